Background: an optimization exercise with open tools, aiming at small area, a short achievable clock period and few clock cycles per item. Do not read the settings as production practice. Where RTL was checked, it was by simulation tests only, not by an equivalence proof against the original. Runs are listed by start time; runs that overlapped did not see each other's results, and the first one shown may already differ from the original design. The series may have gaps, and a smaller design here may also do less where the tests do not look. The RTL of runs 1, 3 and 6 was laid out without a check of its function.

### design/flow/run.sh
#!/bin/bash
# synth_recipe.tcl (not shown) runs the flow's synth.tcl, then flattens the netlist and writes it again
# the make line also repeats each setting of config.mk as NAME=value (left out here)
make -C /OpenROAD-flow-scripts/flow DESIGN_CONFIG=/design/flow/config.mk WORK_HOME=/design/flow/orfs CLKGATE_MAP_FILE= SYNTH_SCRIPT=/design/flow/synth_recipe.tcl finish
### design/flow/config.mk
export PLATFORM = sky130hd
export DESIGN_NAME = sptc_ctrl
export DESIGN_NICKNAME = sptc_ctrl
export VERILOG_FILES = /design/flow/design.v
export SDC_FILE = /design/flow/constraint.sdc
export NUM_CORES = 4
export LEC_CHECK = 0
export CAP_MARGIN = 20
export CELL_PAD_IN_SITES_DETAIL_PLACEMENT = 1
export CELL_PAD_IN_SITES_GLOBAL_PLACEMENT = 1
export CORE_MARGIN = 2
export CORE_UTILIZATION = 30
export PLACE_DENSITY = 0.45
export SLEW_MARGIN = 20
### design/flow/constraint.sdc
create_clock -name core_clock -period 8.0 [get_ports {reset}]
set_input_delay 1.6000 -clock core_clock [delete_from_list [all_inputs] [get_ports {reset}]]
set_output_delay 1.6000 -clock core_clock [all_outputs]
set_load 0.01 [all_outputs]
### design/flow/design.v
package sptc_ctrl_pkg;
  localparam logic [1:0] st_idle    = 2'd0;
  localparam logic [1:0] st_load    = 2'd1;
  localparam logic [1:0] st_compute = 2'd2;
  localparam logic [1:0] st_drain   = 2'd3;
  localparam logic tgt_a = 1'b0;
  localparam logic tgt_b = 1'b1;
endpackage
package sptc_data_pkg;
  localparam int TAG_M_W = $clog2(8 / 4);
  localparam int TAG_K_W = $clog2(8 / 4);
  localparam int TAG_N_W = $clog2(8 / 2);
  localparam int TAG_W = TAG_M_W + TAG_K_W + TAG_N_W;
endpackage
`timescale 1ns/100ps
module sp_core (
  input  logic [3:0][7:0]       a,
  input  logic [3:0][1:0]       idx,
  input  logic [7:0][7:0][7:0]  b,       
  output logic [7:0][17:0]      c
);
  logic [3:0][7:0][7:0] bsel;
  always_comb begin
    for (int j = 0; j < 4; j++) begin
      bsel[j] = b[4 * (j / 2) + int'(idx[j])];
    end
    for (int n = 0; n < 8; n++) begin
      c[n] = 18'($signed(a[0]) * $signed(bsel[0][n]))
           + 18'($signed(a[1]) * $signed(bsel[1][n]))
           + 18'($signed(a[2]) * $signed(bsel[2][n]))
           + 18'($signed(a[3]) * $signed(bsel[3][n]));
    end
  end
endmodule
`timescale 1ns/100ps
module sptc_ctrl (
  input  logic                 reset,
  input  logic                 clk,
  input  logic                 load_valid,
  input  logic                 load_target,
  input  logic [7:0][7:0]      load_data,
  input  logic [3:0][1:0]      load_index,
  input  logic                 start,
  output logic [1:0]           state,
  output logic                 result_valid,
  output logic [2:0]           result_row,
  output logic [7:0][31:0]     result_data
);
  logic [3:0][7:0]      a_val [8];
  logic [3:0][1:0]      a_idx [8];
  logic [7:0][7:0][7:0] b_mem;
  logic [2:0] pa_q, pb_q;
  logic [2:0] rd_row_q;      
  logic       v1_q;
  logic       ready, load_wr, go;
  logic [3:0][7:0] s1_a;
  logic [3:0][1:0] s1_idx;
  logic [7:0][17:0] c_nxt;
  logic [7:0][17:0] c_q;
  assign ready   = ~state[1];
  assign load_wr = load_valid & ready;
  assign go      = start & ready;
  always_ff @(posedge reset or posedge clk) begin
    if (clk) begin
      state        <= sptc_ctrl_pkg::st_idle;
      pa_q         <= '0;
      pb_q         <= '0;
      rd_row_q     <= '0;
      v1_q         <= 1'b0;
      result_valid <= 1'b0;
      result_row   <= '0;
    end else begin
      if (go) rd_row_q <= 3'd1;
      else if (rd_row_q != 3'd0) rd_row_q <= rd_row_q + 3'd1;
      v1_q         <= go | (rd_row_q != 3'd0);
      result_valid <= v1_q;
      if (result_valid) result_row <= result_row + 3'd1;
      if (go) begin
        pa_q <= '0;
        pb_q <= '0;
      end else if (load_wr) begin
        if (load_target == sptc_ctrl_pkg::tgt_a) pa_q <= pa_q + 3'd1;
        else                                     pb_q <= pb_q + 3'd1;
      end
      if (ready) begin
        if (go)           state <= sptc_ctrl_pkg::st_compute;
        else if (load_wr) state <= sptc_ctrl_pkg::st_load;
      end else if (result_valid && result_row == 3'd7) begin
        state <= sptc_ctrl_pkg::st_idle;
      end
    end
  end
  always_ff @(posedge reset) begin
    if (load_wr) begin
      if (load_target == sptc_ctrl_pkg::tgt_a) begin
        a_val[pa_q] <= load_data[3:0];
        a_idx[pa_q] <= load_index;
      end else begin
        b_mem[pb_q] <= load_data;
      end
    end
  end
  always_ff @(posedge reset) begin
    s1_a   <= a_val[rd_row_q];
    s1_idx <= a_idx[rd_row_q];
    c_q    <= c_nxt;
  end
  sp_core u_core (
    .a   (s1_a),
    .idx (s1_idx),
    .b   (b_mem),
    .c   (c_nxt)
  );
  always_comb begin
    for (int n = 0; n < 8; n++) result_data[n] = {{14{c_q[n][17]}}, c_q[n]};
  end
endmodule
==> flow_metrics.env, run 1 <==
export IMPL_status="complete, no violations"
export IMPL_ys_warnings_count=2
export IMPL_drive_above_1_share_pct=10.19
export IMPL_clock_latency_ns=0.88
export IMPL_start_util_pct=30.17
export IMPL_synth_edf_count=832
export IMPL_wl_per_cell_um=23.97
export IMPL_setup_viol=0
export IMPL_cp_end_kind="flop"
export IMPL_min_path_type="reg2reg"
export IMPL_drt_total_wl_um=461300
export IMPL_synth_compound_gate_area_share_pct=7.442
export IMPL_fp_row_count=245
export IMPL_worstMarginPinSlew_ns=1.182
export IMPL_stdcell_area_um2=153000
export IMPL_synthFlopType="edfxtp_1"
export IMPL_cap_violations=0
export IMPL_port_buffers=338
export IMPL_cts_sinks=1032
export IMPL_h_tree_depth=4
export IMPL_period_share_pct=96.78
export IMPL_synth_distinct_cells=81
export IMPL_fin_cells=19250
export IMPL_synth_fp_nets=15950
export IMPL_worstSetupPathType="reg2reg"
export IMPL_grtUsageTotal_pct=20.40
export IMPL_postSynth_asyncResetShare_pct=1.550
export IMPL_seqCellArea_um2=29220
export IMPL_fin_nets=16350
export IMPL_core_area_um2=446000
export IMPL_slew_violations=0
export IMPL_grt_max_degree=139
export IMPL_synth_seq_cells=1032
export IMPL_ys_seq_area_share_pct=21.60
export IMPL_grt_first_pass_wirelength_um=692200
export IMPL_overflow=0
export IMPL_synth_area_mux_share_pct=6.021
export IMPL_layout_commonest_cell="inv_1"
export IMPL_drtAntennaViolNets=0
export IMPL_syn2layout_area_growth_pct=13.68
export IMPL_start_kind="flop"
export IMPL_antenna_found_initial=91
export IMPL_fin_worst_skew_ns=0.06995
export IMPL_synth_xor_area_share_pct=4.211
export IMPL_fp_dieH_um=673.8
export IMPL_period_minus_slack_ns=7.743
export IMPL_drc=0
export IMPL_routed_via_density=4.788
export IMPL_max_stage_delay_ns=0.61
export IMPL_slowest_stage="mux4_2"
export IMPL_placedInstanceArea_um2=146500
export IMPL_synthSimpleGateAreaFrac_pct=10.37
export IMPL_gp_congestion=0.8080
export IMPL_netlist_instances=12780
export IMPL_max_clock_path_buffers=4
export IMPL_clock_root_buffer="clkbuf_16"
export IMPL_die_area_um2=453900
export IMPL_drt_iter0_markers=5151
export IMPL_placed_cells=18840
export IMPL_hold_buffers=0
export IMPL_fmax_mhz=129.2
export IMPL_pin_count=339
export IMPL_grt_pass1_vias=103800
export IMPL_worstPathMaxFanout=7
export IMPL_layout_common_cells="2960 x inv_1, 2021 x fa_1, 1250 x and2_1"
export IMPL_via_count=92150
export IMPL_dieWidth_um=673.8
export IMPL_synthAdderAreaFrac_pct=40.10
export IMPL_max_slew_margin_pct=20.96
export IMPL_tns_ns=0
export IMPL_cts_buffers=144
export IMPL_syn_area_um2=134600
export IMPL_synth_comb_area_leader="adder cells"
export IMPL_syn_area_per_cell_um2=10.53
export IMPL_nFillCells=49370
export IMPL_clk_pin_slew_worst_paths_ns=0.06
export IMPL_rsz0062_at_grt="yes"
export IMPL_report_final_hold_viol_count=0
export IMPL_cp_required_ns=8.74
export IMPL_crit_arrival_ns=8.48
export IMPL_first_pass_iters=5
export IMPL_multi_input_area_um2=92590
export IMPL_cts_tree="built"
export IMPL_critical_path_most_common_cell="fa_1"
export IMPL_dpl_hpwl_um=362200
[per-layer routing]
layer / wire, um / track usage (%)
met5: 106 / 0
met4: 11560 / 4.534
met3: 20000 / 2.185
met2: 218800 / 34.25
met1: 210800 / 28.30
[final timing paths]
path | to | slack, ns | startpoint | cells after the start
setup / recovery | c_q[53] | 0.26 | s1_idx[2] | 28
max in group asynchronous | rd_row_q[1] | 6.01 | clk | 2
hold / removal | result_valid | 0.36 | v1_q | 0
min in group asynchronous | result_row[1] | 1.26 | clk | 2
setup reg to reg | c_q[53] | 0.26 | s1_idx[2] | 28
hold reg to reg | result_valid | 0.36 | v1_q | 0
[registers in the layout, summed over array words and instances, names as in the netlist]
name and cells:
s1_idx 8, s1_a 32, result_row 3, a_val 256
pa_q 3, v1_q 1, b_mem 512, c_q 144
result_valid 1, pb_q 3, state 2, rd_row_q 3
a_idx 64
[synthesized netlist by cell type, types with 42 or more instances]
library cell | count | area share [%]
o21a_1 | 42 | 0.23
xor2_1 | 143 | 0.93
mux2_2 | 68 | 0.57
nor3_1 | 42 | 0.16
nor2_1 | 309 | 0.86
buf_4 | 112 | 0.62
nand3_1 | 43 | 0.16
o21bai_1 | 46 | 0.26
a22o_1 | 512 | 3.3
nand2_1 | 708 | 2.0
buf_2 | 45 | 0.17
a21o_1 | 143 | 0.80
nor2b_1 | 66 | 0.31
mux4_2 | 312 | 5.2
buf_1 | 108 | 0.30
o21ai_0 | 169 | 0.63
and2_1 | 1259 | 5.9
a21oi_1 | 312 | 1.2
dfxtp_1 | 184 | 2.7
edfxtp_1 | 832 | 19
xnor2_1 | 504 | 3.3
inv_1 | 2960 | 8.3
or2_2 | 51 | 0.24
clkbuf_1 | 327 | 0.91
fa_1 | 2024 | 30
nand2b_1 | 89 | 0.41
ha_1 | 1074 | 10
[stage by stage]
| step | hold slack [ns] | utilization [%] | setup slack [ns] |
|---|---|---|---|
| floorplan | 0.3312 | - | -1.927 |
| global placement | 0.3390 | 32.85 | -0.1872 |
| detailed placement | 0.3371 | 32.86 | -0.07834 |
| CTS | 0.3574 | 33.88 | -0.03070 |
| global route | 0.3593 | 34.28 | -0.08264 |
| finish | 0.3566 | 34.30 | 0.2572 |
[what timing repair did]
item	CTS	global route
gates cloned	1	6
setup endpoints to repair	3	37
resized for setup	8	198
pin swaps	1	46
setup buffers	7	99
[cells by family after synthesis]
| kind of cell | Yosys count |
|---|---|
| fa+ha+maj | 3098 |
| mux | 411 |
| compound gates | 1391 |
| flops | 1032 |
| xor+xnor | 647 |
| simple gates | 2644 |
| buf+inv | 3552 |
[worst max-delay path, delay by kind of cell (launching register included)]
kind                       cells  cell delay, ns
AOI/OAI and AO/OA              9            1.48
xor gates and xnor gates       1            0.14
adders and majority gates      8            3.54
buffers and inverters          5            0.63
DFF                            1            0.50
muxes                          1            0.61
and+or+nand+nor                4            0.72
[layout make-up]
class | count | area share [%]
Multi-Input combinational cell | 8191 | 60.53
Sequential cell | 1032 | 19.10
Inverter | 2960 | 7.263
Timing Repair Buffer | 842 | 5.290
Tap cell | 5928 | 4.849
Clock buffer | 171 | 2.456
Clock inverter | 86 | 0.4531
Antenna cell | 36 | 0.05889
Power of run 1 is left out: the tool's default activity adds up to more than one toggle a clock period on the data nets, which glitch-free logic cannot reach.
## Run 2: large edit since run 1, in outline
design/flow/design.v: 117 -> 3573 lines; modules unchanged: 0
  booth_enc: new, 16 lines
  sp_core: edited, 19 -> 3407 lines, shown in part
  sptc_ctrl: edited, 82 -> 133 lines
  code outside the modules changed too, not shown
==> module booth_enc as of run 2 <==
module booth_enc (
  input  logic [7:0]  a,
  output logic [3:0]  one,
  output logic [3:0]  two,
  output logic [3:0]  neg
);
  logic [8:0] ax;
  assign ax = {a, 1'b0};
  always_comb begin
    for (int i = 0; i < 4; i++) begin
      one[i] = ax[2*i+1] ^ ax[2*i];
      two[i] = (ax[2*i+2] & ~ax[2*i+1] & ~ax[2*i]) | (~ax[2*i+2] & ax[2*i+1] & ax[2*i]);
      neg[i] = ax[2*i+2];
    end
  end
endmodule
==> module sp_core, changes in run 2, first 37 of 3423 lines <==
@@ -1,19 +1,3407 @@
 module sp_core (
-  input  logic [3:0][7:0]       a,
-  input  logic [3:0][1:0]       idx,
-  input  logic [7:0][7:0][7:0]  b,       
-  output logic [7:0][17:0]      c
+  input  logic                 ck,
+  input  logic [3:0][3:0]      one,
+  input  logic [3:0][3:0]      two,
+  input  logic [3:0][3:0]      neg,
+  input  logic [3:0][3:0][7:0] x,      
+  output logic [3:0][17:0]    c
 );
-  logic [3:0][7:0][7:0] bsel;
-  always_comb begin
-    for (int j = 0; j < 4; j++) begin
-      bsel[j] = b[4 * (j / 2) + int'(idx[j])];
-    end
-    for (int n = 0; n < 8; n++) begin
-      c[n] = 18'($signed(a[0]) * $signed(bsel[0][n]))
-           + 18'($signed(a[1]) * $signed(bsel[1][n]))
-           + 18'($signed(a[2]) * $signed(bsel[2][n]))
-           + 18'($signed(a[3]) * $signed(bsel[3][n]));
-    end
+  logic [8:0] n0_p00;
+  assign n0_p00 = ((({9{one[0][0]}} & {x[0][0][7], x[0][0]}) | ({9{two[0][0]}} & {x[0][0], 1'b0})) ^ {9{neg[0][0]}}) ^ 9'h100;
+  logic [8:0] n0_p01;
+  assign n0_p01 = ((({9{one[0][1]}} & {x[0][0][7], x[0][0]}) | ({9{two[0][1]}} & {x[0][0], 1'b0})) ^ {9{neg[0][1]}}) ^ 9'h100;
+  logic [8:0] n0_p02;
+  assign n0_p02 = ((({9{one[0][2]}} & {x[0][0][7], x[0][0]}) | ({9{two[0][2]}} & {x[0][0], 1'b0})) ^ {9{neg[0][2]}}) ^ 9'h100;
+  logic [8:0] n0_p03;
+  assign n0_p03 = ((({9{one[0][3]}} & {x[0][0][7], x[0][0]}) | ({9{two[0][3]}} & {x[0][0], 1'b0})) ^ {9{neg[0][3]}}) ^ 9'h100;
+  logic [8:0] n0_p10;
+  assign n0_p10 = ((({9{one[1][0]}} & {x[1][0][7], x[1][0]}) | ({9{two[1][0]}} & {x[1][0], 1'b0})) ^ {9{neg[1][0]}}) ^ 9'h100;
+  logic [8:0] n0_p11;
+  assign n0_p11 = ((({9{one[1][1]}} & {x[1][0][7], x[1][0]}) | ({9{two[1][1]}} & {x[1][0], 1'b0})) ^ {9{neg[1][1]}}) ^ 9'h100;
+  logic [8:0] n0_p12;
==> module sptc_ctrl as of run 2 <==
module sptc_ctrl (
  input  logic                 reset,
  input  logic                 clk,
  input  logic                 load_valid,
  input  logic                 load_target,
  input  logic [7:0][7:0]      load_data,
  input  logic [3:0][1:0]      load_index,
  input  logic                 start,
  output logic [1:0]           state,
  output logic                 result_valid,
  output logic [2:0]           result_row,
  output logic [7:0][31:0]     result_data
);
  logic [3:0][7:0]      a_val [8];
  logic [3:0][1:0]      a_idx [8];
  logic [7:0][7:0][7:0] b_mem;
  logic [2:0] pa_q, pb_q;
  logic       ready, load_wr, go, wr_a, wr_b;
  logic [3:0] oc_q;        
  logic [3:0] nk;          
  logic       v3_q, h3_q;  
  logic [2:0]       nr;
  logic [3:0][7:0]  rd_a;
  logic [3:0][1:0]  rd_idx;
  logic [3:0][3:0]  e_one, e_two, e_neg;
  logic [3:0][3:0][7:0] x_nxt;
  logic [3:0][3:0]      s1_one, s1_two, s1_neg;
  logic [3:0][3:0][7:0] s1_x;
  logic [3:0][17:0] c_nxt;
  logic [3:0][17:0] lo_q;
  logic [7:0][17:0] c_q;
  assign ready   = ~state[1];
  assign load_wr = load_valid & ready;
  assign go      = start & ready;
  assign wr_a    = load_wr & (load_target == sptc_ctrl_pkg::tgt_a);
  assign wr_b    = load_wr & (load_target == sptc_ctrl_pkg::tgt_b);
  always_ff @(posedge reset or posedge clk) begin
    if (clk) begin
      state        <= sptc_ctrl_pkg::st_idle;
      pa_q         <= '0;
      pb_q         <= '0;
      oc_q         <= '0;
      v3_q         <= 1'b0;
      h3_q         <= 1'b0;
      result_valid <= 1'b0;
      result_row   <= '0;
    end else begin
      oc_q         <= nk;
      v3_q         <= go | (oc_q != 4'd0);
      h3_q         <= oc_q[0];
      result_valid <= v3_q & h3_q;
      if (result_valid) result_row <= result_row + 3'd1;
      if (go) begin
        pa_q <= '0;
        pb_q <= '0;
      end else begin
        if (wr_a) pa_q <= pa_q + 3'd1;
        if (wr_b) pb_q <= pb_q + 3'd1;
      end
      if (ready) begin
        if (go)           state <= sptc_ctrl_pkg::st_compute;
        else if (load_wr) state <= sptc_ctrl_pkg::st_load;
      end else if (result_valid && result_row == 3'd7) begin
        state <= sptc_ctrl_pkg::st_idle;
      end
    end
  end
  always_ff @(posedge reset) begin
    if (wr_a) begin
      a_val[pa_q] <= load_data[3:0];
      a_idx[pa_q] <= load_index;
    end
    if (wr_b) begin
      b_mem[pb_q] <= load_data;
    end
  end
  assign nk = go ? 4'd1 : ((oc_q != 4'd0) ? oc_q + 4'd1 : 4'd0);
  assign nr = (oc_q == 4'd0) ? 3'd0 : 3'(oc_q[3:1] + {2'd0, oc_q[0]});
  always_comb begin
    if (nr == 3'd0 && wr_a && pa_q == 3'd0) begin
      rd_a   = load_data[3:0];
      rd_idx = load_index;
    end else begin
      rd_a   = a_val[nr];
      rd_idx = a_idx[nr];
    end
  end
  for (genvar j = 0; j < 4; j++) begin : g_enc
    booth_enc u_enc (
      .a   (rd_a[j]),
      .one (e_one[j]),
      .two (e_two[j]),
      .neg (e_neg[j])
    );
  end
  always_comb begin
    for (int j = 0; j < 4; j++) begin
      for (int n = 0; n < 4; n++) begin
        x_nxt[j][n] = '0;
        for (int r = 0; r < 4; r++) begin
          if (rd_idx[j] == 2'(r)) begin
            if (wr_b && pb_q == 3'(4 * (j / 2) + r))
              x_nxt[j][n] = nk[0] ? load_data[n + 4] : load_data[n];
            else
              x_nxt[j][n] = nk[0] ? b_mem[4 * (j / 2) + r][n + 4] : b_mem[4 * (j / 2) + r][n];
          end
        end
      end
    end
  end
  always_ff @(posedge reset) begin
    s1_one <= e_one;
    s1_two <= e_two;
    s1_neg <= e_neg;
    s1_x   <= x_nxt;
  end
  sp_core u_core (
    .ck   (reset),
    .one  (s1_one),
    .two  (s1_two),
    .neg  (s1_neg),
    .x    (s1_x),
    .c    (c_nxt)
  );
  always_ff @(posedge reset) begin
    lo_q     <= c_nxt;
    c_q[3:0] <= lo_q;
    c_q[7:4] <= c_nxt;
  end
  always_comb begin
    for (int n = 0; n < 8; n++) result_data[n] = {{14{c_q[n][17]}}, c_q[n]};
  end
endmodule
--- a/design/flow/config.mk
+++ b/design/flow/config.mk
@@ -5,10 +5,12 @@
 export SDC_FILE = /design/flow/constraint.sdc
 export NUM_CORES = 4
 export LEC_CHECK = 0
+export ABC_CLOCK_PERIOD_IN_PS = 3200
 export CAP_MARGIN = 20
 export CELL_PAD_IN_SITES_DETAIL_PLACEMENT = 1
 export CELL_PAD_IN_SITES_GLOBAL_PLACEMENT = 1
 export CORE_MARGIN = 2
 export CORE_UTILIZATION = 30
 export PLACE_DENSITY = 0.45
+export SETUP_SLACK_MARGIN = 4.8
 export SLEW_MARGIN = 20
==> run 2 against run 1 <==
Routed wire length decreased by 18%. Core utilization increased by 2.7 points. Worst setup slack improved by 4.2 ns. Area after synthesis decreased by 37%. Die area decreased by 37%. Synthesized cell count decreased by 42%. Cell area decreased by 32%. Highest routed layer unchanged.
==> flow_metrics.env, run 2 <==
export IMPL_ys_warnings_count=3
export IMPL_cts_tree="built"
export IMPL_critical_path_most_common_cell="fa_2"
export IMPL_synth_fp_nets=8123
export IMPL_period_minus_slack_ns=3.557
export IMPL_largest_register_ffs=512
export IMPL_dieWidth_um=534.3
export IMPL_r2r_cells=9
export IMPL_cap_violations=0
export IMPL_fp_dieH_um=534.3
export IMPL_routed_via_density=5.541
export IMPL_hold_buffers=0
export IMPL_max_stage_delay_ns=0.58
export IMPL_synth_area_top_cells="edfxtp_1 30%, dfxtp_1 13%, fa_1 12%, a22o_1 5.3%, mux2i_1 4.2%"
export IMPL_synthFlopType="edfxtp_1"
export IMPL_syn2layout_area_growth_pct=22.54
export IMPL_yosysTopAreaCell="edfxtp_1"
export IMPL_fp_row_count=194
export IMPL_fmax_mhz=281.1
export IMPL_cp_required_ns=8.70
export IMPL_via_count=63470
export IMPL_holdPathStages=0
export IMPL_cp_end_kind="flop"
export IMPL_crit_arrival_ns=4.25
export IMPL_syn_area_per_cell_um2=11.40
export IMPL_max_clock_path_buffers=4
export IMPL_max_slew_margin_pct=19.71
export IMPL_grt_pass1_vias=65920
export IMPL_cp_depth=9
export IMPL_clk_pin_slew_worst_paths_ns=0.06
export IMPL_cp_top_family="adder cells"
export IMPL_first_pass_iters=5
export IMPL_port_buffers=338
export IMPL_cts_buffers=181
export IMPL_syn_area_um2=84360
export IMPL_worstSetupPathType="reg2reg"
export IMPL_period_share_pct=44.47
export IMPL_status="complete, no violations"
export IMPL_drt_iter0_markers=5446
export IMPL_h_tree_depth=4
export IMPL_drc=0
export IMPL_tns_ns=0
export IMPL_synthMostInstantiatedCell="edfxtp_1"
export IMPL_path_buf_inv=2
export IMPL_endpoint="u_core.n1_q615"
export IMPL_synth_common_cells="832 x edfxtp_1, 559 x dfxtp_1, 511 x a22o_1"
export IMPL_synth_seq_cells=1409
export IMPL_grt_first_pass_wirelength_um=521600
export IMPL_layout_common_cells="832 x edfxtp_1, 511 x a22o_1, 436 x nand2_1"
export IMPL_rsz0062_at_grt="yes"
export IMPL_clock_latency_ns=0.92
export IMPL_die_area_um2=285500
export IMPL_antenna_found_initial=28
export IMPL_reg_top3="b_mem: 512 flops, a_val: 256 flops, c_q: 143 flops"
export IMPL_synth_edf_count=832
export IMPL_pin_count=339
export IMPL_fin_worst_skew_ns=0.1006
export IMPL_start_kind="flop"
export IMPL_netlist_instances=7397
export IMPL_dpl_hpwl_um=220300
export IMPL_ys_seq_area_share_pct=43.41
export IMPL_postSynth_asyncResetShare_pct=1.278
export IMPL_top_register="b_mem"
export IMPL_layout_commonest_cell="edfxtp_1"
export IMPL_worstPathMaxFanout=8
export IMPL_report_final_hold_viol_count=0
export IMPL_slowest_stage="fa_2"
export IMPL_fin_nets=8303
export IMPL_grt_max_degree=70
export IMPL_drive_above_1_share_pct=20.79
export IMPL_wl_per_cell_um=32.83
export IMPL_synth_top_area_share_pct=29.62
export IMPL_start_util_pct=30.17
export IMPL_r2r_slack_ns=4.44
export IMPL_overflow=0
export IMPL_min_path_type="reg2reg"
export IMPL_slew_violations=0
export IMPL_clock_root_buffer="clkbuf_16"
export IMPL_cp_cell_sequence="a22oi_2, xnor2_1, ha_1, fa_2, inv_2, fa_2, inv_2, fa_2, fa_2"
export IMPL_gp_congestion=0.7910
export IMPL_worstMarginPinSlew_ns=1.192
export IMPL_grtUsageTotal_pct=25.39
export IMPL_cts_sinks=1409
export IMPL_drtAntennaViolNets=0
export IMPL_rr_startpoint="s1_x[14]"
export IMPL_nFillCells=29610
export IMPL_core_area_um2=279600
export IMPL_drt_total_wl_um=376100
export IMPL_setup_worst_path_start="s1_x[14]"
export IMPL_synth_distinct_cells=70
export IMPL_reg2reg_to="u_core.n1_q615"
export IMPL_setup_viol=0
[run 2: per-stage QoR]
| stage | hold slack [ns] | setup slack, ns | util (%) | cell area (um^2) | instances |
|---|---|---|---|---|---|
| CTS | 0.3468 | 4.461 | 36.36 | 101700 | 11360 |
| finish | 0.3442 | 4.443 | 36.97 | 103400 | 11450 |
| floorplan | 0.3290 | 3.815 | - | 84830 | 7397 |
| global route | 0.3517 | 4.388 | 36.97 | 103400 | 11450 |
| global placement | 0.3341 | 2.294 | 32.41 | 90630 | 10810 |
| detailed placement | 0.3371 | 2.191 | 32.41 | 90630 | 10810 |
[run 2: cells by family (layout without fill, tap and decap cells)]
family | count (synthesis) | in the layout | share of synthesized area [%]
DFF | 1409 | 1409 | 43.41
and+or+nand+nor | 1085 | 1111 | 5.919
muxes | 528 | 528 | 7.585
xor gates and xnor gates | 642 | 642 | 6.665
other | 0 | 6 | 0
buffers and inverters | 1305 | 1605 | 6.590
adders and majority gates | 649 | 649 | 14.00
AOI/OAI and AO/OA | 1779 | 1780 | 15.82
[run 2: cell type report]
type                            count  area, um^2  share of cell area, %
Timing Repair Buffer              800        9173                  8.873
Inverter                          475        1794                  1.736
Multi-Input combinational cell   4710       44700                  43.23
Clock inverter                     89       963.4                 0.9319
Antenna cell                        6       15.01                0.01452
Clock buffer                      241        5134                  4.966
Tap cell                         3724        4659                  4.507
Sequential cell                  1409       36950                  35.74
[run 2: worst register-to-register path: cells and delay by family (launching register included)]
family                   cells  cell delay, ns
buffers and inverters        2            0.10
flip-flops                   1            0.57
adder cells (fa/ha/maj)      5            2.38
AO/OA/AOI/OAI                1            0.15
XOR/XNOR                     1            0.16
[run 2: worst min path at each step]
stage	from	end
2_1_floorplan	s1_neg[12]	u_core.n0_q236
3_3_place_gp	c_q[88]	c_q[16]
3_5_place_dp	c_q[141]	c_q[69]
4_1_cts	c_q[141]	c_q[69]
5_1_grt	c_q[114]	c_q[42]
6_report	c_q[141]	c_q[69]
[run 2: per-layer routing]
metal	wire [um]	share of wire, %	vias up	GRT usage [%]
met5	52	0.014	-	0
met2	178000	47	2219	42.01
li1	-	-	26910	-
met3	21260	5.7	584	3.301
met1	163100	43	33740	34.45
met4	13570	3.6	8	7.760
[run 2: repair_timing]
item,in CTS,in global routing
setup buffers,165,67
pin swaps,226,154
gates cloned,56,17
resized for setup,1166,283
setup endpoints to repair,1602,367
Testbench counts for the RTL of run 2, summed over its fixed seeds: cycles 10,240, jobs 320.
Power of run 2 is left out for the same reason.
==> run 3: changes to the inputs <==
--- a/design/flow/design.v
+++ b/design/flow/design.v
@@ -3464,6 +3464,8 @@
   logic [3:0][1:0]  rd_idx;
   logic [3:0][3:0]  e_one, e_two, e_neg;
   logic [3:0][3:0][7:0] x_nxt;
+  logic [3:0][7:0]      bh [8];
+  logic [3:0][7:0]      ldh;
   logic [3:0][3:0]      s1_one, s1_two, s1_neg;
   logic [3:0][3:0][7:0] s1_x;
   logic [3:0][17:0] c_nxt;
@@ -3534,18 +3536,13 @@
     );
   end
   always_comb begin
+    for (int k = 0; k < 8; k++) begin
+      bh[k] = nk[0] ? b_mem[k][7:4] : b_mem[k][3:0];
+    end
+    ldh = nk[0] ? load_data[7:4] : load_data[3:0];
     for (int j = 0; j < 4; j++) begin
-      for (int n = 0; n < 4; n++) begin
-        x_nxt[j][n] = '0;
-        for (int r = 0; r < 4; r++) begin
-          if (rd_idx[j] == 2'(r)) begin
-            if (wr_b && pb_q == 3'(4 * (j / 2) + r))
-              x_nxt[j][n] = nk[0] ? load_data[n + 4] : load_data[n];
-            else
-              x_nxt[j][n] = nk[0] ? b_mem[4 * (j / 2) + r][n + 4] : b_mem[4 * (j / 2) + r][n];
-          end
-        end
-      end
+      x_nxt[j] = bh[4 * (j / 2) + int'(rd_idx[j])];
+      if (wr_b && pb_q == 3'(4 * (j / 2) + int'(rd_idx[j]))) x_nxt[j] = ldh;
     end
   end
   always_ff @(posedge reset) begin
==> run 3 against run 2 <==
Still clean on timing, DRC and antenna. Non-clock buffer count up 181. Core utilization rose by 1.7 points. Cell area up 1.0%. Flip-flop and latch count is the same. Cell count decreased by 2.8%. Die area fell by 3.6%. Clock skew fell by 0.037 ns. Count of clock-buffer cells in the layout down 9. Sequential share of layout area decreased by 0.35 points. Via count shrank 3.0%. Largest cell class unchanged.
==> flow_metrics.env, run 3 <==
export IMPL_status="complete, no violations"
export IMPL_synthMostInstantiatedCell="edfxtp_1"
export IMPL_worstPathMaxFanout=3
export IMPL_drtAntennaViolNets=0
export IMPL_setup_worst_path_start="u_core.n1_q595"
export IMPL_reg_top3="b_mem: 512 flops, a_val: 256 flops, c_q: 143 flops"
export IMPL_cts_buffers=181
export IMPL_syn2layout_area_growth_pct=28.49
export IMPL_via_count=61590
export IMPL_synthAdderAreaFrac_pct=14.46
export IMPL_slew_violations=0
export IMPL_synth_common_cells="832 x edfxtp_1, 559 x dfxtp_1, 514 x a22o_1"
export IMPL_synth_area_mux_share_pct=7.868
export IMPL_synth_seq_cells=1409
export IMPL_cap_violations=0
export IMPL_synth_top_area_share_pct=30.74
export IMPL_layout_common_cells="832 x edfxtp_1, 512 x a22o_1, 430 x inv_1"
export IMPL_synth_comb_area_leader="compound AO/OA/AOI/OAI gates"
export IMPL_grtUsageTotal_pct=26.47
export IMPL_ys_warnings_count=4
export IMPL_cts_tree="built"
export IMPL_layout_commonest_cell="edfxtp_1"
export IMPL_start_util_pct=30.10
export IMPL_fp_row_count=191
export IMPL_grt_max_degree=162
export IMPL_syn_area_per_cell_um2=11.66
export IMPL_clock_root_buffer="clkbuf_16"
export IMPL_wl_per_cell_um=33.90
export IMPL_synth_compound_gate_area_share_pct=15.15
export IMPL_drive_above_1_share_pct=23.52
export IMPL_synth_edf_count=832
export IMPL_ys_seq_area_share_pct=45.06
export IMPL_yosysTopAreaCell="edfxtp_1"
export IMPL_cp_required_ns=8.70
export IMPL_clock_latency_ns=0.90
export IMPL_cp_end_kind="flop"
export IMPL_synth_fp_nets=7693
export IMPL_core_area_um2=270000
export IMPL_synthFlopType="edfxtp_1"
export IMPL_crit_arrival_ns=4.32
export IMPL_synth_distinct_cells=77
export IMPL_first_pass_iters=6
export IMPL_setup_viol=0
export IMPL_worstSetupPathType="reg2reg"
export IMPL_die_area_um2=275100
export IMPL_pin_count=339
export IMPL_dpl_hpwl_um=201300
export IMPL_fmax_mhz=276.1
export IMPL_synthSimpleGateAreaFrac_pct=4.001
export IMPL_synth_area_top_cells="edfxtp_1 31%, dfxtp_1 14%, fa_1 12%, mux2i_1 5.6%, a22o_1 5.5%"
export IMPL_h_tree_depth=4
export IMPL_report_final_hold_viol_count=0
export IMPL_cts_sinks=1409
export IMPL_grt_pass1_vias=63840
export IMPL_overflow=0
export IMPL_tns_ns=0
export IMPL_fp_dieH_um=524.5
export IMPL_clk_pin_slew_worst_paths_ns=0.05
export IMPL_worstMarginPinSlew_ns=1.191
export IMPL_rr_startpoint="u_core.n1_q595"
export IMPL_synth_xor_area_share_pct=7.015
export IMPL_whs_ns=0.3348
export IMPL_period_share_pct=45.27
export IMPL_port_buffers=338
export IMPL_grt_first_pass_wirelength_um=519200
export IMPL_start_kind="flop"
export IMPL_rsz0062_at_grt="yes"
export IMPL_netlist_instances=6972
export IMPL_drc=0
export IMPL_postSynth_asyncResetShare_pct=1.278
export IMPL_fin_nets=8136
export IMPL_gp_congestion=0.7877
export IMPL_max_slew_margin_pct=20.58
export IMPL_fin_worst_skew_ns=0.06394
export IMPL_syn_area_um2=81280
export IMPL_dieWidth_um=524.5
export IMPL_period_minus_slack_ns=3.622
export IMPL_worstHoldStart="c_q[110]"
export IMPL_drt_iter0_markers=5540
export IMPL_min_path_type="reg2reg"
export IMPL_antenna_found_initial=26
export IMPL_routed_via_density=5.530
export IMPL_max_clock_path_buffers=4
export IMPL_drt_total_wl_um=377500
export IMPL_largest_register_ffs=512
export IMPL_top_register="b_mem"
## run 3: cell count changes after synthesis, moves of 82 or more
cell | before | now
a211oi_1 | 170 | 2
a21oi_1 | 129 | 284
nand3_1 | 167 | 23
and3_1 | 125 | 10
clkbuf_1 | 496 | 389
o21ai_0 | 170 | 268
mux2i_1 | 358 | 451
a31oi_1 | 95 | 13
## run 3: cells by family (layout without fill, tap and decap cells)
group                    Yosys count  count (layout)
multiplexers                     542             542
AO/OA/AOI/OAI                   1731            1736
other                              0              11
AND/OR/NAND/NOR                  764             773
adder cells (fa/ha/maj)          644             644
XOR/XNOR                         651             651
buffers and inverters           1231            1801
flip-flops                      1409            1409
## run 3: final timing paths
check / to / slack [ns] / cells past startpoint
min: c_q[38] / 0.33 / 0
max in group asynchronous: pb_q[0] / 6.33 / 2
min reg2reg: c_q[38] / 0.33 / 0
min in group asynchronous: pa_q[2] / 1.12 / 2
max reg2reg: c_q[105] / 4.38 / 13
max: c_q[105] / 4.38 / 13
## run 3: area by class of cell
type / instances / area, um^2
clock inverters: 92 / 894.6
multi-input cells: 4346 / 42730
repair inverters: 6 / 77.57
diodes: 11 / 27.53
inverters: 490 / 1864
repair buffers: 981 / 12450
clock buffers: 232 / 4962
well taps: 3570 / 4467
flip-flops and latches: 1409 / 36950
fillers: 28220 / 165600
## run 3: repair_timing
action	CTS	global route
hold buffers	0	0
resized for setup	1371	420
gates cloned	107	15
setup endpoints to repair	1751	677
setup buffers	281	109
pin swaps	304	222
## run 3: through the flow
stage	cell area, um^2	instances	worst slack, ns	util, %
after floorplan	81470	6972	-3.223	-
after global placement	87390	10290	2.083	32.36
after detailed placement	87410	10290	2.111	32.37
after CTS	101600	11000	4.293	37.61
after global routing	104400	11130	4.272	38.67
final	104400	11140	4.378	38.67
## run 3: layer usage
layer  up-vias  track usage (%)  part of all wire, %
met5         -                0                0.021
met4        12            10.55                  4.8
met3       715            4.649                  7.0
met2      2510            42.86                   46
met1     32720            34.99                   42
li1      25640                -                    -
## run 3: critical path, cell delays in order, from the launching register on
cell and delay [ns]:
dfxtp_2 0.32, fa_1 0.54, inv_2 0.04, fa_1 0.55, inv_2 0.06, ha_4 0.20
a21o_1 0.19, a21oi_2 0.15, o21bai_1 0.11, o311a_1 0.34, or3_4 0.44, a31oi_4 0.22
o21ai_4 0.12, xor2_4 0.20
Power of run 3 is left out for the same reason.
==> run 4: changes to the inputs <==
--- a/design/flow/design.v
+++ b/design/flow/design.v
@@ -3464,8 +3464,6 @@
   logic [3:0][1:0]  rd_idx;
   logic [3:0][3:0]  e_one, e_two, e_neg;
   logic [3:0][3:0][7:0] x_nxt;
-  logic [3:0][7:0]      bh [8];
-  logic [3:0][7:0]      ldh;
   logic [3:0][3:0]      s1_one, s1_two, s1_neg;
   logic [3:0][3:0][7:0] s1_x;
   logic [3:0][17:0] c_nxt;
@@ -3536,13 +3534,18 @@
     );
   end
   always_comb begin
-    for (int k = 0; k < 8; k++) begin
-      bh[k] = nk[0] ? b_mem[k][7:4] : b_mem[k][3:0];
-    end
-    ldh = nk[0] ? load_data[7:4] : load_data[3:0];
     for (int j = 0; j < 4; j++) begin
-      x_nxt[j] = bh[4 * (j / 2) + int'(rd_idx[j])];
-      if (wr_b && pb_q == 3'(4 * (j / 2) + int'(rd_idx[j]))) x_nxt[j] = ldh;
+      for (int n = 0; n < 4; n++) begin
+        x_nxt[j][n] = '0;
+        for (int r = 0; r < 4; r++) begin
+          if (rd_idx[j] == 2'(r)) begin
+            if (wr_b && pb_q == 3'(4 * (j / 2) + r))
+              x_nxt[j][n] = nk[0] ? load_data[n + 4] : load_data[n];
+            else
+              x_nxt[j][n] = nk[0] ? b_mem[4 * (j / 2) + r][n + 4] : b_mem[4 * (j / 2) + r][n];
+          end
+        end
+      end
     end
   end
   always_ff @(posedge reset) begin
--- a/design/flow/config.mk
+++ b/design/flow/config.mk
@@ -10,7 +10,7 @@
 export CELL_PAD_IN_SITES_DETAIL_PLACEMENT = 1
 export CELL_PAD_IN_SITES_GLOBAL_PLACEMENT = 1
 export CORE_MARGIN = 2
-export CORE_UTILIZATION = 30
-export PLACE_DENSITY = 0.45
+export CORE_UTILIZATION = 60
+export PLACE_DENSITY = 0.75
 export SETUP_SLACK_MARGIN = 4.8
 export SLEW_MARGIN = 20
==> run 4 against run 3 <==
The flow now stops in global routing (5_1_grt). Area after synthesis increased by 3.8%. Synthesized cell count up 6.1%.
==> flow_metrics.env, run 4 <==
export IMPL_status="aborted with a tool error"
export IMPL_haltStage="global routing (5_1_grt)"
export IMPL_error="[ERROR GRT-0232] Routing congestion too high. Check the congestion heatmap in the GUI."
export IMPL_start_util_pct=60.46
export IMPL_max_clock_path_buffers=3
export IMPL_hold_buffers=0
export IMPL_yosysTopAreaCell="edfxtp_1"
export IMPL_cts_buffers=154
export IMPL_postSynth_asyncResetShare_pct=1.278
export IMPL_synth_area_top_cells="edfxtp_1 30%, dfxtp_1 13%, fa_1 12%, a22o_1 5.3%, mux2i_1 4.2%"
export IMPL_ys_warnings_count=3
export IMPL_synth_edf_count=832
export IMPL_fp_row_count=137
export IMPL_synthFlopType="edfxtp_1"
export IMPL_synth_seq_cells=1409
export IMPL_h_tree_depth=4
export IMPL_dieWidth_um=379.0
export IMPL_synth_common_cells="832 x edfxtp_1, 559 x dfxtp_1, 511 x a22o_1"
export IMPL_endpoint_type="register input"
export IMPL_crit_endpoint="c_q[139]$_DFF_P_/D"
export IMPL_pin_count=339
export IMPL_dpl_hpwl_um=185700
export IMPL_synth_distinct_cells=70
export IMPL_gp_congestion=0.8857
export IMPL_cts_sinks=1409
export IMPL_syn_area_um2=84360
export IMPL_synth_top_area_share_pct=29.62
export IMPL_fp_dieH_um=379.0
export IMPL_netlist_instances=7397
export IMPL_ys_seq_area_share_pct=43.41
export IMPL_synth_fp_nets=8123
export IMPL_synthMostInstantiatedCell="edfxtp_1"
export IMPL_clock_root_buffer="clkbuf_16"
export IMPL_syn_area_per_cell_um2=11.40
export IMPL_grt_max_degree=90
export IMPL_port_buffers=338
-- run 4: worst max-delay path by stage --
stage	from	endpoint	slack (ns)	cells after the start
global placement	load_valid	s1_x[20]	2.16	9
CTS	u_core.n3_q1313	lo_q[71]	4.47	12
floorplan	load_target	s1_x[114]	3.81	10
detailed placement	load_valid	s1_x[18]	2.03	9
-- run 4: repair_timing --
action,CTS
setup endpoints to repair,1612
cloned,69
gates resized for setup,970
pin swaps,214
setup buffers,156
-- run 4: stage by stage --
stage	cell area, um^2	utilization [%]	std cells	worst slack [ns]
floorplan	84830	-	7397	3.815
global placement	88010	63.07	8928	2.156
detailed placement	88030	63.09	8929	2.030
CTS	98390	70.52	9432	4.466
-- run 4: cells by family after synthesis --
| group | after synthesis | synth area share [%] |
|---|---|---|
| AOI/OAI and AO/OA | 1779 | 15.82 |
| xor gates and xnor gates | 642 | 6.665 |
| adders and majority gates | 649 | 14.00 |
| buffers and inverters | 1305 | 6.590 |
| DFF | 1409 | 43.41 |
| muxes | 528 | 7.585 |
| and+or+nand+nor | 1085 | 5.919 |
Testbench counts for the RTL of run 4, summed over its fixed seeds: cycles 10,240, jobs 320.
==> run 5: changes to the inputs <==
--- a/design/flow/config.mk
+++ b/design/flow/config.mk
@@ -10,7 +10,7 @@
 export CELL_PAD_IN_SITES_DETAIL_PLACEMENT = 1
 export CELL_PAD_IN_SITES_GLOBAL_PLACEMENT = 1
 export CORE_MARGIN = 2
-export CORE_UTILIZATION = 60
-export PLACE_DENSITY = 0.75
-export SETUP_SLACK_MARGIN = 4.8
+export CORE_UTILIZATION = 50
+export PLACE_DENSITY = 0.65
+export SETUP_SLACK_MARGIN = 5.0
 export SLEW_MARGIN = 20
==> run 5 against run 4 <==
The run now finishes clean. Synthesized cell count did not move. Area after synthesis did not move.
==> flow_metrics.env, run 5 <==
export IMPL_status="complete, no violations"
export IMPL_slew_violations=0
export IMPL_routed_via_density=6.794
export IMPL_endpoint="u_core.n3_q1331"
export IMPL_first_pass_iters=6
export IMPL_fp_dieH_um=414.8
export IMPL_top_register="b_mem"
export IMPL_grt_max_degree=77
export IMPL_fp_row_count=150
export IMPL_slowest_stage="dfxtp_2"
export IMPL_layout_common_cells="832 x edfxtp_1, 511 x a22o_1, 427 x nand2_1"
export IMPL_period_share_pct=43.78
export IMPL_start_util_pct=50.39
export IMPL_fin_nets=8479
export IMPL_largest_register_ffs=512
export IMPL_fin_worst_skew_ns=0.06260
export IMPL_yosysTopAreaCell="edfxtp_1"
export IMPL_synth_seq_cells=1409
export IMPL_crit_arrival_ns=4.19
export IMPL_clock_root_buffer="clkbuf_16"
export IMPL_synth_fp_nets=8123
export IMPL_synth_area_top_cells="edfxtp_1 30%, dfxtp_1 13%, fa_1 12%, a22o_1 5.3%, mux2i_1 4.2%"
export IMPL_setup_slack_ns=4.498
export IMPL_grt_first_pass_wirelength_um=501500
export IMPL_synth_common_cells="832 x edfxtp_1, 559 x dfxtp_1, 511 x a22o_1"
export IMPL_worstSetupPathType="reg2reg"
export IMPL_cap_violations=0
export IMPL_drtAntennaViolNets=0
export IMPL_postSynth_asyncResetShare_pct=1.278
export IMPL_syn_area_per_cell_um2=11.40
export IMPL_critical_path_most_common_cell="fa_2"
export IMPL_min_path_type="reg2reg"
export IMPL_r2r_cells=9
export IMPL_synthMostInstantiatedCell="edfxtp_1"
export IMPL_placed_cells=9262
export IMPL_nFillCells=16200
export IMPL_dpl_hpwl_um=187300
export IMPL_drc=0
export IMPL_port_buffers=338
export IMPL_max_slew_margin_pct=20.77
export IMPL_r2r_slack_ns=4.50
export IMPL_fmax_mhz=285.6
export IMPL_wl_per_cell_um=36.35
export IMPL_clock_latency_ns=0.86
export IMPL_cts_tree="built"
export IMPL_antenna_found_initial=20
export IMPL_setup_worst_path_start="s1_x[29]"
export IMPL_drt_iter0_markers=8363
export IMPL_drive_above_1_share_pct=26.94
export IMPL_netlist_instances=7397
export IMPL_syn_area_um2=84360
export IMPL_gp_congestion=0.8776
export IMPL_ys_seq_area_share_pct=43.41
export IMPL_setup_viol=0
export IMPL_tns_ns=0
export IMPL_max_clock_path_buffers=3
export IMPL_fin_cells=10110
export IMPL_post_place_ws_ns=1.636
export IMPL_rr_startpoint="s1_x[29]"
export IMPL_reg_top3="b_mem: 512 flops, a_val: 256 flops, c_q: 143 flops"
export IMPL_grt_pass1_vias=69190
export IMPL_overflow=0
export IMPL_pin_count=339
export IMPL_h_tree_depth=4
export IMPL_dieWidth_um=414.8
export IMPL_core_area_um2=167400
export IMPL_via_count=68660
export IMPL_clk_pin_slew_worst_paths_ns=0.06
export IMPL_worstPathMaxFanout=8
export IMPL_synthFlopType="edfxtp_1"
export IMPL_whs_ns=0.3449
export IMPL_synth_edf_count=832
export IMPL_cp_required_ns=8.69
export IMPL_layout_commonest_cell="edfxtp_1"
export IMPL_report_final_hold_viol_count=0
export IMPL_max_stage_delay_ns=0.59
export IMPL_synth_top_area_share_pct=29.62
export IMPL_cp_end_kind="flop"
export IMPL_start_kind="flop"
export IMPL_cp_cell_sequence="a22oi_2, xnor2_1, ha_1, fa_2, inv_2, fa_2, inv_2, fa_2, fa_2"
export IMPL_rsz0062_at_grt="yes"
export IMPL_synth_distinct_cells=70
export IMPL_die_area_um2=172000
export IMPL_cts_buffers=161
export IMPL_reg2reg_to="u_core.n3_q1331"
export IMPL_ys_warnings_count=3
export IMPL_worstMarginPinSlew_ns=1.176
export IMPL_period_minus_slack_ns=3.502
export IMPL_cts_sinks=1409
export IMPL_drt_total_wl_um=367400
export IMPL_syn2layout_area_growth_pct=24.42
export IMPL_grtUsageTotal_pct=40.04
run 5: cells by family (layout without fill, tap and decap cells):
group	count (synthesis)	in the layout	share of synthesized area, %
buffers and inverters	1305	1764	6.590
adders and majority gates	649	649	14.00
and+or+nand+nor	1085	1118	5.919
other	0	11	0
AOI/OAI and AO/OA	1779	1781	15.82
xor gates and xnor gates	642	642	6.665
DFF	1409	1409	43.41
muxes	528	528	7.585
run 5: per-stage QoR:
stage	area (um^2)	utilization, %
3_5_place_dp	88560	52.90
3_3_place_gp	88520	52.88
5_1_grt	105000	62.69
6_report	105000	62.70
4_1_cts	101300	60.52
2_1_floorplan	84940	-
run 5: critical path, delay by kind of cell, from the launching register on:
family / cells / cell delay (ns)
buf+inv: 2 / 0.09
flops: 1 / 0.59
compound gates: 1 / 0.15
xor+xnor: 1 / 0.15
fa+ha+maj: 5 / 2.39
run 5: layer usage:
layer / track usage [%] / vias up / part of all wire (%)
li1: - / 27290 / -
met1: 50.72 / 35340 / 36
met2: 61.58 / 4793 / 44
met3: 11.30 / 1216 / 12
met4: 22.94 / 10 / 7.5
met5: 0 / - / 0.017
run 5: area by class of cell:
class,count,area [um^2],share of cell area (%)
diodes,11,27.53,0.02622
flip-flops and latches,1409,37000,35.25
well taps,2204,2758,2.627
inverters,475,1790,1.706
repair buffers,988,11930,11.36
multi-input cells,4718,45950,43.77
clock buffers,215,4433,4.223
clock inverters,86,1076,1.025
run 5: what timing repair did:
item / CTS / global route
endpoints found under the setup margin: 1887 / 881
setup buffers: 268 / 155
gates resized for setup: 1838 / 582
pin swaps: 294 / 204
hold buffers: 0 / 0
gates cloned: 85 / 24
run 5: worst min path at each step:
stage	slack, ns	depth (start not counted)	endpoint	from
6_report	0.34	0	c_q[14]	c_q[86]
5_1_grt	0.35	0	c_q[12]	c_q[84]
4_1_cts	0.35	0	c_q[14]	c_q[86]
3_5_place_dp	0.34	0	c_q[42]	c_q[114]
3_3_place_gp	0.33	0	c_q[15]	c_q[87]
2_1_floorplan	0.33	0	u_core.n0_q236	s1_neg[12]
Power of run 5 is left out for the same reason.
==> run 6: too many edits to list; what changed since run 5 <==
design/flow/design.v: 3573 -> 3519 lines; modules unchanged: 1
  sp_core: edited, 3407 -> 3348 lines, shown in part
  sptc_ctrl: edited, 133 -> 138 lines
==> module sp_core, changes in run 6, first 38 of 4037 lines <==
@@ -3,6 +3,7 @@
   input  logic [3:0][3:0]      one,
   input  logic [3:0][3:0]      two,
   input  logic [3:0][3:0]      neg,
+  input  logic [3:0][2:0]       pc,     
   input  logic [3:0][3:0][7:0] x,      
   output logic [3:0][17:0]    c
 );
@@ -39,353 +40,348 @@
   logic [8:0] n0_p33;
   assign n0_p33 = ((({9{one[3][3]}} & {x[3][0][7], x[3][0]}) | ({9{two[3][3]}} & {x[3][0], 1'b0})) ^ {9{neg[3][3]}}) ^ 9'h100;
   logic n0_s1, n0_c2;
-  assign n0_s1 = n0_p00[6] ^ n0_p01[4];
-  assign n0_c2 = n0_p00[6] & n0_p01[4];
+  assign n0_s1 = n0_p00[4] ^ n0_p01[2];
+  assign n0_c2 = n0_p00[4] & n0_p01[2];
   logic n0_s3, n0_c4;
-  assign n0_s3 = n0_p00[4] ^ n0_p01[2] ^ n0_p02[0];
-  assign n0_c4 = (n0_p00[4] & n0_p01[2]) | (n0_p00[4] & n0_p02[0]) | (n0_p01[2] & n0_p02[0]);
+  assign n0_s3 = n0_p00[5] ^ n0_p01[3];
+  assign n0_c4 = n0_p00[5] & n0_p01[3];
   logic n0_s5, n0_c6;
-  assign n0_s5 = neg[0][2] ^ n0_p10[4];
-  assign n0_c6 = neg[0][2] & n0_p10[4];
+  assign n0_s5 = n0_p00[6] ^ n0_p01[4] ^ n0_p02[2];
+  assign n0_c6 = (n0_p00[6] & n0_p01[4]) | (n0_p00[6] & n0_p02[2]) | (n0_p01[4] & n0_p02[2]);
   logic n0_s7, n0_c8;
-  assign n0_s7 = n0_p00[5] ^ n0_p01[3];
-  assign n0_c8 = n0_p00[5] & n0_p01[3];
+  assign n0_s7 = n0_p03[0] ^ n0_p10[6] ^ n0_p11[4];
+  assign n0_c8 = (n0_p03[0] & n0_p10[6]) | (n0_p03[0] & n0_p11[4]) | (n0_p10[6] & n0_p11[4]);
   logic n0_s9, n0_c10;
-  assign n0_s9 = n0_s1 ^ n0_p02[2] ^ n0_p03[0];
-  assign n0_c10 = (n0_s1 & n0_p02[2]) | (n0_s1 & n0_p03[0]) | (n0_p02[2] & n0_p03[0]);
+  assign n0_s9 = n0_p12[2] ^ n0_p13[0] ^ n0_p20[6];
+  assign n0_c10 = (n0_p12[2] & n0_p13[0]) | (n0_p12[2] & n0_p20[6]) | (n0_p13[0] & n0_p20[6]);
   logic n0_s11, n0_c12;
-  assign n0_s11 = neg[0][3] ^ n0_p10[6] ^ n0_p11[4];
==> module sptc_ctrl, changes in run 6 <==
@@ -25,6 +25,7 @@
   logic [3:0][3:0]  e_one, e_two, e_neg;
   logic [3:0][3:0][7:0] x_nxt;
   logic [3:0][3:0]      s1_one, s1_two, s1_neg;
+  logic [3:0][2:0]      s1_pc;     
   logic [3:0][3:0][7:0] s1_x;
   logic [3:0][17:0] c_nxt;
   logic [3:0][17:0] lo_q;
@@ -109,6 +110,9 @@
     end
   end
   always_ff @(posedge reset) begin
+    for (int i = 0; i < 4; i++) begin
+      s1_pc[i] <= 3'(e_neg[0][i]) + 3'(e_neg[1][i]) + 3'(e_neg[2][i]) + 3'(e_neg[3][i]);
+    end
     s1_one <= e_one;
     s1_two <= e_two;
     s1_neg <= e_neg;
@@ -119,6 +123,7 @@
     .one  (s1_one),
     .two  (s1_two),
     .neg  (s1_neg),
+    .pc   (s1_pc),
     .x    (s1_x),
     .c    (c_nxt)
   );
--- a/design/flow/config.mk
+++ b/design/flow/config.mk
@@ -12,5 +12,5 @@
 export CORE_MARGIN = 2
 export CORE_UTILIZATION = 50
 export PLACE_DENSITY = 0.65
-export SETUP_SLACK_MARGIN = 5.0
+export SETUP_SLACK_MARGIN = 4.8
 export SLEW_MARGIN = 20
==> run 6 against run 5 <==
Fmax is 0.29% higher. Cell count decreased by 2.4%. Worst hold slack lost 0.0025 ns. Critical path depth grew 3. Still clean. Count of clock-buffer cells in the layout increased by 16. Sequential share of layout area increased by 1.2 points. Global-route usage is 1.8 points lower. Clock skew decreased by 0.012 ns. Routed wire length is 4.1% lower. Cell area shrank 2.8%. Largest cell class unchanged.
==> flow_metrics.env, run 6 <==
export IMPL_status="complete, no violations"
export IMPL_largest_register_ffs=512
export IMPL_synth_common_cells="832 x edfxtp_1, 571 x dfxtp_1, 521 x mux2i_1"
export IMPL_layout_commonest_cell="edfxtp_1"
export IMPL_port_buffers=338
export IMPL_h_tree_depth=4
export IMPL_holdPathStages=0
export IMPL_reg2reg_to="c_q[141]"
export IMPL_cts_sinks=1421
export IMPL_synthMostInstantiatedCell="edfxtp_1"
export IMPL_min_path_type="reg2reg"
export IMPL_synth_area_top_cells="edfxtp_1 30%, dfxtp_1 14%, fa_1 12%, mux2i_1 6.2%, a22o_1 5.3%"
export IMPL_start_util_pct=50.48
export IMPL_drt_iter0_markers=8377
export IMPL_fin_worst_skew_ns=0.05057
export IMPL_period_share_pct=43.65
export IMPL_start_kind="flop"
export IMPL_worstSetupPathType="reg2reg"
export IMPL_synth_fp_nets=8042
export IMPL_dpl_hpwl_um=186100
export IMPL_antenna_found_initial=20
export IMPL_synth_seq_cells=1421
export IMPL_slew_violations=0
export IMPL_rr_startpoint="u_core.n0_q229"
export IMPL_fin_nets=8254
export IMPL_worstPathMaxFanout=3
export IMPL_grt_busiest_layer="met2"
export IMPL_grt_pass1_vias=67160
export IMPL_cts_buffers=162
export IMPL_cp_required_ns=8.71
export IMPL_worstHoldStart="c_q[101]"
export IMPL_hold_end="c_q[29]"
export IMPL_top_register="b_mem"
export IMPL_clock_latency_ns=0.85
export IMPL_routed_via_density=6.724
export IMPL_grtUsageTotal_pct=38.25
export IMPL_r2r_slack_ns=4.51
export IMPL_drive_above_1_share_pct=19.23
export IMPL_clock_root_buffer="clkbuf_16"
export IMPL_synth_distinct_cells=70
export IMPL_cts_tree="built"
export IMPL_grt_use_met3_pct=9.736
export IMPL_die_area_um2=172500
export IMPL_max_slew_margin_pct=29.43
export IMPL_overflow=0
export IMPL_grtUsageMet1_pct=49.85
export IMPL_rsz0062_at_grt="yes"
export IMPL_drc=0
export IMPL_setup_worst_path_start="u_core.n0_q229"
export IMPL_grt_first_pass_wirelength_um=480600
export IMPL_fin_cells=9862
export IMPL_max_clock_path_buffers=3
export IMPL_ys_seq_area_share_pct=43.58
export IMPL_placed_cells=9174
export IMPL_nFillCells=16480
export IMPL_cp_end_kind="flop"
export IMPL_clk_pin_slew_worst_paths_ns=0.06
export IMPL_reg_top3="b_mem: 512 flops, a_val: 256 flops, c_q: 143 flops"
export IMPL_synth_top_area_share_pct=29.53
export IMPL_fmax_mhz=286.4
export IMPL_gp_congestion=0.8671
export IMPL_period_minus_slack_ns=3.492
export IMPL_hold_buffers=0
export IMPL_synthFlopType="edfxtp_1"
export IMPL_fp_dieH_um=415.3
export IMPL_wl_per_cell_um=35.72
export IMPL_multi_input_area_um2=45020
export IMPL_first_pass_iters=7
export IMPL_dieWidth_um=415.3
export IMPL_netlist_instances=7300
export IMPL_via_count=66310
export IMPL_layout_common_cells="832 x edfxtp_1, 513 x a22o_1, 508 x mux2i_1"
export IMPL_yosysTopAreaCell="edfxtp_1"
export IMPL_drt_total_wl_um=352200
export IMPL_setup_viol=0
export IMPL_stdcell_area_um2=102000
export IMPL_gr_usage_met2_pct=59.17
export IMPL_placedInstanceArea_um2=88950
export IMPL_report_final_hold_viol_count=0
export IMPL_pin_count=339
export IMPL_syn_area_um2=84600
export IMPL_fp_row_count=150
export IMPL_grt_max_degree=112
export IMPL_seqCellArea_um2=37230
export IMPL_syn2layout_area_growth_pct=20.57
export IMPL_ys_warnings_count=3
export IMPL_worstMarginPinSlew_ns=1.059
export IMPL_r2r_cells=12
export IMPL_postSynth_asyncResetShare_pct=1.267
export IMPL_synth_edf_count=832
export IMPL_cap_violations=0
export IMPL_core_area_um2=167600
export IMPL_tns_ns=0
export IMPL_whs_ns=0.3424
export IMPL_drtAntennaViolNets=0
export IMPL_crit_arrival_ns=4.20
export IMPL_syn_area_per_cell_um2=11.59
==> run 6: changes by cell type in the layout (fill, tap and decap cells not counted), sizes merged, moves of 42 or more <==
cell,previous run,this run
o21ai,175,132
dlygate4sd2,1,251
and3,130,87
mux2i,358,521
nand3,183,131
and2,28,90
clkdlybuf4s15,60,4
nor2,198,156
mux2,90,33
buf,800,458
==> run 6: cell families after synthesis <==
group,share of synthesized area (%)
AO/OA/AOI/OAI,15.00
XOR/XNOR,6.667
flip-flops,43.58
AND/OR/NAND/NOR,5.141
multiplexers,8.733
adder cells (fa/ha/maj),14.31
buffers and inverters,6.578
==> run 6: timing repair <==
item | in CTS | in global routing
hold endpoints to repair | 0 | 0
setup buffers | 179 | 111
pin swaps | 189 | 211
resized for setup | 909 | 304
endpoints found under the setup margin | 1617 | 562
cloned | 60 | 28
==> run 6: metal layers <==
metal / up-vias / wire length, um
li1: 26570 / -
met1: 34210 / 129800
met2: 4438 / 156500
met3: 1092 / 42460
met4: 4 / 23460
met5: - / 23
==> run 6: worst max path at each step <==
stage / endpoint / slack (ns)
floorplan: s1_x[90] / 3.73
global placement: s1_x[115] / 2.61
detailed placement: s1_x[107] / 2.44
CTS: c_q[141] / 4.51
global route: c_q[141] / 4.39
finish: c_q[141] / 4.51
==> run 6: layout make-up <==
class | count | area share (%)
Antenna cell | 8 | 0.01963
Clock buffer | 231 | 4.396
Clock inverter | 71 | 0.7029
Inverter | 490 | 1.814
Multi-Input combinational cell | 4597 | 44.13
Sequential cell | 1421 | 36.50
Tap cell | 2204 | 2.703
Timing Repair Buffer | 840 | 9.727
==> run 6: critical path, stage by stage, from the launching register on <==
cell and delay (ns):
dfxtp_4 0.39, fa_1 0.51, inv_2 0.04, fa_2 0.57, inv_2 0.05, ha_4 0.21, a211oi_2 0.24, o21bai_2 0.11
o21a_2 0.24, or4b_4 0.55, a31oi_4 0.23, a21oi_2 0.10, xor2_1 0.14
==> run 6: per-stage QoR <==
step / setup slack [ns] / utilization [%]
after floorplan: 3.725 / -
after detailed placement: 2.443 / 53.07
after global placement: 2.612 / 53.07
after CTS: 4.508 / 59.22
after global routing: 4.388 / 60.86
final: 4.508 / 60.86
Power of run 6 is left out for the same reason.
==> run 7: changes to the inputs <==
==> design/flow/design.v: back to that of run 2 <==
==> run 7 against run 6 <==
Still clean on timing, DRC and antenna. Routed wire length is 1.7% lower. Area after synthesis is 0.28% lower. Count of clock-buffer cells in the layout is 1 higher. Critical path depth is 2 higher. Worst setup slack better by 0.020 ns. Synthesized cell count is 1.3% higher. Flip-flop and latch count is 12 lower.
==> flow_metrics.env, run 7 <==
export IMPL_status="complete, no violations"
export IMPL_worstPathMaxFanout=2
export IMPL_rsz0062_at_grt="yes"
export IMPL_largest_register_ffs=512
export IMPL_placedInstanceArea_um2=88580
export IMPL_period_share_pct=43.40
export IMPL_dieWidth_um=414.8
export IMPL_cp_required_ns=8.70
export IMPL_port_buffers=338
export IMPL_tns_ns=0
export IMPL_max_slew_margin_pct=18.38
export IMPL_drc=0
export IMPL_cts_sinks=1409
export IMPL_syn_area_per_cell_um2=11.40
export IMPL_fin_worst_skew_ns=0.08004
export IMPL_period_minus_slack_ns=3.472
export IMPL_top_register="b_mem"
export IMPL_synth_fp_nets=8123
export IMPL_fp_dieH_um=414.8
export IMPL_min_path_type="reg2reg"
export IMPL_pin_count=339
export IMPL_clk_pin_slew_worst_paths_ns=0.06
export IMPL_synthFlopType="edfxtp_1"
export IMPL_clock_latency_ns=0.87
export IMPL_layout_common_cells="832 x edfxtp_1, 511 x a22o_1, 432 x nand2_1"
export IMPL_synth_area_top_cells="edfxtp_1 30%, dfxtp_1 13%, fa_1 12%, a22o_1 5.3%, mux2i_1 4.2%"
export IMPL_antenna_found_initial=21
export IMPL_syn_area_um2=84360
export IMPL_grt_max_degree=124
export IMPL_start_util_pct=50.39
export IMPL_report_final_hold_viol_count=0
export IMPL_yosysTopAreaCell="edfxtp_1"
export IMPL_fmax_mhz=288.0
export IMPL_fin_nets=8218
export IMPL_drt_total_wl_um=346300
export IMPL_via_count=66180
export IMPL_cts_tree="built"
export IMPL_die_area_um2=172000
export IMPL_layout_commonest_cell="edfxtp_1"
export IMPL_whs_ns=0.3386
export IMPL_grt_pass1_vias=68250
export IMPL_gp_congestion=0.8813
export IMPL_clock_root_buffer="clkbuf_16"
export IMPL_start_kind="flop"
export IMPL_fin_util_pct=59.83
export IMPL_r2r_slack_ns=4.53
export IMPL_synth_edf_count=832
export IMPL_synthMostInstantiatedCell="edfxtp_1"
export IMPL_synth_seq_cells=1409
export IMPL_synth_common_cells="832 x edfxtp_1, 559 x dfxtp_1, 511 x a22o_1"
export IMPL_cap_violations=0
export IMPL_ys_warnings_count=3
export IMPL_cp_end_kind="flop"
export IMPL_dpl_hpwl_um=191200
export IMPL_overflow=0
export IMPL_worstMarginPinSlew_ns=1.224
export IMPL_synth_top_area_share_pct=29.62
export IMPL_netlist_instances=7397
export IMPL_ys_seq_area_share_pct=43.41
export IMPL_slew_violations=0
export IMPL_synth_distinct_cells=70
export IMPL_worstSetupPathType="reg2reg"
export IMPL_grtUsageTotal_pct=38.91
export IMPL_max_clock_path_buffers=3
export IMPL_routed_via_density=6.720
export IMPL_syn2layout_area_growth_pct=18.72
export IMPL_stdcell_area_um2=100200
export IMPL_core_area_um2=167400
export IMPL_drtAntennaViolNets=0
export IMPL_drt_iter0_markers=7824
export IMPL_crit_arrival_ns=4.17
export IMPL_reg_top3="b_mem: 512 flops, a_val: 256 flops, c_q: 143 flops"
export IMPL_grt_first_pass_wirelength_um=488700
export IMPL_first_pass_iters=6
export IMPL_fp_row_count=150
export IMPL_h_tree_depth=4
export IMPL_drive_above_1_share_pct=18.74
export IMPL_wl_per_cell_um=35.16
export IMPL_setup_viol=0
export IMPL_postSynth_asyncResetShare_pct=1.278
export IMPL_cts_buffers=160
[run 7: changes by cell type after synthesis, sizes merged, moves of 42 or more]
cell | previous run | this run
mux2i | 521 | 358
nor2 | 153 | 196
o21ai | 132 | 174
mux2 | 33 | 90
nand3 | 122 | 167
and2 | 89 | 28
[run 7: final timing paths]
kind	from	to	cells past startpoint
max in group asynchronous	clk	pb_q[2]	2
worst min-delay path	c_q[135]	c_q[63]	0
worst min register to register	c_q[135]	c_q[63]	0
worst max-delay path	u_core.n3_q1312	c_q[139]	14
min in group asynchronous	clk	pb_q[2]	2
worst max register to register	u_core.n3_q1312	c_q[139]	14
[run 7: cell type report]
type | count | area, um^2
Fill cell | 16690 | 67250
Timing Repair Buffer | 743 | 8583
Sequential cell | 1409 | 36970
Tap cell | 2204 | 2758
Clock inverter | 69 | 920.9
Antenna cell | 14 | 35.03
Multi-Input combinational cell | 4703 | 44510
Clock buffer | 232 | 4596
Inverter | 475 | 1787
[run 7: layer usage]
metal	GRT usage, %	up-vias	share of wire, %
met5	0	-	0.019
met4	19.89	10	5.9
met3	9.940	1071	11
met2	61.30	4098	45
met1	49.68	34300	37
li1	-	26700	-
[run 7: worst max-delay path: stages (launching register included)]
cell and delay (ns):
dfxtp_2 0.32, fa_1 0.55, inv_2 0.04, fa_1 0.53, inv_2 0.06, ha_4 0.22, a211oi_4 0.22, o211ai_1 0.16
nand4_1 0.22, buf_4 0.14, buf_4 0.10, nand2_4 0.04, a2111o_1 0.38, a311oi_2 0.28, a311oi_1 0.10
[run 7: logic make-up (layout without fill, tap and decap cells)]
group           count (synthesis)  count (layout)  share of synthesized area (%)
xor+xnor                      642             642                          6.665
flops                        1409            1409                          43.41
compound gates               1779            1780                          15.82
fa+ha+maj                     649             649                          14.00
other cells                     0              14                              0
simple gates                 1085            1104                          5.919
mux                           528             528                          7.585
buf+inv                      1305            1519                          6.590
[run 7: through the flow]
step / setup WS, ns / cells
after global placement: 2.519 / 9269
after detailed placement: 2.334 / 9269
after CTS: 4.541 / 9765
final: 4.528 / 9849
after floorplan: 3.815 / 7397
after global routing: 4.376 / 9841
[run 7: timing repair]
item | 4_1_cts | 5_1_grt
hold buffers | 0 | 0
pin swaps | 214 | 166
resized for setup | 944 | 250
cloned | 55 | 13
setup buffers | 140 | 57
setup endpoints to repair | 1548 | 657
Testbench counts for the RTL of run 7, summed over its fixed seeds: cycles 10,240, jobs 320.
Power of run 7 is left out for the same reason.
==> run 8: changes to the inputs <==
--- a/design/flow/config.mk
+++ b/design/flow/config.mk
@@ -11,6 +11,8 @@
 export CELL_PAD_IN_SITES_GLOBAL_PLACEMENT = 1
 export CORE_MARGIN = 2
 export CORE_UTILIZATION = 50
+export CTS_CLUSTER_DIAMETER = 60
+export CTS_CLUSTER_SIZE = 22
 export PLACE_DENSITY = 0.65
 export SETUP_SLACK_MARGIN = 4.8
 export SLEW_MARGIN = 20
==> run 8 against run 7 <==
Still clean on timing, DRC and antenna. Via count rose by 0.23%. Register-to-register slack got worse by 0.05 ns. First-iteration DRC count rose by 3.9%. Cell count fell by 0.53%. Clock skew fell by 0.014 ns. Non-clock buffer count rose by 11. Count of clock-buffer cells in the layout fell by 77. Global-route usage rose by 0.52 points. Critical path type unchanged.
==> flow_metrics.env, run 8 <==
export IMPL_status="complete, no violations"
export IMPL_hold_end="c_q[2]"
export IMPL_crit_arrival_ns=4.27
export IMPL_grt_pass1_vias=67920
export IMPL_dpl_hpwl_um=191200
export IMPL_dieWidth_um=414.8
export IMPL_synth_xor_area_share_pct=6.665
export IMPL_slowest_stage="fa_1"
export IMPL_drt_iter0_markers=8132
export IMPL_rsz0062_at_grt="yes"
export IMPL_cp_required_ns=8.75
export IMPL_h_tree_depth=4
export IMPL_syn2layout_area_growth_pct=18.18
export IMPL_synthMostInstantiatedCell="edfxtp_1"
export IMPL_via_count=66340
export IMPL_synth_distinct_cells=70
export IMPL_gp_congestion=0.8813
export IMPL_grt_max_degree=73
export IMPL_core_area_um2=167400
export IMPL_yosysTopAreaCell="edfxtp_1"
export IMPL_worstHoldStart="c_q[74]"
export IMPL_synth_compound_gate_area_share_pct=15.82
export IMPL_synth_seq_cells=1409
export IMPL_fmax_mhz=283.6
export IMPL_synth_fp_nets=8123
export IMPL_port_buffers=338
export IMPL_synth_top_area_share_pct=29.62
export IMPL_netlist_instances=7397
export IMPL_syn_area_um2=84360
export IMPL_fin_nets=8202
export IMPL_min_path_type="reg2reg"
export IMPL_drtAntennaViolNets=0
export IMPL_synthFlopType="edfxtp_1"
export IMPL_worstPathMaxFanout=2
export IMPL_rr_startpoint="u_core.n3_q1313"
export IMPL_setup_viol=0
export IMPL_report_final_hold_viol_count=0
export IMPL_layout_common_cells="832 x edfxtp_1, 511 x a22o_1, 435 x inv_1"
export IMPL_ys_seq_area_share_pct=43.41
export IMPL_stdcell_area_um2=99700
export IMPL_cp_end_kind="flop"
export IMPL_wl_per_cell_um=35.49
export IMPL_largest_register_ffs=512
export IMPL_drc=0
export IMPL_path_buf_inv=2
export IMPL_antenna_found_initial=25
export IMPL_worstMarginPinSlew_ns=1.241
export IMPL_max_slew_margin_pct=16.41
export IMPL_reg2reg_to="lo_q[71]"
export IMPL_start_util_pct=50.39
export IMPL_synth_area_top_cells="edfxtp_1 30%, dfxtp_1 13%, fa_1 12%, a22o_1 5.3%, mux2i_1 4.2%"
export IMPL_top_register="b_mem"
export IMPL_synthSimpleGateAreaFrac_pct=5.919
export IMPL_r2r_cells=12
export IMPL_ys_warnings_count=3
export IMPL_fin_worst_skew_ns=0.06604
export IMPL_postSynth_asyncResetShare_pct=1.278
export IMPL_start_kind="flop"
export IMPL_clock_root_buffer="clkbuf_16"
export IMPL_synthAdderAreaFrac_pct=14.00
export IMPL_holdPathStages=0
export IMPL_hold_buffers=0
export IMPL_max_clock_path_buffers=3
export IMPL_placedInstanceArea_um2=88580
export IMPL_tns_ns=0
export IMPL_cts_sinks=1409
export IMPL_cts_tree="built"
export IMPL_cap_violations=0
export IMPL_reg_top3="b_mem: 512 flops, a_val: 256 flops, c_q: 143 flops"
export IMPL_routed_via_density=6.771
export IMPL_cts_buffers=132
export IMPL_clk_pin_slew_worst_paths_ns=0.07
export IMPL_drive_above_1_share_pct=18.64
export IMPL_syn_area_per_cell_um2=11.40
export IMPL_grtUsageTotal_pct=39.44
export IMPL_pin_count=339
export IMPL_synth_common_cells="832 x edfxtp_1, 559 x dfxtp_1, 511 x a22o_1"
export IMPL_slew_violations=0
export IMPL_period_minus_slack_ns=3.527
export IMPL_period_share_pct=44.08
export IMPL_layout_commonest_cell="edfxtp_1"
export IMPL_die_area_um2=172000
export IMPL_worstSetupPathType="reg2reg"
export IMPL_cp_cell_sequence="fa_1, inv_2, fa_1, inv_2, ha_4, a211oi_4, o211ai_1, nand4_1, a31oi_4, a311o_1, a2111oi_2, or3_4"
export IMPL_drt_total_wl_um=347700
export IMPL_clock_latency_ns=0.85
export IMPL_max_stage_delay_ns=0.55
export IMPL_synth_edf_count=832
export IMPL_grt_first_pass_wirelength_um=492900
export IMPL_first_pass_iters=8
export IMPL_overflow=0
export IMPL_synth_comb_area_leader="compound AO/OA/AOI/OAI gates"
export IMPL_fp_row_count=150
export IMPL_fp_dieH_um=414.8
export IMPL_cp_top_family="adder cells"
export IMPL_r2r_slack_ns=4.47
export IMPL_synth_area_mux_share_pct=7.585
==> run 8: kinds of logic after synthesis <==
family / count (synthesis)
fa+ha+maj: 649
compound gates: 1779
flops: 1409
buf+inv: 1305
simple gates: 1085
mux: 528
xor+xnor: 642
==> run 8: how the worst max path moves through the flow <==
| stage | startpoint | to | slack [ns] | cells past startpoint |
|---|---|---|---|---|
| final | u_core.n3_q1313 | lo_q[71] | 4.47 | 12 |
| after global routing | u_core.n3_q1313 | c_q[139] | 4.33 | 13 |
| after CTS | u_core.n3_q1313 | lo_q[71] | 4.51 | 12 |
| after detailed placement | load_valid | s1_x[124] | 2.33 | 9 |
| after global placement | load_valid | s1_x[127] | 2.52 | 9 |
| after floorplan | load_target | s1_x[114] | 3.81 | 10 |
==> run 8: what timing repair did <==
action / in CTS / in global routing
gates cloned: 66 / 9
resized for setup: 900 / 266
pin swaps: 193 / 146
setup endpoints to repair: 1546 / 739
setup buffers: 156 / 46
==> run 8: layer usage <==
metal  routed length, um  share of wire, %  global-route usage [%]
met4               22270               6.4                   22.64
met1              129300                37                   50.15
met2              155800                45                   60.65
met5                  79             0.023                       0
met3               40240                12                   10.83
==> run 8: layout make-up <==
| cell class | count | area (um^2) |
|---|---|---|
| Inverter | 475 | 1787 |
| Clock buffer | 155 | 3607 |
| Sequential cell | 1409 | 36970 |
| Tap cell | 2204 | 2758 |
| Fill cell | 16680 | 67710 |
| Timing Repair Buffer | 754 | 9002 |
| Antenna cell | 9 | 22.52 |
| Multi-Input combinational cell | 4704 | 44580 |
| Clock inverter | 87 | 974.7 |
==> run 8: through the flow <==
step	hold slack, ns	std cells	setup slack (ns)	util [%]
6_report	0.3455	9797	4.473	59.55
5_1_grt	0.3517	9794	4.331	59.55
4_1_cts	0.3467	9733	4.509	58.66
3_5_place_dp	0.3371	9269	2.334	52.91
3_3_place_gp	0.3321	9269	2.519	52.91
2_1_floorplan	0.3290	7397	3.815	-
==> run 8: worst reg2reg max path: stages, from the launching register on <==
cell and delay, ns:
dfxtp_2 0.32, fa_1 0.55, inv_2 0.04, fa_1 0.55, inv_2 0.06, ha_4 0.25, a211oi_4 0.21, o211ai_1 0.19
nand4_1 0.26, a31oi_4 0.13, a311o_1 0.37, a2111oi_2 0.33, or3_4 0.22
Power of run 8 is left out for the same reason.
==> run 9: changes to the inputs <==
--- a/design/flow/config.mk
+++ b/design/flow/config.mk
@@ -11,8 +11,8 @@
 export CELL_PAD_IN_SITES_GLOBAL_PLACEMENT = 1
 export CORE_MARGIN = 2
 export CORE_UTILIZATION = 50
-export CTS_CLUSTER_DIAMETER = 60
-export CTS_CLUSTER_SIZE = 22
+export CTS_CLUSTER_DIAMETER = 45
+export CTS_CLUSTER_SIZE = 16
 export PLACE_DENSITY = 0.65
 export SETUP_SLACK_MARGIN = 4.8
 export SLEW_MARGIN = 20
==> run 9 against run 8 <==
Flip-flop and latch count unchanged. Core utilization increased by 1.5 points. Count of clock-buffer cells in the layout increased by 64. First-iteration DRC count increased by 4.0%. Cell area increased by 2.6%. Sequential share of layout area decreased by 0.94 points. Global-route usage increased by 0.055 points. Critical path depth decreased by 2. Fmax increased by 0.92%. Via count increased by 1.2%. Clock skew increased by 0.0069 ns.
==> flow_metrics.env, run 9 <==
export IMPL_grt_busiest_layer="met2"
export IMPL_post_place_ws_ns=2.334
export IMPL_max_slew_margin_pct=18.90
export IMPL_synth_distinct_cells=70
export IMPL_pin_count=339
export IMPL_routed_via_density=6.735
export IMPL_path_buf_inv=3
export IMPL_period_share_pct=43.68
export IMPL_max_clock_path_buffers=3
export IMPL_syn_area_per_cell_um2=11.40
export IMPL_cp_end_kind="flop"
export IMPL_slowest_stage="fa_2"
export IMPL_min_path_type="reg2reg"
export IMPL_rsz0062_at_grt="yes"
export IMPL_ys_seq_area_share_pct=43.41
export IMPL_period_minus_slack_ns=3.495
export IMPL_overflow=0
export IMPL_status="complete, no violations"
export IMPL_synth_common_cells="832 x edfxtp_1, 559 x dfxtp_1, 511 x a22o_1"
export IMPL_worstMarginPinSlew_ns=1.216
export IMPL_grtUsageTotal_pct=39.49
export IMPL_fp_row_count=150
export IMPL_h_tree_depth=4
export IMPL_critical_path_most_common_cell="fa_2"
export IMPL_synth_fp_nets=8123
export IMPL_cap_violations=0
export IMPL_setup_slack_ns=4.505
export IMPL_worstPathMaxFanout=6
export IMPL_cp_required_ns=8.74
export IMPL_antenna_found_initial=18
export IMPL_syn_area_um2=84360
export IMPL_drive_above_1_share_pct=21.28
export IMPL_start_kind="flop"
export IMPL_cp_cell_sequence="buf_12, a22oi_2, xnor2_1, ha_1, fa_2, inv_2, fa_2, inv_2, fa_2, fa_2"
export IMPL_grtUsageMet1_pct=49.60
export IMPL_synth_edf_count=832
export IMPL_synthFlopType="edfxtp_1"
export IMPL_grt_pass1_vias=68840
export IMPL_cts_sinks=1409
export IMPL_largest_register_ffs=512
export IMPL_whs_ns=0.3276
export IMPL_first_pass_iters=6
export IMPL_layout_common_cells="832 x edfxtp_1, 511 x a22o_1, 431 x nand2_1"
export IMPL_core_area_um2=167400
export IMPL_synth_top_area_share_pct=29.62
export IMPL_start_util_pct=50.39
export IMPL_drc=0
export IMPL_port_buffers=338
export IMPL_clock_root_buffer="clkbuf_16"
export IMPL_slew_violations=0
export IMPL_synth_area_top_cells="edfxtp_1 30%, dfxtp_1 13%, fa_1 12%, a22o_1 5.3%, mux2i_1 4.2%"
export IMPL_fin_cells=9972
export IMPL_report_final_hold_viol_count=0
export IMPL_layout_commonest_cell="edfxtp_1"
export IMPL_grt_max_degree=124
export IMPL_placed_cells=9269
export IMPL_fin_worst_skew_ns=0.07296
export IMPL_reg_top3="b_mem: 512 flops, a_val: 256 flops, c_q: 143 flops"
export IMPL_tns_ns=0
export IMPL_hold_buffers=0
export IMPL_ys_warnings_count=3
export IMPL_crit_arrival_ns=4.23
export IMPL_drt_iter0_markers=8461
export IMPL_cts_buffers=191
export IMPL_synthMostInstantiatedCell="edfxtp_1"
export IMPL_fin_nets=8314
export IMPL_drt_total_wl_um=352900
export IMPL_die_area_um2=172000
export IMPL_grt_first_pass_wirelength_um=495100
export IMPL_postSynth_asyncResetShare_pct=1.278
export IMPL_setup_viol=0
export IMPL_grt_use_met3_pct=10.99
export IMPL_syn2layout_area_growth_pct=21.25
export IMPL_gp_congestion=0.8813
export IMPL_clk_pin_slew_worst_paths_ns=0.07
export IMPL_max_stage_delay_ns=0.56
export IMPL_fmax_mhz=286.2
export IMPL_fp_dieH_um=414.8
export IMPL_worstSetupPathType="reg2reg"
export IMPL_drtAntennaViolNets=0
export IMPL_gr_usage_met2_pct=61.46
export IMPL_dpl_hpwl_um=191200
export IMPL_wl_per_cell_um=35.39
export IMPL_yosysTopAreaCell="edfxtp_1"
export IMPL_dieWidth_um=414.8
export IMPL_cp_top_family="adder cells"
export IMPL_synth_seq_cells=1409
export IMPL_netlist_instances=7397
export IMPL_cts_tree="built"
export IMPL_via_count=67170
export IMPL_top_register="b_mem"
export IMPL_clock_latency_ns=0.88
run 9: worst reg2reg max path, delay by kind of cell, from the launching register on:
family                   cells  cell delay (ns)
buffers and inverters        3             0.26
flip-flops                   1             0.36
XOR/XNOR                     1             0.16
adder cells (fa/ha/maj)      5             2.35
AO/OA/AOI/OAI                1             0.23
run 9: metal layers:
metal  vias up  part of all wire [%]
met5         -                0.0074
met3      1187                    12
met4         4                   6.7
met1     34420                    36
li1      26970                     -
met2      4587                    45
run 9: final timing paths:
path / startpoint / end / slack [ns] / cells after the start
min in group asynchronous: clk / result_row[1] / 1.15 / 2
setup / recovery: s1_two[1] / u_core.n1_q615 / 4.51 / 10
hold / removal: c_q[118] / c_q[46] / 0.33 / 0
setup reg to reg: s1_two[1] / u_core.n1_q615 / 4.51 / 10
hold reg to reg: c_q[118] / c_q[46] / 0.33 / 0
max in group asynchronous: clk / pb_q[2] / 6.32 / 2
run 9: cell families (layout without fill, tap and decap cells):
kind of cell | Yosys count | count (layout) | synth area share [%]
muxes | 528 | 528 | 7.585
other | 0 | 14 | 0
AOI/OAI and AO/OA | 1779 | 1780 | 15.82
adders and majority gates | 649 | 649 | 14.00
and+or+nand+nor | 1085 | 1107 | 5.919
DFF | 1409 | 1409 | 43.41
xor gates and xnor gates | 642 | 642 | 6.665
buffers and inverters | 1305 | 1639 | 6.590
run 9: stage by stage:
step | instance area (um^2) | utilization, %
CTS | 100300 | 59.91
detailed placement | 88580 | 52.91
finish | 102300 | 61.10
global placement | 88580 | 52.91
floorplan | 84830 | -
global route | 102300 | 61.09
run 9: area by class of cell:
| type | instances | area [um^2] |
|---|---|---|
| Fill cell | 16520 | 65120 |
| Multi-Input combinational cell | 4706 | 44630 |
| Sequential cell | 1409 | 36970 |
| Timing Repair Buffer | 805 | 9313 |
| Clock buffer | 219 | 5092 |
| Tap cell | 2204 | 2758 |
| Inverter | 475 | 1787 |
| Clock inverter | 140 | 1713 |
| Antenna cell | 14 | 35.03 |
run 9: timing repair:
item | CTS | global route
cloned | 61 | 18
setup endpoints to repair | 1530 | 651
pin swaps | 230 | 162
setup buffers | 162 | 89
gates resized for setup | 1049 | 326
Power of run 9 is left out for the same reason.

[port drivers added, routing unchanged]
How much do the figures lean on ideal ports? The routed layouts below were timed once more, with nothing changed but the port constraints.
Step 1, drivers: a clkbuf_16 drives reset and a buf_2 each remaining input, both assumed.
Step 2 moves the port delays by t, midway between the first and last clock arrival at a register: inputs arrive t later, outputs are due t later. That takes back most of the time a late clock gives input paths.
Slacks: ideal ports / drivers / drivers and shift; pairs: ideal ports / drivers.
run | t, ns | slack for setup (ns) | worst slew at a driven data input, ns
run 1 | 0.976 | 0.257 / 0.257 / 0.257 | 0.37
run 2 | 0.971 | 4.443 / 4.443 / 3.854 | 0.17
run 3 | 0.968 | 4.378 / 4.378 / 3.696 | 0.23
run 5 | 0.921 | 4.498 / 4.498 / 3.984 | 0.23
run 6 | 0.914 | 4.508 / 4.508 / 3.761 | 0.19
run 7 | 0.926 | 4.528 / 4.528 / 3.897 | 0.25
run 8 | 0.915 | 4.473 / 4.473 / 3.910 | 0.24
run 9 | 0.941 | 4.505 / 4.505 / 3.911 | 0.24
After both steps every run listed still meets setup and hold. For run 6, which loses most, drivers alone change the setup slack by 0.000 ns; drivers and shift together by -0.747 ns.
